This design comes from an exercise in tuning for small area and a short achievable clock period on the open sky130 flow, not from production work. Only simulation tests tie the RTL to the original design; equivalence was not proved. Runs are listed by start time; runs that overlapped did not see each other's results, and the first one shown may already differ from the original design. Not every run is shown, and edits may drop behaviour that the tests do not exercise. No activity file was given, so power comes from the tool's default toggle rates.

`flow/config.mk`:
```
export PLATFORM = sky130hd
export DESIGN_NAME = armsCore
export DESIGN_NICKNAME = armsCore
export VERILOG_FILES = /design/flow/design.v
export SDC_FILE = /design/flow/constraint.sdc
export NUM_CORES = 8
export LEC_CHECK = 0
export CAP_MARGIN = 20
export CORE_MARGIN = 2
export CORE_UTILIZATION = 40
export SETUP_SLACK_MARGIN = 0.3
export SLEW_MARGIN = 20
```
`flow/constraint.sdc`:
```
create_clock -name core_clock -period 6.8 [get_ports {clk}]
set_input_delay 1.3600 -clock core_clock [delete_from_list [all_inputs] [get_ports {clk}]]
set_output_delay 1.3600 -clock core_clock [all_outputs]
set_load 0.01 [all_outputs]
```
`flow/design.v`:
```
`timescale 1ns/1ps
package legPkg;
  localparam int wordW = 64;
  localparam int instrW = 32;
  typedef logic [wordW-1:0] wordT;
  typedef logic [63:0] addrT;
  typedef logic [instrW-1:0] instrT;
  typedef logic [4:0] regIdxT;
  localparam regIdxT zeroReg = 5'd31;
  typedef enum logic [2:0] {
    aluAdd,
    aluSub,
    aluAnd,
    aluOrr,
    aluEor
  } aluOpT;
  typedef enum logic [1:0] {
    memNone,
    memLoad,
    memStore
  } memOpT;
  typedef enum logic [2:0] {
    brNone,
    brAlways,
    brEq,
    brNe,
    brLt,
    brGe,
    brCbz,
    brCbnz
  } branchT;
  typedef struct packed {
    logic n;
    logic z;
    logic v;
    logic c;
  } flagsT;
endpackage
`timescale 1ns/1ps
import legPkg::*;
module alu64 (
  input  legPkg::wordT  a,
  input  legPkg::wordT  b,
  input  legPkg::aluOpT op,
  output legPkg::wordT  result,
  output logic  carry,
  output logic  overflow
);
  localparam int levels = $clog2(wordW);
  logic cin;
  legPkg::wordT bEff;
  legPkg::wordT sum;
  logic [levels:0][wordW-1:0] gT;
  logic [levels:0][wordW-1:0] pT;
  logic [levels:0][wordW-1:0] cT;
  assign cin = (op == aluSub);
  assign bEff = cin ? ~b : b;
  assign gT[0] = a & bEff;
  assign pT[0] = a ^ bEff;
  for (genvar lv = 1; lv <= levels; lv++) begin : gUp
    for (genvar n = 0; n < (wordW >> lv); n++) begin : gNode
      assign gT[lv][n] = gT[lv-1][2*n+1] | (pT[lv-1][2*n+1] & gT[lv-1][2*n]);
      assign pT[lv][n] = pT[lv-1][2*n+1] & pT[lv-1][2*n];
    end
  end
  assign cT[levels][0] = cin;
  for (genvar lv = levels; lv >= 1; lv--) begin : gDown
    for (genvar n = 0; n < (wordW >> lv); n++) begin : gNode
      assign cT[lv-1][2*n] = cT[lv][n];
      assign cT[lv-1][2*n+1] = gT[lv-1][2*n] | (pT[lv-1][2*n] & cT[lv][n]);
    end
  end
  assign sum = pT[0] ^ cT[0];
  assign carry = gT[levels][0] | (pT[levels][0] & cin);
  assign overflow = carry ^ cT[0][wordW-1];
  always_comb begin
    case (op)
      aluAnd:  result = a & b;
      aluOrr:  result = a | b;
      aluEor:  result = a ^ b;
      default: result = sum;
    endcase
  end
endmodule
`timescale 1ns/1ps
import legPkg::*;
module regFile (
  input  logic   clk,
  input  legPkg::regIdxT rdIdxA,
  input  legPkg::regIdxT rdIdxB,
  output legPkg::wordT   rdDataA,
  output legPkg::wordT   rdDataB,
  input  logic   wbEn,
  input  legPkg::regIdxT wbIdx,
  input  legPkg::wordT   wbData
);
  legPkg::wordT regs [0:30];
  always_ff @(posedge clk) begin
    if (wbEn && wbIdx != zeroReg) begin
      regs[wbIdx] <= wbData;
    end
  end
  assign rdDataA = (rdIdxA == zeroReg) ? '0 :
                   (wbEn && wbIdx == rdIdxA) ? wbData : regs[rdIdxA];
  assign rdDataB = (rdIdxB == zeroReg) ? '0 :
                   (wbEn && wbIdx == rdIdxB) ? wbData : regs[rdIdxB];
endmodule
`timescale 1ns/1ps
import legPkg::*;
module decodeStage #(
  parameter legPkg::addrT resetAddr = '0
) (
  input  logic   clk,
  input  logic   rstN,
  input  legPkg::instrT  instr,
  output legPkg::addrT   instrAddr,
  output legPkg::regIdxT rdIdxA,
  output legPkg::regIdxT rdIdxB,
  input  legPkg::wordT   rdDataA,
  input  legPkg::wordT   rdDataB,
  input  legPkg::flagsT  flags,
  output logic   idExValid,
  output legPkg::aluOpT  idExAluOp,
  output logic   idExSetFlags,
  output logic   idExUseImm,
  output legPkg::wordT   idExOperandA,
  output legPkg::wordT   idExOperandB,
  output legPkg::wordT   idExImm,
  output legPkg::memOpT  idExMemOp,
  output legPkg::regIdxT idExDest
);
  legPkg::addrT   pc;
  legPkg::addrT   pcNext;
  legPkg::instrT  ifInstr;
  legPkg::addrT   ifPc;
  logic   ifValid;
  logic [10:0] opField;
  legPkg::regIdxT rn;
  legPkg::regIdxT rm;
  legPkg::regIdxT rt;
  legPkg::wordT   aluImm;
  legPkg::wordT   memOffset;
  legPkg::addrT   brOffset;
  legPkg::addrT   brTarget;
  legPkg::aluOpT  aluOp;
  logic   setFlags;
  logic   useImm;
  legPkg::memOpT  memOp;
  legPkg::branchT branch;
  logic   writesRt;
  logic   condMet;
  logic   takeBranch;
  always_ff @(posedge clk) begin
    if (!rstN) begin
      pc <= resetAddr;
      ifValid <= 1'b0;
    end else begin
      pc <= pcNext;
      ifValid <= 1'b1;
    end
  end
  always_ff @(posedge clk) begin
    ifInstr <= instr;
    ifPc <= pc;
  end
  assign instrAddr = pc;
  assign opField = ifInstr[31:21];
  assign rn = ifInstr[9:5];
  assign rm = ifInstr[20:16];
  assign rt = ifInstr[4:0];
  assign aluImm = {{(wordW-12){1'b0}}, ifInstr[21:10]};
  assign memOffset = {{(wordW-9){ifInstr[20]}}, ifInstr[20:12]};
  always_comb begin
    aluOp = aluAdd;
    setFlags = 1'b0;
    useImm = 1'b0;
    memOp = memNone;
    branch = brNone;
    writesRt = 1'b0;
    casez (opField)
      11'b10001011000, 11'b1001000100?, 11'b10101011000: writesRt = 1'b1;  
      11'b11001011000, 11'b1101000100?, 11'b11101011000: begin  
        aluOp = aluSub;
        writesRt = 1'b1;
      end
      11'b10001010000, 11'b1001001000?: begin  
        aluOp = aluAnd;
        writesRt = 1'b1;
      end
      11'b10101010000, 11'b1011001000?: begin  
        aluOp = aluOrr;
        writesRt = 1'b1;
      end
      11'b11001010000, 11'b1101001000?: begin  
        aluOp = aluEor;
        writesRt = 1'b1;
      end
      11'b11111000010: begin  
        memOp = memLoad;
        writesRt = 1'b1;
      end
      11'b11111000000: memOp = memStore;  
      11'b000101?????: branch = brAlways;  
      11'b01010101???: branch = brEq;  
      11'b01010110???: branch = brNe;  
      11'b01010111???: branch = brLt;  
      11'b01011000???: branch = brGe;  
      11'b10110100???: branch = brCbz;  
      11'b10110101???: branch = brCbnz;  
      default: ;
    endcase
    casez (opField)
      11'b1001000100?, 11'b1101000100?, 11'b1001001000?, 11'b1011001000?, 11'b1101001000?: useImm = 1'b1;  
      11'b10101011000, 11'b11101011000: setFlags = 1'b1;  
      default: ;
    endcase
  end
  assign rdIdxA = (branch == brCbz || branch == brCbnz) ? rt : rn;
  assign rdIdxB = (memOp == memStore) ? rt : rm;
  always_comb begin
    case (branch)
      brAlways: condMet = 1'b1;
      brEq:     condMet = flags.z;
      brNe:     condMet = !flags.z;
      brLt:     condMet = flags.n != flags.v;
      brGe:     condMet = flags.n == flags.v;
      brCbz:    condMet = rdDataA == '0;
      brCbnz:   condMet = rdDataA != '0;
      default:  condMet = 1'b0;
    endcase
  end
  assign brOffset = (branch == brAlways) ? {{36{ifInstr[25]}}, ifInstr[25:0], 2'b00}
                                         : {{43{ifInstr[23]}}, ifInstr[23:5], 2'b00};
  assign brTarget = ifPc + brOffset;
  assign takeBranch = ifValid && condMet;
  assign pcNext = takeBranch ? brTarget : pc + 64'd4;
  assign idExValid = ifValid;
  assign idExAluOp = aluOp;
  assign idExSetFlags = setFlags;
  assign idExUseImm = useImm;
  assign idExOperandA = rdDataA;
  assign idExOperandB = rdDataB;
  assign idExImm = (memOp != memNone) ? memOffset : aluImm;
  assign idExMemOp = memOp;
  assign idExDest = writesRt ? rt : zeroReg;
endmodule
`timescale 1ns/1ps
import legPkg::*;
module executeStage (
  input  logic   clk,
  input  logic   rstN,
  input  logic   idExValid,
  input  legPkg::aluOpT  idExAluOp,
  input  logic   idExSetFlags,
  input  logic   idExUseImm,
  input  legPkg::wordT   idExOperandA,
  input  legPkg::wordT   idExOperandB,
  input  legPkg::wordT   idExImm,
  input  legPkg::memOpT  idExMemOp,
  input  legPkg::regIdxT idExDest,
  output legPkg::flagsT  flags,
  output legPkg::memOpT  memOp,
  output legPkg::wordT   aluResult,
  output legPkg::wordT   storeData,
  output legPkg::regIdxT dest,
  output logic   valid
);
  logic   dxValid;
  logic   dxSetFlags;
  legPkg::memOpT  dxMemOp;
  legPkg::aluOpT  dxAluOp;
  logic   dxUseImm;
  legPkg::wordT   dxA;
  legPkg::wordT   dxB;
  legPkg::wordT   dxImm;
  legPkg::regIdxT dxDest;
  legPkg::wordT   aluB;
  legPkg::aluOpT  aluOpSel;
  legPkg::wordT   result;
  logic   carry;
  logic   overflow;
  always_ff @(posedge clk) begin
    if (!rstN) begin
      dxValid <= 1'b0;
      dxSetFlags <= 1'b0;
      dxMemOp <= memNone;
    end else begin
      dxValid <= idExValid;
      dxSetFlags <= idExSetFlags;
      dxMemOp <= idExMemOp;
    end
  end
  always_ff @(posedge clk) begin
    dxAluOp <= idExAluOp;
    dxUseImm <= idExUseImm;
    dxA <= idExOperandA;
    dxB <= idExOperandB;
    dxImm <= idExImm;
    dxDest <= idExDest;
  end
  assign aluB = (dxUseImm || dxMemOp != memNone) ? dxImm : dxB;
  assign aluOpSel = (dxMemOp != memNone) ? aluAdd : dxAluOp;
  alu64 uAlu (
    .a(dxA), .b(aluB), .op(aluOpSel), .result(result), .carry(carry), .overflow(overflow)
  );
  always_ff @(posedge clk) begin
    if (!rstN) begin
      flags <= '0;
    end else if (dxValid && dxSetFlags) begin
      flags.n <= result[wordW-1];
      flags.z <= result == '0;
      flags.v <= overflow;
      flags.c <= carry;
    end
  end
  always_ff @(posedge clk) begin
    if (!rstN) begin
      valid <= 1'b0;
      memOp <= memNone;
    end else begin
      valid <= dxValid;
      memOp <= dxMemOp;
    end
  end
  always_ff @(posedge clk) begin
    aluResult <= result;
    storeData <= dxB;
    dest <= dxDest;
  end
endmodule
`timescale 1ns/1ps
import legPkg::*;
module memWriteback (
  input  logic   clk,
  input  logic   rstN,
  input  logic   valid,
  input  legPkg::memOpT  memOp,
  input  legPkg::wordT   aluResult,
  input  legPkg::regIdxT dest,
  input  legPkg::wordT   dataRd,
  output logic   wbEn,
  output legPkg::regIdxT wbIdx,
  output legPkg::wordT   wbData
);
  logic wbValid;
  logic wbStore;
  always_ff @(posedge clk) begin
    if (!rstN) begin
      wbValid <= 1'b0;
      wbStore <= 1'b0;
    end else begin
      wbValid <= valid;
      wbStore <= memOp == memStore;
    end
  end
  always_ff @(posedge clk) begin
    wbIdx <= dest;
    wbData <= (memOp == memLoad) ? dataRd : aluResult;
  end
  assign wbEn = wbValid && !wbStore && wbIdx != zeroReg;
endmodule
`timescale 1ns/1ps
import legPkg::*;
module armsCore #(
  parameter legPkg::addrT resetAddr = '0
) (
  input  logic  clk,
  input  logic  rstN,
  output legPkg::addrT  instrAddr,
  input  legPkg::instrT instr,
  output legPkg::addrT  dataAddr,
  output legPkg::wordT  dataWr,
  input  legPkg::wordT  dataRd,
  output logic  memWrite,
  output logic  memRead
);
  legPkg::regIdxT rdIdxA;
  legPkg::regIdxT rdIdxB;
  legPkg::wordT   rdDataA;
  legPkg::wordT   rdDataB;
  legPkg::flagsT  flags;
  legPkg::memOpT  exMemOp;
  legPkg::wordT   exAluResult;
  legPkg::wordT   exStoreData;
  legPkg::regIdxT exDest;
  logic   exValid;
  logic   wbEn;
  legPkg::regIdxT wbIdx;
  legPkg::wordT   wbData;
  logic   idExValid;
  legPkg::aluOpT  idExAluOp;
  logic   idExSetFlags;
  logic   idExUseImm;
  legPkg::wordT   idExOperandA;
  legPkg::wordT   idExOperandB;
  legPkg::wordT   idExImm;
  legPkg::memOpT  idExMemOp;
  legPkg::regIdxT idExDest;
  decodeStage #(.resetAddr(resetAddr)) uDecode (
    .clk(clk), .rstN(rstN), .instr(instr), .instrAddr(instrAddr),
    .rdIdxA(rdIdxA), .rdIdxB(rdIdxB), .rdDataA(rdDataA), .rdDataB(rdDataB),
    .flags(flags),
    .idExValid(idExValid), .idExAluOp(idExAluOp), .idExSetFlags(idExSetFlags),
    .idExUseImm(idExUseImm), .idExOperandA(idExOperandA), .idExOperandB(idExOperandB),
    .idExImm(idExImm), .idExMemOp(idExMemOp), .idExDest(idExDest)
  );
  regFile uRegFile (
    .clk(clk), .rdIdxA(rdIdxA), .rdIdxB(rdIdxB), .rdDataA(rdDataA), .rdDataB(rdDataB),
    .wbEn(wbEn), .wbIdx(wbIdx), .wbData(wbData)
  );
  executeStage uExecute (
    .clk(clk), .rstN(rstN), .idExValid(idExValid), .idExAluOp(idExAluOp),
    .idExSetFlags(idExSetFlags), .idExUseImm(idExUseImm), .idExOperandA(idExOperandA),
    .idExOperandB(idExOperandB), .idExImm(idExImm), .idExMemOp(idExMemOp),
    .idExDest(idExDest), .flags(flags), .memOp(exMemOp),
    .aluResult(exAluResult), .storeData(exStoreData), .dest(exDest), .valid(exValid)
  );
  memWriteback uMemWb (
    .clk(clk), .rstN(rstN), .valid(exValid), .memOp(exMemOp), .aluResult(exAluResult),
    .dest(exDest), .dataRd(dataRd), .wbEn(wbEn), .wbIdx(wbIdx), .wbData(wbData)
  );
  assign memWrite = exValid && (exMemOp == memStore);
  assign memRead  = exValid && (exMemOp == memLoad);
  assign dataAddr = exAluResult;
  assign dataWr   = exStoreData;
endmodule
```
`flow/run.sh`:
```
#!/bin/bash
# synth_recipe.tcl (not shown) runs the flow's synth.tcl, then flattens the netlist and writes it again
# the make line also repeats each setting of config.mk as NAME=value (left out here)
make -C /OpenROAD-flow-scripts/flow DESIGN_CONFIG=/design/flow/config.mk WORK_HOME=/design/flow/orfs CLKGATE_MAP_FILE= SYNTH_SCRIPT=/design/flow/synth_recipe.tcl finish
```
==> impl_metrics.tcl, run 1 <==
set metrics [dict create \
    status "no timing/DRC/antenna violations" \
    cellPowerDensity_nw_per_um2 294 \
    synth.area.top_cells "edfxtp_1 47%, dfxtp_1 8.3%, nand2_1 7.1%, nand3_1 4.2%, and3_1 2.6%" \
    ios 292 \
    wl_met3_mm 93.6 \
    overflow 0 \
    grt_pass1_wl_mm 799 \
    cp_max_fo 22 \
    synthAdderAreaFrac_pct 3.03 \
    synth_compound_area_share_pct 15.2 \
    grt_max_degree 110 \
    drt-vias-per-instance 6.83 \
    relSlewSlack_pct 12.7 \
    cp_data_arrival_time_ps 7410 \
    skew_ps 53.0 \
    worstHoldPathType "flip-flop to flip-flop" \
    nets 12566 \
    synth-xor-area-share_pct 1.46 \
    wl_per_cell_um 35.1 \
    vias 113132 \
    drc_errors 0 \
    wl_met2_mm 240 \
    grt_usage_pct 34.9 \
    preCtsSetupSlack_ps -1.76 \
    gp_congestion 0.945 \
    drv_slew 0 \
    slowest_stage "and3b_1" \
    synth_cell_type_count 101 \
    dr.pass1.iters 10 \
    ys_async_sr_fraction_pct 0 \
    core_sq_um 314000 \
    peakVddDrop_mv 0.299 \
    die_area_sq_um 320000 \
    ys_ff_latch 2509 \
    routed_wirelength_mm 581 \
    dp_hpwl_mm 346 \
    num-fill-cells 28178 \
    multi_input_area_sq_um 52000 \
    cp-end-kind "flip-flop" \
    rows 206 \
    synth_enable_flop_cells 1984 \
    antenna_found_initial 45 \
    setup_tns_ps 0 \
    cts_buffer_depth 4 \
    layout_setup_ws_ps 174 \
    yosysSeqAreaShare_pct 55.6 \
    fin_crit_sh_pct 97.4 \
    syn-cell-area_sq_um 126000 \
    clockRootBuffer "clkbuf_16" \
    critPathMostFrequentCell "buf_4" \
    netlist.area_leader.share_pct 47.3 \
    synthMuxAreaShare_pct 3.94 \
    worstSetupPathType "flip-flop to flip-flop" \
    die_w_um 565 \
    io_buffers 291 \
    synthToLayoutAreaGrowth_pct 16.0 \
    fin_crit_ps 6630 \
    power.total_mw 43.0 \
    synthFlopType "edfxtp_1" \
    total_leakage_power_nw 52.5 \
    htree_levels 5 \
    syn_area_per_cell_sq_um 10.5 \
    first_iter_violations 20946 \
    yosysTopAreaCell "edfxtp_1" \
    crit_path_start_kind "flip-flop" \
    initial_core_util_pct 40.1 \
    cp.required_ps 7580 \
    cts_tree "done" \
    synth_cells 12032 \
    cp_cell_sequence "and3b_1 > nand4_1 > o21a_4 > buf_4 > a211oi_1 > or4_1 > a2bb2oi_1 > a21oi_1 > nor4_2 > nand4_1 > nor4b_4 > buf_4 > and3_1 > nor3_4 > buf_12 > buf_4 > a311oi_1" \
    wl_met1_mm 204 \
    setup_viol 0 \
    synth_comb_area_leader "simple AND/OR/NAND/NOR gates" \
    synthTopCellsByCount "2,379 x nand2_1, 1,984 x edfxtp_1, 1,049 x nand3_1" \
    grt_pass1_vias 105810 \
    clk_latency_ps 920 \
    clk_pin_slew_ps 60 \
    maxUsedRoutingLayer "met5" \
    fmax_mhz 151 \
    clkSinkCount 2509 \
    hold_viol 0 \
    maxCapViolations 0 \
    synth-simple-area-share_pct 16.8 \
    numCtsBuffers 281 \
    yosysMostFrequentCell "nand2_1" \
    cp_slowest_stage_delay_ps 1130 \
    fp.dieH_um 565 \
    rsz0062_at_grt "true" \
    drtAntennaViolNets 0 \
    register_area_sq_um 70100 \
    yosysWarnings 5 \
    tightest_slew_ps 1310 \
    drive_above_1_share_pct 11.1 \
]
## logic make-up after synthesis
logic type,count (synthesis)
and+or+nand+nor,4597
AOI/OAI and AO/OA,2774
DFF,2509
buffers and inverters,1263
muxes,393
adders and majority gates,286
xor gates and xnor gates,210
## stage by stage
step | instances | util, % | hold slack (ps) | cell area, sq um
2_1_floorplan | 12032 | - | 310 | 126000
3_3_place_gp | 16031 | 43.5 | 312 | 137000
3_5_place_dp | 16032 | 43.5 | 312 | 137000
4_1_cts | 16527 | 46.4 | 324 | 146000
5_1_grt | 16549 | 46.5 | 330 | 146000
6_report | 16567 | 46.5 | 321 | 146000
## sequential cells by signal (all words and copies together) (netlist names), 3 cells and up
signal,flops
uMemWb.wbData,64
uDecode.ifPc,64
uExecute.dxB,64
uExecute.aluResult,64
uExecute.dxA,64
uExecute.dxImm,13
uRegFile.regs,1984
uDecode.pc,64
uDecode.ifInstr,32
uExecute.dest,5
uExecute.storeData,64
uExecute.dxDest,5
uMemWb.wbIdx,5
uExecute.flags,3
uExecute.dxAluOp,3
## cell type report
cell class                      instances  area share [%]
Antenna cell                           19          0.0325
Timing Repair Buffer                  893            6.18
Inverter                              235           0.605
Clock buffer                          392            5.46
Multi-Input combinational cell       8262            35.5
Tap cell                             4160            3.56
Sequential cell                      2509            48.0
Clock inverter                         97           0.655
## where the power goes
| group | switching (mW) | leakage [nW] | internal (mW) |
|---|---|---|---|
| Clock | 6.52 | 4.38 | 8.78 |
| Combinational | 5.10 | 25.9 | 2.28 |
| Sequential | 1.35 | 22.2 | 19.0 |
## worst max-delay path, delay by kind of cell, from the launching register on
kind | cells | cell delay, ps
simple gates | 8 | 3330
buf+inv | 4 | 890
flops | 1 | 650
compound gates | 5 | 1630
## cell usage in the layout, fill, tap and decap left out, drive strengths merged, types with 142 or more instances in the layout
| cell | Yosys | layout |
|---|---|---|
| nand2 | 2379 | 2379 |
| edfxtp | 1984 | 1984 |
| nand3 | 1053 | 1054 |
| o21ai | 609 | 609 |
| buf | 262 | 602 |
| dfxtp | 525 | 525 |
| and3 | 522 | 522 |
| a21oi | 443 | 443 |
| a211oi | 416 | 416 |
| clkbuf | 766 | 393 |
| a311oi | 332 | 332 |
| clkdlybuf4s50 | 0 | 290 |
| ha | 254 | 254 |
| inv | 233 | 243 |
| mux2i | 238 | 238 |
| nor2 | 226 | 226 |
| a31oi | 211 | 211 |
| xnor2 | 142 | 142 |
## layer usage
metal	GRT usage (%)	vias up
met1	44.0	54815
met2	50.4	10456
met3	13.1	2411
met5	0.0595	-
li1	-	45418
met4	21.4	32
## worst paths after layout
path	startpoint	end	slack [ps]	cells after the start
hold reg to reg	uExecute.dxDest[2]	uExecute.dest[2]	320	0
hold / removal	uExecute.dxDest[2]	uExecute.dest[2]	320	0
setup / recovery	uDecode.ifInstr[31]	uDecode.pc[16]	170	17
setup reg to reg	uDecode.ifInstr[31]	uDecode.pc[16]	170	17
## timing repair
action                                  CTS  global route
endpoints found under the setup margin   65            65
resized for setup                         8            51
setup buffers                             5            18
cloned                                    1             2
hold buffers                              0             0
pin swaps                                 0            16
==> inputs of run 2 (changes only) <==
==> flow/design.v (replaced) <==
`timescale 1ns/1ps
package legPkg;
  localparam int wordW = 64;
  localparam int instrW = 32;
  typedef logic [wordW-1:0] wordT;
  typedef logic [63:0] addrT;
  typedef logic [instrW-1:0] instrT;
  typedef logic [4:0] regIdxT;
  localparam regIdxT zeroReg = 5'd31;
  typedef struct packed {
    logic we;        
    logic load;      
    logic store;     
    logic setFlags;  
    logic sub;       
    logic useImm;    
    logic opAnd;     
    logic opOrr;     
    logic opEor;     
    logic brB;       
    logic brEq;
    logic brNe;
    logic brLt;
    logic brGe;
    logic brCbz;
    logic brCbnz;
  } ctrlT;
  typedef struct packed {
    logic n;
    logic z;
    logic v;
    logic c;
  } flagsT;
endpackage
`timescale 1ns/1ps
import legPkg::*;
module alu64 (
  input  legPkg::wordT  a,
  input  legPkg::wordT  b,
  input  logic  cin,
  input  logic  opAnd,
  input  logic  opOrr,
  input  logic  opEor,
  output legPkg::wordT  result,
  output logic  n,
  output logic  z,
  output logic  v
);
  legPkg::wordT sum;
  legPkg::wordT p;
  legPkg::wordT o;
  assign sum = a + b + {63'd0, cin};
  assign p = a ^ b;
  assign o = a | b;
  assign z = &(~(p ^ {o[62:0], cin}));
  assign n = sum[63];
  assign v = (a[63] ~^ b[63]) & (a[63] ^ sum[63]);
  always_comb begin
    if (opAnd) result = a & b;
    else if (opOrr) result = o;
    else if (opEor) result = p;
    else result = sum;
  end
endmodule
`timescale 1ns/1ps
import legPkg::*;
module regFile (
  input  logic   clk,
  input  logic [30:0] selA,
  input  logic [30:0] selB,
  output legPkg::wordT   rdDataA,
  output legPkg::wordT   rdDataB,
  input  logic   wrEn,
  input  legPkg::regIdxT wrIdx,
  input  legPkg::wordT   wrData
);
  legPkg::wordT regs [0:30];
  always_ff @(posedge clk) begin
    if (wrEn) begin
      regs[wrIdx] <= wrData;
    end
  end
  always_comb begin
    rdDataA = '0;
    rdDataB = '0;
    for (int i = 0; i < 31; i++) begin
      rdDataA = rdDataA | (regs[i] & {64{selA[i]}});
      rdDataB = rdDataB | (regs[i] & {64{selB[i]}});
    end
  end
endmodule
`timescale 1ns/1ps
import legPkg::*;
module decodeStage (
  input  legPkg::instrT  instr,
  output legPkg::ctrlT   ctrl,
  output logic [30:0]    selA,    
  output logic [30:0]    selB,    
  output legPkg::regIdxT dest
);
  logic [10:0] op;
  logic isAddR, isAddsR, isSubR, isSubsR, isAndR, isOrrR, isEorR;
  logic isAddI, isSubI, isAndI, isOrrI, isEorI;
  logic isLd, isSt, isCb;
  logic [31:0] ohRt, ohRn, ohRm;
  assign op = instr[31:21];
  assign isAddR  = op == 11'b10001011000;
  assign isAddsR = op == 11'b10101011000;
  assign isSubR  = op == 11'b11001011000;
  assign isSubsR = op == 11'b11101011000;
  assign isAndR  = op == 11'b10001010000;
  assign isOrrR  = op == 11'b10101010000;
  assign isEorR  = op == 11'b11001010000;
  assign isAddI  = op[10:1] == 10'b1001000100;
  assign isSubI  = op[10:1] == 10'b1101000100;
  assign isAndI  = op[10:1] == 10'b1001001000;
  assign isOrrI  = op[10:1] == 10'b1011001000;
  assign isEorI  = op[10:1] == 10'b1101001000;
  assign isLd    = op == 11'b11111000010;
  assign isSt    = op == 11'b11111000000;
  assign isCb    = op[10:4] == 7'b1011010;
  always_comb begin
    ctrl = '0;
    ctrl.load = isLd;
    ctrl.store = isSt;
    ctrl.setFlags = isAddsR | isSubsR;
    ctrl.sub = isSubR | isSubsR | isSubI;
    ctrl.useImm = isAddI | isSubI | isAndI | isOrrI | isEorI;
    ctrl.opAnd = isAndR | isAndI;
    ctrl.opOrr = isOrrR | isOrrI;
    ctrl.opEor = isEorR | isEorI;
    ctrl.we = (isAddR | isAddsR | isSubR | isSubsR | isAndR | isOrrR | isEorR |
               isAddI | isSubI | isAndI | isOrrI | isEorI | isLd) && instr[4:0] != zeroReg;
    ctrl.brB = op[10:5] == 6'b000101;
    ctrl.brEq = op[10:3] == 8'b01010101;
    ctrl.brNe = op[10:3] == 8'b01010110;
    ctrl.brLt = op[10:3] == 8'b01010111;
    ctrl.brGe = op[10:3] == 8'b01011000;
    ctrl.brCbz = isCb & ~op[3];
    ctrl.brCbnz = isCb & op[3];
  end
  always_comb begin
    ohRt = '0;
    ohRn = '0;
    ohRm = '0;
    ohRt[instr[4:0]] = 1'b1;
    ohRn[instr[9:5]] = 1'b1;
    ohRm[instr[20:16]] = 1'b1;
  end
  assign selA = isCb ? ohRt[30:0] : ohRn[30:0];
  assign selB = isSt ? ohRt[30:0] : ohRm[30:0];
  assign dest = instr[4:0];
endmodule
`timescale 1ns/1ps
import legPkg::*;
module executeStage (
  input  logic   clk,
  input  logic   rstN,
  input  logic   idWe,
  input  logic   idLoad,
  input  logic   idStore,
  input  logic   idSetFlags,
  input  logic   idSub,
  input  logic   idAnd,
  input  logic   idOrr,
  input  logic   idEor,
  input  legPkg::wordT   idA,
  input  legPkg::wordT   idB,
  input  logic [8:0]     idImm9,
  input  legPkg::regIdxT idDest,
  output legPkg::flagsT  flags,
  output logic   exWe,
  output logic   exLoad,
  output logic   exStore,
  output legPkg::wordT   exResult,
  output legPkg::wordT   exStoreData,
  output legPkg::regIdxT exDest
);
  logic   dxWe, dxLoad, dxStore, dxSetFlags;
  logic   dxSub, dxAnd, dxOrr, dxEor;
  legPkg::wordT   dxA;
  legPkg::wordT   dxB;
  logic [8:0]     dxImm9;
  legPkg::regIdxT dxDest;
  legPkg::wordT   aluB;
  legPkg::wordT   result;
  logic   n, z, v;
  always_ff @(posedge clk) begin
    if (!rstN) begin
      dxWe <= 1'b0;
      dxLoad <= 1'b0;
      dxStore <= 1'b0;
      dxSetFlags <= 1'b0;
    end else begin
      dxWe <= idWe;
      dxLoad <= idLoad;
      dxStore <= idStore;
      dxSetFlags <= idSetFlags;
    end
  end
  always_ff @(posedge clk) begin
    dxSub <= idSub;
    dxAnd <= idAnd;
    dxOrr <= idOrr;
    dxEor <= idEor;
    dxA <= idA;
    dxB <= idB;
    dxImm9 <= idImm9;
    dxDest <= idDest;
  end
  assign aluB = dxStore ? {{55{dxImm9[8]}}, dxImm9} : dxB;
  alu64 uAlu (
    .a(dxA), .b(aluB), .cin(dxSub), .opAnd(dxAnd), .opOrr(dxOrr), .opEor(dxEor),
    .result(result), .n(n), .z(z), .v(v)
  );
  always_ff @(posedge clk) begin
    if (!rstN) begin
      flags <= '0;
    end else if (dxSetFlags) begin
      flags.n <= n;
      flags.z <= z;
      flags.v <= v;
      flags.c <= 1'b0;
    end
  end
  always_ff @(posedge clk) begin
    if (!rstN) begin
      exWe <= 1'b0;
      exLoad <= 1'b0;
      exStore <= 1'b0;
    end else begin
      exWe <= dxWe;
      exLoad <= dxLoad;
      exStore <= dxStore;
    end
  end
  always_ff @(posedge clk) begin
    exResult <= result;
    exStoreData <= dxB;
    exDest <= dxDest;
  end
endmodule
`timescale 1ns/1ps
import legPkg::*;
module memWriteback (
  input  logic   rstN,
  input  logic   exWe,
  input  logic   exLoad,
  input  legPkg::wordT   exResult,
  input  legPkg::wordT   dataRd,
  output logic   wrEn,
  output legPkg::wordT   wrData
);
  assign wrEn = rstN && exWe;
  assign wrData = exLoad ? dataRd : exResult;
endmodule
`timescale 1ns/1ps
import legPkg::*;
module armsCore #(
  parameter legPkg::addrT resetAddr = '0
) (
  input  logic  clk,
  input  logic  rstN,
  output legPkg::addrT  instrAddr,
  input  legPkg::instrT instr,
  output legPkg::addrT  dataAddr,
  output legPkg::wordT  dataWr,
  input  legPkg::wordT  dataRd,
  output logic  memWrite,
  output logic  memRead
);
  logic [63:2]    pc;
  legPkg::ctrlT   fCtrl;
  logic [30:0]    fSelA;
  logic [30:0]    fSelB;
  legPkg::regIdxT fDest;
  legPkg::ctrlT   ifCtrl;
  logic [30:0]    ifSelA;
  logic [30:0]    ifSelB;
  legPkg::regIdxT ifDest;
  logic [25:0]    ifImm;
  logic [63:2]    ifPc;
  legPkg::wordT   rdDataA;
  legPkg::wordT   rdDataB;
  legPkg::wordT   opB;
  legPkg::flagsT  flags;
  logic           condMet;
  logic [63:2]    brOffset;
  logic [63:2]    brTarget;
  logic [63:2]    pcNext;
  logic   exWe, exLoad, exStore;
  legPkg::wordT   exResult;
  legPkg::wordT   exStoreData;
  legPkg::regIdxT exDest;
  logic   wrEn;
  legPkg::wordT   wrData;
  decodeStage uDecode (
    .instr(instr), .ctrl(fCtrl), .selA(fSelA), .selB(fSelB), .dest(fDest)
  );
  always_ff @(posedge clk) begin
    if (!rstN) begin
      pc <= resetAddr[63:2];
      ifCtrl <= '0;
    end else begin
      pc <= pcNext;
      ifCtrl <= fCtrl;
    end
  end
  always_ff @(posedge clk) begin
    ifSelA <= fSelA;
    ifSelB <= fSelB;
    ifDest <= fDest;
    ifImm <= instr[25:0];
    ifPc <= pc;
  end
  assign instrAddr = {pc, resetAddr[1:0]};
  regFile uRegFile (
    .clk(clk), .selA(ifSelA), .selB(ifSelB), .rdDataA(rdDataA), .rdDataB(rdDataB),
    .wrEn(wrEn), .wrIdx(exDest), .wrData(wrData)
  );
  always_comb begin
    condMet = ifCtrl.brB |
              (ifCtrl.brEq & flags.z) |
              (ifCtrl.brNe & ~flags.z) |
              (ifCtrl.brLt & (flags.n ^ flags.v)) |
              (ifCtrl.brGe & ~(flags.n ^ flags.v));
    if (ifCtrl.brCbz & (rdDataA == '0)) condMet = 1'b1;
    if (ifCtrl.brCbnz & (rdDataA != '0)) condMet = 1'b1;
  end
  assign brOffset = ifCtrl.brB ? {{36{ifImm[25]}}, ifImm[25:0]}
                               : {{43{ifImm[23]}}, ifImm[23:5]};
  assign brTarget = ifPc + brOffset;
  assign pcNext = condMet ? brTarget : pc + 62'd1;
  always_comb begin
    if (ifCtrl.useImm) opB = {52'd0, ifImm[21:10]};
    else if (ifCtrl.load) opB = {{55{ifImm[20]}}, ifImm[20:12]};
    else opB = rdDataB;
    if (ifCtrl.sub) opB = ~opB;
  end
  executeStage uExecute (
    .clk(clk), .rstN(rstN),
    .idWe(ifCtrl.we), .idLoad(ifCtrl.load), .idStore(ifCtrl.store),
    .idSetFlags(ifCtrl.setFlags), .idSub(ifCtrl.sub), .idAnd(ifCtrl.opAnd),
    .idOrr(ifCtrl.opOrr), .idEor(ifCtrl.opEor),
    .idA(rdDataA), .idB(opB), .idImm9(ifImm[20:12]), .idDest(ifDest),
    .flags(flags),
    .exWe(exWe), .exLoad(exLoad), .exStore(exStore), .exResult(exResult),
    .exStoreData(exStoreData), .exDest(exDest)
  );
  memWriteback uMemWb (
    .rstN(rstN), .exWe(exWe), .exLoad(exLoad), .exResult(exResult), .dataRd(dataRd),
    .wrEn(wrEn), .wrData(wrData)
  );
  assign memWrite = exStore;
  assign memRead  = exLoad;
  assign dataAddr = exResult;
  assign dataWr   = exStoreData;
endmodule
==> run 2 against run 1 <==
Net effect:
- fmax up 2.8%
- synthesized area decreased by 14%
- register-to-register slack better by 180 ps
- largest power group unchanged
==> impl_metrics.tcl, run 2 <==
set metrics [dict create \
    status "no timing/DRC/antenna violations" \
    rows 190 \
    netlist.area_leader.share_pct 55.1 \
    overflow 0 \
    relSlewSlack_pct 5.55 \
    largest_reg_flops 1984 \
    grt_usage_pct 39.0 \
    ff2ff_path_depth 15 \
    io_buffers 289 \
    mostFrequentLayoutCell "edfxtp_1" \
    synthFlopType "edfxtp_1" \
    drv_slew 0 \
    setup_viol 0 \
    ios 292 \
    placed_area_sq_um 116000 \
    largest-register "uRegFile.regs" \
    min_to "uExecute.dxEor" \
    peakVddDrop_mv 0.212 \
    cp.required_ps 7510 \
    preCtsSetupSlack_ps 836 \
    cts_tree "done" \
    yosysWarnings 5 \
    cts_buffer_depth 4 \
    synthTopCellsByCount "1,984 x edfxtp_1, 796 x a22oi_1, 536 x a221oi_1" \
    die_area_sq_um 275000 \
    initial_core_util_pct 40.3 \
    synth.area.top_cells "edfxtp_1 55%, dfxtp_1 9.6%, a22oi_1 5.5%, a221oi_1 4.3%, a22o_1 4.3%" \
    rsz0062_at_grt "false" \
    cp_slowest_stage_delay_ps 1020 \
    num-fill-cells 23367 \
    crit_path_start_kind "flip-flop" \
    min_from "ifCtrl[7]" \
    yosysSeqAreaShare_pct 64.6 \
    dp_hpwl_mm 317 \
    skew_ps 71.3 \
    cts_resized 0 \
    cts_hold_buf 0 \
    r2r_start "ifSelA[8]" \
    total_leakage_power_nw 42.0 \
    synth_cell_type_count 86 \
    cp_max_fo 32 \
    cp_num_buf_inv 4 \
    ys_async_sr_fraction_pct 0 \
    die_w_um 524 \
    first_iter_violations 22629 \
    syn-cell-area_sq_um 108000 \
    dr.pass1.iters 17 \
    min_path_cells 0 \
    cp_cell_sequence "buf_4 > a22oi_1 > nand2_1 > nor4_1 > nand4_1 > nor4_1 > nand4_1 > buf_4 > nor3_2 > buf_4 > mux2_4 > nor2_4 > buf_4 > nor3b_1 > a2111oi_0" \
    cellPowerDensity_nw_per_um2 341 \
    routed_wirelength_mm 554 \
    antenna_found_initial 68 \
    gp_congestion 0.985 \
    drtAntennaViolNets 0 \
    yosysTopAreaCell "edfxtp_1" \
    register_area_sq_um 70200 \
    synth_enable_flop_cells 1984 \
    cp_data_arrival_time_ps 7160 \
    nets 8675 \
    worstReg2RegEnd "pc[55]" \
    critPathTopFamily "simple AND/OR/NAND/NOR gates" \
    clockRootBuffer "clkbuf_16" \
    wl_per_cell_um 45.4 \
    grt_max_degree 73 \
    ys_ff_latch 2501 \
    syn_area_per_cell_sq_um 13.3 \
    synthToLayoutAreaGrowth_pct 16.0 \
    htree_levels 5 \
    grt_pass1_wl_mm 734 \
    vias 92332 \
    hold_slack_ps 327 \
    drc_errors 0 \
    clk_pin_slew_ps 60 \
    clk_latency_ps 900 \
    drt-vias-per-instance 7.58 \
    layout_setup_ws_ps 357 \
    tightest_slew_ps 1410 \
    slowest_stage "nor4_1" \
    reg2reg_slack_ps 360 \
    hold_viol 0 \
    fin_crit_sh_pct 94.7 \
    cts_setup_buffers 0 \
    maxCapViolations 0 \
    worstHoldPathType "flip-flop to flip-flop" \
    critPathMostFrequentCell "buf_4" \
    multi_input_area_sq_um 35500 \
    clkSinkCount 2501 \
    grt_pass1_vias 85282 \
    final_cell_mix "1,984 x edfxtp_1, 796 x a22oi_1, 536 x a221oi_1, 531 x a22o_1, 449 x dfxtp_1" \
    cp-end-kind "flip-flop" \
    fmax_mhz 155 \
    synth_cells 8161 \
    core_sq_um 269000 \
    numCtsBuffers 269 \
    fp.dieH_um 524 \
    stdcell_area_sq_um 126000 \
    utilization_pct 46.7 \
    yosysMostFrequentCell "edfxtp_1" \
    worstSetupPathType "flip-flop to flip-flop" \
    fin_crit_ps 6440 \
    setup_tns_ps 0 \
    drive_above_1_share_pct 10.3 \
]
run 2: cell types whose count changed after synthesis, moves of 186 or more:
cell      before  now
clkbuf_1     766  347
a31oi_1      211   25
a22o_1         7  531
nand3_1     1049  227
a221oi_1      68  536
a22oi_1       61  796
and3_1       522   33
o21ai_0      603  201
nand2_1     2379  422
a211oi_1     413   53
mux2i_1      238   27
a311oi_1     332    4
run 2: cells by family (layout without fill, tap and decap cells):
group           count (synthesis)  in the layout  share of synthesized area [%]
compound gates               2830           2830                           19.9
xor+xnor                      273            273                           2.21
fa+ha+maj                     203            203                           2.37
buf+inv                       797           1217                           3.02
flops                        2501           2501                           64.6
mux                           115            115                           1.17
other cells                     1             51                        0.00347
simple gates                 1441           1441                           6.71
run 2: layout make-up:
| type | count | share of cell area, % |
|---|---|---|
| sequential | 2501 | 55.9 |
| multi-input combinational | 4864 | 28.3 |
| clock buffer | 340 | 5.91 |
| timing repair buffer | 537 | 4.51 |
| tap | 3552 | 3.54 |
| clock inverter | 139 | 1.18 |
| inverter | 201 | 0.601 |
| antenna | 49 | 0.0976 |
run 2: layer usage:
metal	vias to the layer above	part of all wire (%)	track usage (%)
met5	-	0.13	0.988
li1	33718	-	-
met2	10973	39	54.3
met4	54	8.3	24.0
met3	3126	19	20.2
met1	44461	33	47.3
run 2: report_power, final:
| group | switching [mW] | total (mW) | internal, mW |
|---|---|---|---|
| clock network | 6.38 | 15.3 | 8.89 |
| registers | 0.911 | 19.8 | 18.8 |
| logic | 5.68 | 7.82 | 2.13 |
| total | 13.0 | 42.8 | 29.9 |
run 2: metrics by stage:
step / std cells / power (mW)
6_report: 12183 / 42.8
4_1_cts: 12131 / 42.2
2_1_floorplan: 8162 / 23.1
3_5_place_dp: 11652 / 27.3
3_3_place_gp: 11644 / 27.3
5_1_grt: 12145 / 43.5
run 2: worst max path at each step:
stage | startpoint | endpoint | depth (start not counted)
after global routing | ifSelA[23] | pc[55] | 15
after floorplan | rstN | uRegFile.regs[26][0] | 3
after detailed placement | ifSelA[8] | pc[55] | 15
after CTS | ifSelA[27] | pc[55] | 15
after global placement | ifSelA[5] | pc[55] | 15
final | ifSelA[8] | pc[55] | 15
run 2: worst reg2reg max path: cells and delay by family, from the launching register on:
kind | cells | cell delay [ps]
DFF | 1 | 530
muxes | 1 | 370
AOI/OAI and AO/OA | 2 | 730
buffers and inverters | 4 | 1420
and+or+nand+nor | 8 | 3250
==> inputs of run 3 (changes only) <==
--- a/flow/config.mk
+++ b/flow/config.mk
@@ -8,5 +8,5 @@
 export CAP_MARGIN = 20
 export CORE_MARGIN = 2
 export CORE_UTILIZATION = 40
-export SETUP_SLACK_MARGIN = 0.3
+export SETUP_SLACK_MARGIN = 3.8
 export SLEW_MARGIN = 20
==> run 3 against run 2 <==
Net effect:
- first-iteration DRC count rose by 11%
- global-route usage rose by 2.2 points
- sequential share of layout area fell by 3.0 points
- sequential cell count did not move
- final area rose by 5.8%
- sequential power barely moved
- routed wire length rose by 7.2%
- clock power barely moved
- die area did not move
- power rose by 2.4%
==> impl_metrics.tcl, run 3 <==
set metrics [dict create \
    status "no timing/DRC/antenna violations" \
    synth_comb_area_leader "compound AO/OA/AOI/OAI gates" \
    fp.dieH_um 524 \
    maxUsedRoutingLayer "met5" \
    critPathMostFrequentCell "nand4_1" \
    drive_above_1_share_pct 19.1 \
    grt_usage_pct 41.2 \
    final_cell_mix "1,984 x edfxtp_1, 791 x a22oi_1, 530 x a22o_1, 516 x a221oi_1, 401 x nand2_1" \
    setup_tns_ps 0 \
    synthMuxAreaShare_pct 1.17 \
    worstHoldPathType "flip-flop to flip-flop" \
    ios 292 \
    netlist.area_leader.share_pct 55.1 \
    synth_enable_flop_cells 1984 \
    peakVddDrop_mv 0.238 \
    syn_area_per_cell_sq_um 13.3 \
    die_w_um 524 \
    wl_met2_mm 225 \
    rows 190 \
    syn-cell-area_sq_um 108000 \
    drv_slew 0 \
    yosysTopAreaCell "edfxtp_1" \
    skew_ps 81.6 \
    clkSinkCount 2501 \
    relSlewSlack_pct 6.75 \
    drc_errors 0 \
    die_area_sq_um 275000 \
    layout_setup_ws_ps 1880 \
    wl_per_cell_um 47.4 \
    wl_met3_mm 116 \
    largest_reg_flops 1984 \
    synthAdderAreaFrac_pct 2.37 \
    synth_cells 8161 \
    yosysSeqAreaShare_pct 64.6 \
    r2r_start "ifSelA[24]" \
    dp_hpwl_mm 315 \
    fin_crit_sh_pct 72.3 \
    fin_crit_ps 4920 \
    cp-end-kind "flip-flop" \
    slowest_stage "nor3_4" \
    synth-simple-area-share_pct 6.71 \
    htree_levels 5 \
    overflow 0 \
    numCtsBuffers 268 \
    cts_buffer_depth 4 \
    cts_tree "done" \
    worstReg2RegEnd "pc[62]" \
    preCtsSetupSlack_ps 928 \
    routed_wirelength_mm 594 \
    antenna_found_initial 71 \
    synth_compound_area_share_pct 19.9 \
    fin_cells 12520 \
    cp-endpoint "pc[62]" \
    gp_congestion 0.997 \
    grt_max_degree 69 \
    initial_core_util_pct 40.3 \
    ff2ff_path_depth 14 \
    clk_pin_slew_ps 70 \
    ys_ff_latch 2501 \
    core_sq_um 269000 \
    largest-register "uRegFile.regs" \
    synthFlopType "edfxtp_1" \
    rsz0062_at_grt "true" \
    fmax_mhz 203 \
    yosysWarnings 5 \
    crit_start "ifSelA[24]" \
    cp_max_fo 28 \
    wl_met1_mm 189 \
    total_leakage_power_nw 45.4 \
    clk_latency_ps 940 \
    crit_path_start_kind "flip-flop" \
    cp.required_ps 7550 \
    reg2reg_slack_ps 1880 \
    grt_pass1_vias 87763 \
    maxCapViolations 0 \
    drt-vias-per-instance 7.79 \
    synth-xor-area-share_pct 2.21 \
    drtAntennaViolNets 0 \
    worstSetupPathType "flip-flop to flip-flop" \
    hold_slack_ps 324 \
    synth.area.top_cells "edfxtp_1 55%, dfxtp_1 9.6%, a22oi_1 5.5%, a221oi_1 4.3%, a22o_1 4.3%" \
    cp_slowest_stage_delay_ps 590 \
    synth_cell_type_count 86 \
    placedCellCount 11629 \
    first_iter_violations 25203 \
    io_buffers 289 \
    dr.pass1.iters 17 \
    clockRootBuffer "clkbuf_16" \
    cp_cell_sequence "buf_4 > bufbuf_16 > a221oi_1 > and4_1 > nand4_1 > nor4_4 > nand4_1 > nor3_4 > mux2_4 > nor2_4 > buf_6 > buf_12 > nor3_1 > or4_1" \
    cp_data_arrival_time_ps 5670 \
    ys_async_sr_fraction_pct 0 \
    mostFrequentLayoutCell "edfxtp_1" \
    synthToLayoutAreaGrowth_pct 22.7 \
    tightest_slew_ps 1400 \
    grt_pass1_wl_mm 768 \
    vias 97527 \
    hold_viol 0 \
    synthTopCellsByCount "1,984 x edfxtp_1, 796 x a22oi_1, 536 x a221oi_1" \
    nets 8990 \
    cellPowerDensity_nw_per_um2 330 \
    setup_viol 0 \
    yosysMostFrequentCell "edfxtp_1" \
]
-- run 3: cell count changes in the layout (fill, tap and decap cells not counted), sizes merged --
cell,change
and2,+2
buf,+285
clkinv,-16
clkdlybuf4s50,-198
clkdlybuf4s15,+5
dlymetal6s2s,+5
clkbuf,+17
diode,+28
dlygate4sd2,+187
inv,+10
bufinv,-6
bufbuf,+18
-- run 3: through the flow --
step                utilization (%)  total power, mW  cell area, sq um
floorplan                         -             23.3            109000
global placement               43.4             27.4            116000
detailed placement             43.4             27.5            117000
CTS                            48.6             42.6            131000
global route                   49.4             44.4            133000
finish                         49.4             43.9            133000
-- run 3: timing repair --
| action | CTS | global route |
|---|---|---|
| gates resized for setup | 763 | 260 |
| pin swaps | 137 | 118 |
| setup buffers | 238 | 68 |
| gates cloned | 26 | 9 |
| hold buffers | 0 | 0 |
| endpoints found under the setup margin | 1597 | 221 |
-- run 3: layout make-up --
class	instances	area [sq um]
Tap cell	3552	4440
Clock buffer	346	7300
Timing Repair inverter	1	16.3
Multi-Input combinational cell	4866	38600
Inverter	201	779
Fill cell	22726	136000
Timing Repair Buffer	850	9820
Antenna cell	77	193
Sequential cell	2501	70300
Clock inverter	126	1350
-- run 3: cell families (layout without fill, tap and decap cells) --
family	after synthesis	after routing
AOI/OAI and AO/OA	2830	2830
adders and majority gates	203	203
buffers and inverters	797	1524
DFF	2501	2501
muxes	115	115
xor gates and xnor gates	273	273
and+or+nand+nor	1441	1443
other	1	79
-- run 3: worst max-delay path, delay by kind of cell (launching register included) --
family / cells / cell delay [ps]
and+or+nand+nor: 8 / 2660
muxes: 1 / 390
DFF: 1 / 450
buffers and inverters: 4 / 860
AOI/OAI and AO/OA: 1 / 350
-- run 3: worst min-delay path by stage --
stage / start / endpoint / slack (ps) / cells past startpoint
6_report: ifCtrl[9] / uExecute.dxAnd / 320 / 0
5_1_grt: uExecute.dxDest[0] / uExecute.exDest[0] / 330 / 0
4_1_cts: ifCtrl[9] / uExecute.dxAnd / 330 / 0
3_5_place_dp: uExecute.dxDest[0] / uExecute.exDest[0] / 310 / 0
3_3_place_gp: ifCtrl[9] / uExecute.dxAnd / 320 / 0
2_1_floorplan: ifCtrl[9] / uExecute.dxAnd / 310 / 0
-- run 3: report_power, final --
part | switching [mW] | total [mW] | internal, mW
clock network | 6.42 | 15.0 | 8.54
logic | 6.61 | 9.32 | 2.71
registers | 0.717 | 19.6 | 18.9
total | 13.7 | 43.9 | 30.1
-- run 3: routing by layer --
layer / vias to the layer above / global-route usage [%]
met5: - / 1.61
met4: 64 / 29.6
met3: 3989 / 23.0
met2: 12414 / 55.6
met1: 46611 / 48.8
li1: 34449 / -
==> inputs of run 4 (changes only) <==
--- a/flow/design.v
+++ b/flow/design.v
@@ -34,6 +34,90 @@
 endpackage
 `timescale 1ns/1ps
 import legPkg::*;
+module gpMerge (
+  input  logic gHi,
+  input  logic pHi,
+  input  logic gLo,
+  input  logic pLo,
+  output logic g,
+  output logic p
+);
+  assign g = gHi | (pHi & gLo);
+  assign p = pHi & pLo;
+endmodule
+module gMerge (
+  input  logic gHi,
+  input  logic pHi,
+  input  logic gLo,
+  output logic g
+);
+  assign g = gHi | (pHi & gLo);
+endmodule
+module andMerge (
+  input  logic hi,
+  input  logic lo,
+  output logic y
+);
+  assign y = hi & lo;
+endmodule
+module prefixAdd #(
+  parameter int W = 64
+) (
+  input  logic [W-1:0] a,
+  input  logic [W-1:0] b,
+  input  logic         cin,
+  output logic [W-1:0] sum
+);
+  localparam int levels = $clog2(W);
+  logic [W-1:0] gT [0:levels];
+  logic [W-1:0] pT [0:levels];
+  logic [W-1:0] p0;
+  assign p0 = a ^ b;
+  always_comb begin
+    gT[0] = a & b;
+    gT[0][0] = (a[0] & b[0]) | (p0[0] & cin);
+    pT[0] = p0;
+  end
+  for (genvar lv = 0; lv < levels; lv++) begin : gLevel
+    for (genvar i = 0; i < W; i++) begin : gBit
+      if (((i >> lv) & 1) == 1) begin : gMrg
+        localparam int j = ((i >> lv) << lv) - 1;
+        if (j < (1 << lv)) begin : gToZero
+          gMerge uNode (.gHi(gT[lv][i]), .pHi(pT[lv][i]), .gLo(gT[lv][j]), .g(gT[lv+1][i]));
+          assign pT[lv+1][i] = pT[lv][i];
+        end else begin : gInner
+          gpMerge uNode (.gHi(gT[lv][i]), .pHi(pT[lv][i]), .gLo(gT[lv][j]), .pLo(pT[lv][j]),
+                         .g(gT[lv+1][i]), .p(pT[lv+1][i]));
+        end
+      end else begin : gPass
+        assign gT[lv+1][i] = gT[lv][i];
+        assign pT[lv+1][i] = pT[lv][i];
+      end
+    end
+  end
+  assign sum = p0 ^ {gT[levels][W-2:0], cin};
+endmodule
+module prefixInc #(
+  parameter int W = 62
+) (
+  input  logic [W-1:0] a,
+  output logic [W-1:0] sum
+);
+  localparam int levels = $clog2(W);
+  logic [W-1:0] cT [0:levels];
+  assign cT[0] = a;
+  for (genvar lv = 0; lv < levels; lv++) begin : gLevel
+    for (genvar i = 0; i < W; i++) begin : gBit
+      if (((i >> lv) & 1) == 1) begin : gMrg
+        localparam int j = ((i >> lv) << lv) - 1;
+        andMerge uNode (.hi(cT[lv][i]), .lo(cT[lv][j]), .y(cT[lv+1][i]));
+      end else begin : gPass
+        assign cT[lv+1][i] = cT[lv][i];
+      end
+    end
+  end
+  assign sum = a ^ {cT[levels][W-2:0], 1'b1};
+endmodule
 module alu64 (
   input  legPkg::wordT  a,
   input  legPkg::wordT  b,
@@ -49,7 +133,7 @@
   legPkg::wordT sum;
   legPkg::wordT p;
   legPkg::wordT o;
-  assign sum = a + b + {63'd0, cin};
+  prefixAdd #(.W(64)) uAdd (.a(a), .b(b), .cin(cin), .sum(sum));
   assign p = a ^ b;
   assign o = a | b;
   assign z = &(~(p ^ {o[62:0], cin}));
@@ -69,17 +153,21 @@
   input  logic [30:0] selA,
   input  logic [30:0] selB,
   output legPkg::wordT   rdDataA,
+  output logic   rdNonzeroA,
   output legPkg::wordT   rdDataB,
   input  logic   wrEn,
   input  legPkg::regIdxT wrIdx,
   input  legPkg::wordT   wrData
 );
   legPkg::wordT regs [0:30];
+  logic [30:0]  nonzero;
   always_ff @(posedge clk) begin
     if (wrEn) begin
       regs[wrIdx] <= wrData;
+      nonzero[wrIdx] <= |wrData;
     end
   end
+  assign rdNonzeroA = |(selA & nonzero);
   always_comb begin
     rdDataA = '0;
     rdDataB = '0;
@@ -274,20 +362,22 @@
   logic [30:0]    fSelA;
   logic [30:0]    fSelB;
   legPkg::regIdxT fDest;
+  logic [63:2]    fOffset;
+  logic [63:2]    fTarget;
   legPkg::ctrlT   ifCtrl;
   logic [30:0]    ifSelA;
   logic [30:0]    ifSelB;
   legPkg::regIdxT ifDest;
-  logic [25:0]    ifImm;
-  logic [63:2]    ifPc;
+  logic [21:10]   ifImm;
+  logic [63:2]    ifTarget;
   legPkg::wordT   rdDataA;
+  logic           rdNonzeroA;
   legPkg::wordT   rdDataB;
   legPkg::wordT   opB;
   legPkg::flagsT  flags;
   logic           condMet;
-  logic [63:2]    brOffset;
-  logic [63:2]    brTarget;
   logic [63:2]    pcNext;
+  logic [63:2]    pcPlus1;
   logic   exWe, exLoad, exStore;
   legPkg::wordT   exResult;
   legPkg::wordT   exStoreData;
@@ -306,16 +396,20 @@
       ifCtrl <= fCtrl;
     end
   end
+  assign fOffset = fCtrl.brB ? {{36{instr[25]}}, instr[25:0]}
+                             : {{43{instr[23]}}, instr[23:5]};
+  prefixAdd #(.W(62)) uTarget (.a(pc), .b(fOffset), .cin(1'b0), .sum(fTarget));
+  prefixInc #(.W(62)) uInc (.a(pc), .sum(pcPlus1));
   always_ff @(posedge clk) begin
     ifSelA <= fSelA;
     ifSelB <= fSelB;
     ifDest <= fDest;
-    ifImm <= instr[25:0];
-    ifPc <= pc;
+    ifImm <= instr[21:10];
+    ifTarget <= fTarget;
   end
   assign instrAddr = {pc, resetAddr[1:0]};
   regFile uRegFile (
-    .clk(clk), .selA(ifSelA), .selB(ifSelB), .rdDataA(rdDataA), .rdDataB(rdDataB),
+    .clk(clk), .selA(ifSelA), .selB(ifSelB), .rdDataA(rdDataA), .rdNonzeroA(rdNonzeroA), .rdDataB(rdDataB),
     .wrEn(wrEn), .wrIdx(exDest), .wrData(wrData)
   );
   always_comb begin
@@ -324,13 +418,10 @@
               (ifCtrl.brNe & ~flags.z) |
               (ifCtrl.brLt & (flags.n ^ flags.v)) |
               (ifCtrl.brGe & ~(flags.n ^ flags.v));
-    if (ifCtrl.brCbz & (rdDataA == '0)) condMet = 1'b1;
-    if (ifCtrl.brCbnz & (rdDataA != '0)) condMet = 1'b1;
+    if (ifCtrl.brCbz & ~rdNonzeroA) condMet = 1'b1;
+    if (ifCtrl.brCbnz & rdNonzeroA) condMet = 1'b1;
   end
-  assign brOffset = ifCtrl.brB ? {{36{ifImm[25]}}, ifImm[25:0]}
-                               : {{43{ifImm[23]}}, ifImm[23:5]};
-  assign brTarget = ifPc + brOffset;
-  assign pcNext = condMet ? brTarget : pc + 62'd1;
+  assign pcNext = condMet ? ifTarget : pcPlus1;
   always_comb begin
     if (ifCtrl.useImm) opB = {52'd0, ifImm[21:10]};
     else if (ifCtrl.load) opB = {{55{ifImm[20]}}, ifImm[20:12]};
--- a/flow/config.mk
+++ b/flow/config.mk
@@ -8,5 +8,6 @@
 export CAP_MARGIN = 20
 export CORE_MARGIN = 2
 export CORE_UTILIZATION = 40
-export SETUP_SLACK_MARGIN = 3.8
+export SETUP_SLACK_MARGIN = 3.95
 export SLEW_MARGIN = 20
+export SYNTH_HIERARCHICAL = 1
==> run 4 against run 3 <==
Net effect:
- first-iteration DRC count shrank 4.4%
- power grew 2.0%
- sequential power is essentially flat
- critical path type unchanged
==> impl_metrics.tcl, run 4 <==
set metrics [dict create \
    rsz0062_at_grt "true" \
    power.total_mw 44.7 \
    synth_cells 8415 \
    syn-cell-area_sq_um 112000 \
    fin_crit_sh_pct 55.5 \
    setup_tns_ps 0 \
    cp.required_ps 7600 \
    dp_hpwl_mm 288 \
    total_leakage_power_nw 49.4 \
    die_area_sq_um 285000 \
    nets 9274 \
    largest-register "uRegFile.regs" \
    vias 97546 \
    clockRootBuffer "clkbuf_16" \
    wl_per_cell_um 45.4 \
    tightest_slew_ps 1280 \
    initial_core_util_pct 40.2 \
    worstHoldPathType "flip-flop to flip-flop" \
    hold_viol 0 \
    peakVddDrop_mv 0.253 \
    ios 292 \
    largest_reg_flops 1984 \
    dr.pass1.iters 14 \
    grt_max_degree 92 \
    antenna_found_initial 62 \
    cp_max_fo 6 \
    cts_buffer_depth 4 \
    maxCapViolations 0 \
    first_iter_violations 24098 \
    mostFrequentLayoutCell "edfxtp_1" \
    fin_crit_ps 3770 \
    grt_pass1_wl_mm 761 \
    fmax_mhz 265 \
    htree_levels 5 \
    setup_viol 0 \
    cp_data_arrival_time_ps 4580 \
    cp-end-kind "flip-flop" \
    status "no timing/DRC/antenna violations" \
    drv_slew 0 \
    worstSetupPathType "flip-flop to flip-flop" \
    drtAntennaViolNets 0 \
    relSlewSlack_pct 14.2 \
    cts_tree "done" \
    yosysWarnings 1977 \
    numCtsBuffers 268 \
    drc_errors 0 \
    rows 194 \
    grt_pass1_vias 89236 \
    clk_latency_ps 910 \
    cellPowerDensity_nw_per_um2 330 \
    utilization_pct 48.5 \
    fp.dieH_um 534 \
    gp_congestion 0.943 \
    crit_path_start_kind "flip-flop" \
    die_w_um 534 \
    grt_usage_pct 38.8 \
    drive_above_1_share_pct 19.2 \
    drt-vias-per-instance 7.55 \
    overflow 0 \
    cts_hold_buf 0 \
    final_cell_mix "2,015 x edfxtp_1, 1,286 x a22oi_1, 418 x nand3_1, 414 x and2_1, 344 x a21o_1" \
    skew_ps 80.3 \
    synthToLayoutAreaGrowth_pct 20.4 \
    clkSinkCount 2523 \
    routed_wirelength_mm 586 \
    syn_area_per_cell_sq_um 13.4 \
    io_buffers 289 \
    core_sq_um 279000 \
    clk_pin_slew_ps 70 \
]
[run 4: cell count changes in the layout (fill, tap and decap cells not counted), sizes merged, moves of 103 or more]
cell	delta
nand3	+193
a21oi	-237
mux2	+106
nor2	-181
dlygate4sd2	-130
a22oi	+490
a21o	+309
and2	+420
a221oi	-281
or4	+103
a22o	-271
[run 4: final timing paths]
kind / slack [ps] / startpoint / endpoint / cells past startpoint
min: 320 / ifCtrl[7] / uExecute.dxEor / 0
min reg2reg: 320 / ifCtrl[7] / uExecute.dxEor / 0
max reg2reg: 3030 / uExecute.dxStore / uExecute.flags[1] / 18
max: 3030 / uExecute.dxStore / uExecute.flags[1] / 18
[run 4: layer usage]
layer	up-vias	routed length [um]	GRT usage, %
li1	34927	-	-
met1	47320	191000	47.4
met2	11903	225000	52.1
met3	3346	114000	20.7
met4	50	55500	26.8
met5	-	881	0.250
[run 4: critical path, stage by stage (launching register included)]
cell     delay, ps
dfxtp_4        390
buf_16         160
buf_12         140
buf_16         170
o21ai_4        210
ha_4           240
a21o_4         240
a21o_1         190
a21o_1         200
a21o_4         230
a21o_4         270
buf_12         160
a21o_4         270
xor3_1         240
buf_6          140
xnor2_2        120
nor2_1         110
mux2i_1         80
nor2b_1        130
[run 4: power by group]
group	internal, mW	switching, mW
clock network	8.39	6.43
logic	3.33	6.76
registers	19.0	0.762
total	30.8	14.0
[run 4: cell type report]
type | count | area, sq um
repair buffers | 759 | 8410
diodes | 77 | 193
inverters | 201 | 754
multi-input cells | 5156 | 41500
flip-flops and latches | 2523 | 71300
clock buffers | 357 | 7390
clock inverters | 117 | 1120
well taps | 3724 | 4660
fillers | 23879 | 144000
[run 4: metrics by stage]
step | worst slack (ps) | instance area, sq um | cells | hold WS (ps)
2_1_floorplan | 2440 | 113000 | 8417 | 310
3_3_place_gp | 1340 | 120000 | 12041 | 313
3_5_place_dp | 1240 | 120000 | 12041 | 312
4_1_cts | 3000 | 133000 | 12759 | 322
5_1_grt | 2950 | 135000 | 12853 | 322
6_report | 3030 | 135000 | 12914 | 318
[run 4: what timing repair did]
action,4_1_cts,5_1_grt
gates resized for setup,1121,320
pin swaps,64,56
setup buffers,197,64
cloned,47,14
setup endpoints to repair,1710,344
==> inputs of run 5 (changes only) <==
--- a/flow/design.v
+++ b/flow/design.v
@@ -34,68 +34,115 @@
 endpackage
 `timescale 1ns/1ps
 import legPkg::*;
-module gpMerge (
-  input  logic gHi,
-  input  logic pHi,
-  input  logic gLo,
-  input  logic pLo,
+module pgNode #(
+  parameter bit invH = 0,
+  parameter bit invL = 0,
+  parameter bit invO = 0,
+  parameter bit withP = 1
+) (
+  input  logic gH,
+  input  logic pH,
+  input  logic gL,
+  input  logic pL,
   output logic g,
   output logic p
 );
-  assign g = gHi | (pHi & gLo);
-  assign p = pHi & pLo;
-endmodule
-module gMerge (
-  input  logic gHi,
-  input  logic pHi,
-  input  logic gLo,
-  output logic g
-);
-  assign g = gHi | (pHi & gLo);
-endmodule
-module andMerge (
-  input  logic hi,
-  input  logic lo,
-  output logic y
-);
-  assign y = hi & lo;
+  logic gh, ph, gl, pl;
+  assign gh = gH ^ invH;
+  assign ph = pH ^ invH;
+  assign gl = gL ^ invL;
+  assign pl = pL ^ invL;
+  assign g = (gh | (ph & gl)) ^ invO;
+  if (withP) begin : gP
+    assign p = (ph & pl) ^ invO;
+  end else begin : gNoP
+    assign p = 1'b0;
+  end
 endmodule
-module prefixAdd #(
-  parameter int W = 64
+module pfxAdd #(
+  parameter int W = 64,
+  parameter int TOPO = 0
 ) (
   input  logic [W-1:0] a,
   input  logic [W-1:0] b,
   input  logic         cin,
-  output logic [W-1:0] sum
-);
-  localparam int levels = $clog2(W);
-  logic [W-1:0] gT [0:levels];
-  logic [W-1:0] pT [0:levels];
+  output logic [W-1:0] sum,
+  output logic [W-1:0] prop,    
+  output logic [W-1:0] carry    
+);
+  localparam int LG = $clog2(W);
+  localparam int levels = (TOPO == 2) ? LG + 1 : LG;
+  function automatic integer partner(input integer i, input integer l);
+    integer j;
+    begin
+      j = -1;
+      if (TOPO == 0) begin
+        if (i >= (1 << l)) j = i - (1 << l);
+      end else if (TOPO == 1) begin
+        if (((i >> l) & 1) == 1) j = ((i >> l) << l) - 1;
+      end else begin
+        if (l == 0) begin
+          if (i % 2 == 1) j = i - 1;
+        end else if (l < LG) begin
+          if (i % 2 == 1 && i >= (1 << l)) j = i - (1 << l);
+        end else begin
+          if (i % 2 == 0 && i >= 2) j = i - 1;
+        end
+      end
+      partner = j;
+    end
+  endfunction
+  function automatic integer low(input integer i, input integer l);
+    integer k, m;
+    begin
+      m = i;
+      for (k = 0; k < l; k = k + 1) if (partner(i, k) >= 0) m = low(partner(i, k), k);
+      low = m;
+    end
+  endfunction
+  function automatic integer pol(input integer i, input integer l);
+    integer k, n;
+    begin
+      n = 0;
+      for (k = 0; k < l; k = k + 1) if (partner(i, k) >= 0) n = n + 1;
+      pol = n % 2;
+    end
+  endfunction
+  logic [levels:0][W-1:0] gT;
+  logic [levels:0][W-1:0] pT;
   logic [W-1:0] p0;
+  logic [W-1:0] c;
   assign p0 = a ^ b;
-  always_comb begin
-    gT[0] = a & b;
-    gT[0][0] = (a[0] & b[0]) | (p0[0] & cin);
-    pT[0] = p0;
-  end
+  assign gT[0] = {a[W-1:1] & b[W-1:1], (a[0] & b[0]) | (p0[0] & cin)};
+  assign pT[0] = p0;
   for (genvar lv = 0; lv < levels; lv++) begin : gLevel
     for (genvar i = 0; i < W; i++) begin : gBit
-      if (((i >> lv) & 1) == 1) begin : gMrg
-        localparam int j = ((i >> lv) << lv) - 1;
-        if (j < (1 << lv)) begin : gToZero
-          gMerge uNode (.gHi(gT[lv][i]), .pHi(pT[lv][i]), .gLo(gT[lv][j]), .g(gT[lv+1][i]));
-          assign pT[lv+1][i] = pT[lv][i];
-        end else begin : gInner
-          gpMerge uNode (.gHi(gT[lv][i]), .pHi(pT[lv][i]), .gLo(gT[lv][j]), .pLo(pT[lv][j]),
-                         .g(gT[lv+1][i]), .p(pT[lv+1][i]));
-        end
+      localparam int j = partner(i, lv);
+      if (j >= 0) begin : gMrg
+        pgNode #(.invH(pol(i, lv)), .invL(pol(j, lv)), .invO(!pol(i, lv)),
+                 .withP(low(j, lv) != 0)) uNode (
+          .gH(gT[lv][i]), .pH(pT[lv][i]), .gL(gT[lv][j]), .pL(pT[lv][j]),
+          .g(gT[lv+1][i]), .p(pT[lv+1][i]));
       end else begin : gPass
         assign gT[lv+1][i] = gT[lv][i];
         assign pT[lv+1][i] = pT[lv][i];
       end
     end
   end
-  assign sum = p0 ^ {gT[levels][W-2:0], cin};
+  assign c[0] = cin;
+  for (genvar i = 1; i < W; i++) begin : gCarry
+    assign c[i] = gT[levels][i-1] ^ pol(i - 1, levels);
+  end
+  assign sum = p0 ^ c;
+  assign prop = p0;
+  assign carry = c;
+endmodule
+module andMerge (
+  input  logic hi,
+  input  logic lo,
+  output logic y
+);
+  assign y = hi & lo;
 endmodule
 module prefixInc #(
   parameter int W = 62
@@ -126,25 +173,43 @@
   input  logic  opOrr,
   input  logic  opEor,
   output legPkg::wordT  result,
-  output logic  n,
   output logic  z,
-  output logic  v
+  output logic  p63,     
+  output logic  c63      
 );
-  legPkg::wordT sum;
   legPkg::wordT p;
+  legPkg::wordT c;
   legPkg::wordT o;
-  prefixAdd #(.W(64)) uAdd (.a(a), .b(b), .cin(cin), .sum(sum));
-  assign p = a ^ b;
+  legPkg::wordT early;
+  logic arith;
+  pfxAdd #(.W(64), .TOPO(2)) uAdd (.a(a), .b(b), .cin(cin), .sum(), .prop(p), .carry(c));
   assign o = a | b;
   assign z = &(~(p ^ {o[62:0], cin}));
-  assign n = sum[63];
-  assign v = (a[63] ~^ b[63]) & (a[63] ^ sum[63]);
+  assign p63 = p[63];
+  assign c63 = c[63];
+  assign arith = ~(opAnd | opOrr | opEor);
   always_comb begin
-    if (opAnd) result = a & b;
-    else if (opOrr) result = o;
-    else if (opEor) result = p;
-    else result = sum;
-  end
+    if (opAnd) early = a & b;
+    else if (opOrr) early = o;
+    else early = p;
+  end
+  carryMix uMix (.early(early), .c(c), .en(arith), .y(result));
+endmodule
+module carryMix (
+  input  legPkg::wordT early,
+  input  legPkg::wordT c,
+  input  logic en,
+  output legPkg::wordT y
+);
+  assign y = early ^ (c & {64{en}});
+endmodule
+module lateMux (
+  input  logic s,
+  input  logic d1,
+  input  logic d0,
+  output logic y
+);
+  assign y = s ? d1 : d0;
 endmodule
 `timescale 1ns/1ps
 import legPkg::*;
@@ -157,14 +222,15 @@
   output legPkg::wordT   rdDataB,
   input  logic   wrEn,
   input  legPkg::regIdxT wrIdx,
-  input  legPkg::wordT   wrData
+  input  legPkg::wordT   wrData,
+  input  logic   wrNonzero
 );
   legPkg::wordT regs [0:30];
   logic [30:0]  nonzero;
   always_ff @(posedge clk) begin
     if (wrEn) begin
       regs[wrIdx] <= wrData;
-      nonzero[wrIdx] <= |wrData;
+      nonzero[wrIdx] <= wrNonzero;
     end
   end
   assign rdNonzeroA = |(selA & nonzero);
@@ -254,9 +320,10 @@
   input  logic   idEor,
   input  legPkg::wordT   idA,
   input  legPkg::wordT   idB,
-  input  logic [8:0]     idImm9,
+  input  legPkg::wordT   idStoreData,
   input  legPkg::regIdxT idDest,
   output legPkg::flagsT  flags,
+  output logic   dxLoadQ,
   output logic   exWe,
   output logic   exLoad,
   output logic   exStore,
@@ -268,11 +335,12 @@
   logic   dxSub, dxAnd, dxOrr, dxEor;
   legPkg::wordT   dxA;
   legPkg::wordT   dxB;
-  logic [8:0]     dxImm9;
+  legPkg::wordT   dxStoreData;
   legPkg::regIdxT dxDest;
-  legPkg::wordT   aluB;
   legPkg::wordT   result;
-  logic   n, z, v;
+  logic   z, p63, c63;
+  logic   a63;
+  logic   nIf0, nIf1, vIf0, vIf1, zNext, nNext, vNext;
   always_ff @(posedge clk) begin
     if (!rstN) begin
       dxWe <= 1'b0;
@@ -293,23 +361,27 @@
     dxEor <= idEor;
     dxA <= idA;
     dxB <= idB;
-    dxImm9 <= idImm9;
+    dxStoreData <= idStoreData;
     dxDest <= idDest;
   end
-  assign aluB = dxStore ? {{55{dxImm9[8]}}, dxImm9} : dxB;
+  assign dxLoadQ = dxLoad;
   alu64 uAlu (
-    .a(dxA), .b(aluB), .cin(dxSub), .opAnd(dxAnd), .opOrr(dxOrr), .opEor(dxEor),
-    .result(result), .n(n), .z(z), .v(v)
+    .a(dxA), .b(dxB), .cin(dxSub), .opAnd(dxAnd), .opOrr(dxOrr), .opEor(dxEor),
+    .result(result), .z(z), .p63(p63), .c63(c63)
   );
+  assign a63 = dxA[63];
+  assign nIf0 = rstN & (dxSetFlags ? p63 : flags.n);
+  assign nIf1 = rstN & (dxSetFlags ? ~p63 : flags.n);
+  assign vIf0 = rstN & (dxSetFlags ? (~p63 & a63) : flags.v);
+  assign vIf1 = rstN & (dxSetFlags ? (~p63 & ~a63) : flags.v);
+  assign zNext = rstN & (dxSetFlags ? z : flags.z);
+  lateMux uFlagN (.s(c63), .d1(nIf1), .d0(nIf0), .y(nNext));
+  lateMux uFlagV (.s(c63), .d1(vIf1), .d0(vIf0), .y(vNext));
   always_ff @(posedge clk) begin
-    if (!rstN) begin
-      flags <= '0;
-    end else if (dxSetFlags) begin
-      flags.n <= n;
-      flags.z <= z;
-      flags.v <= v;
-      flags.c <= 1'b0;
-    end
+    flags.n <= nNext;
+    flags.z <= zNext;
+    flags.v <= vNext;
+    flags.c <= 1'b0;
   end
   always_ff @(posedge clk) begin
     if (!rstN) begin
@@ -324,23 +396,52 @@
   end
   always_ff @(posedge clk) begin
     exResult <= result;
-    exStoreData <= dxB;
+    exStoreData <= dxStoreData;
     exDest <= dxDest;
   end
 endmodule
 `timescale 1ns/1ps
 import legPkg::*;
 module memWriteback (
+  input  logic   clk,
   input  logic   rstN,
+  input  logic   dxLoad,
+  output logic   memRead,
   input  logic   exWe,
   input  logic   exLoad,
   input  legPkg::wordT   exResult,
   input  legPkg::wordT   dataRd,
   output logic   wrEn,
-  output legPkg::wordT   wrData
+  output legPkg::wordT   wrData,
+  output logic   wrNonzero
 );
+  logic nzResult;
+  logic nzLoad;
+  always_ff @(posedge clk) begin
+    if (!rstN) memRead <= 1'b0;
+    else memRead <= dxLoad;
+  end
   assign wrEn = rstN && exWe;
   assign wrData = exLoad ? dataRd : exResult;
+  orReduce uNzResult (.d(exResult), .y(nzResult));
+  orReduce uNzLoad (.d(dataRd), .y(nzLoad));
+  assign wrNonzero = exLoad ? nzLoad : nzResult;
+endmodule
+module orReduce (
+  input  legPkg::wordT d,
+  output logic y
+);
+  logic [7:0] part;
+  for (genvar k = 0; k < 8; k++) begin : gPart
+    or8 uOr (.d(d[8*k +: 8]), .y(part[k]));
+  end
+  or8 uTop (.d(part), .y(y));
+endmodule
+module or8 (
+  input  logic [7:0] d,
+  output logic y
+);
+  assign y = |d;
 endmodule
 `timescale 1ns/1ps
 import legPkg::*;
@@ -362,14 +463,15 @@
   logic [30:0]    fSelA;
   logic [30:0]    fSelB;
   legPkg::regIdxT fDest;
-  logic [63:2]    fOffset;
-  logic [63:2]    fTarget;
+  logic [25:0]    fOffset;
   legPkg::ctrlT   ifCtrl;
   logic [30:0]    ifSelA;
   logic [30:0]    ifSelB;
   legPkg::regIdxT ifDest;
+  logic [25:0]    ifOffset;
+  logic [63:2]    ifPc;
   logic [21:10]   ifImm;
-  logic [63:2]    ifTarget;
+  logic [63:2]    brTarget;
   legPkg::wordT   rdDataA;
   logic           rdNonzeroA;
   legPkg::wordT   rdDataB;
@@ -384,6 +486,8 @@
   legPkg::regIdxT exDest;
   logic   wrEn;
   legPkg::wordT   wrData;
+  logic   wrNonzero;
+  logic   dxLoad;
   decodeStage uDecode (
     .instr(instr), .ctrl(fCtrl), .selA(fSelA), .selB(fSelB), .dest(fDest)
   );
@@ -396,21 +500,19 @@
       ifCtrl <= fCtrl;
     end
   end
-  assign fOffset = fCtrl.brB ? {{36{instr[25]}}, instr[25:0]}
-                             : {{43{instr[23]}}, instr[23:5]};
-  prefixAdd #(.W(62)) uTarget (.a(pc), .b(fOffset), .cin(1'b0), .sum(fTarget));
-  prefixInc #(.W(62)) uInc (.a(pc), .sum(pcPlus1));
+  assign fOffset = fCtrl.brB ? instr[25:0] : {{7{instr[23]}}, instr[23:5]};
   always_ff @(posedge clk) begin
     ifSelA <= fSelA;
     ifSelB <= fSelB;
     ifDest <= fDest;
-    ifImm <= instr[21:10];
-    ifTarget <= fTarget;
+    ifOffset <= fOffset;
+    ifPc <= pc;
   end
   assign instrAddr = {pc, resetAddr[1:0]};
   regFile uRegFile (
     .clk(clk), .selA(ifSelA), .selB(ifSelB), .rdDataA(rdDataA), .rdNonzeroA(rdNonzeroA), .rdDataB(rdDataB),
-    .wrEn(wrEn), .wrIdx(exDest), .wrData(wrData)
+    .wrEn(wrEn), .wrIdx(exDest), .wrData(wrData),
+    .wrNonzero(wrNonzero)
   );
   always_comb begin
     condMet = ifCtrl.brB |
@@ -421,10 +523,15 @@
     if (ifCtrl.brCbz & ~rdNonzeroA) condMet = 1'b1;
     if (ifCtrl.brCbnz & rdNonzeroA) condMet = 1'b1;
   end
-  assign pcNext = condMet ? ifTarget : pcPlus1;
+  assign ifImm = ifOffset[16:5];
+  pfxAdd #(.W(62), .TOPO(2)) uTarget (
+    .a(ifPc), .b({{36{ifOffset[25]}}, ifOffset}), .cin(1'b0), .sum(brTarget), .prop(), .carry()
+  );
+  prefixInc #(.W(62)) uInc (.a(pc), .sum(pcPlus1));
+  assign pcNext = condMet ? brTarget : pcPlus1;
   always_comb begin
     if (ifCtrl.useImm) opB = {52'd0, ifImm[21:10]};
-    else if (ifCtrl.load) opB = {{55{ifImm[20]}}, ifImm[20:12]};
+    else if (ifCtrl.load | ifCtrl.store) opB = {{55{ifImm[20]}}, ifImm[20:12]};
     else opB = rdDataB;
     if (ifCtrl.sub) opB = ~opB;
   end
@@ -433,17 +540,16 @@
     .idWe(ifCtrl.we), .idLoad(ifCtrl.load), .idStore(ifCtrl.store),
     .idSetFlags(ifCtrl.setFlags), .idSub(ifCtrl.sub), .idAnd(ifCtrl.opAnd),
     .idOrr(ifCtrl.opOrr), .idEor(ifCtrl.opEor),
-    .idA(rdDataA), .idB(opB), .idImm9(ifImm[20:12]), .idDest(ifDest),
+    .idA(rdDataA), .idB(opB), .idStoreData(rdDataB), .idDest(ifDest),
     .flags(flags),
-    .exWe(exWe), .exLoad(exLoad), .exStore(exStore), .exResult(exResult),
+    .dxLoadQ(dxLoad), .exWe(exWe), .exLoad(exLoad), .exStore(exStore), .exResult(exResult),
     .exStoreData(exStoreData), .exDest(exDest)
   );
   memWriteback uMemWb (
-    .rstN(rstN), .exWe(exWe), .exLoad(exLoad), .exResult(exResult), .dataRd(dataRd),
-    .wrEn(wrEn), .wrData(wrData)
+    .clk(clk), .rstN(rstN), .dxLoad(dxLoad), .memRead(memRead), .exWe(exWe), .exLoad(exLoad), .exResult(exResult), .dataRd(dataRd),
+    .wrEn(wrEn), .wrData(wrData), .wrNonzero(wrNonzero)
   );
   assign memWrite = exStore;
-  assign memRead  = exLoad;
   assign dataAddr = exResult;
   assign dataWr   = exStoreData;
 endmodule
--- a/flow/config.mk
+++ b/flow/config.mk
@@ -7,7 +7,9 @@
 export LEC_CHECK = 0
 export CAP_MARGIN = 20
 export CORE_MARGIN = 2
-export CORE_UTILIZATION = 40
-export SETUP_SLACK_MARGIN = 3.95
+export CORE_UTILIZATION = 55
+export CTS_CLUSTER_DIAMETER = 80
+export CTS_CLUSTER_SIZE = 20
+export SETUP_SLACK_MARGIN = 4.1
 export SLEW_MARGIN = 20
 export SYNTH_HIERARCHICAL = 1
==> run 5 against run 4 <==
Net effect:
- still clean on timing, DRC and antenna
- die area down 28%
- sequential share of layout area is 4.6 points higher
- via count is 2.3% lower
- setup slack improved by 800 ps
- highest routed layer unchanged
==> impl_metrics.tcl, run 5 <==
set metrics [dict create \
    fin_crit_sh_pct 43.7 \
    rsz0062_at_grt "true" \
    grt_max_degree 82 \
    mostFrequentLayoutCell "edfxtp_1" \
    fp.dieH_um 455 \
    die_w_um 455 \
    clkSinkCount 2593 \
    setup_viol 0 \
    hold_slack_ps 328 \
    clk_pin_slew_ps 80 \
    drtAntennaViolNets 0 \
    relSlewSlack_pct 20.2 \
    num-fill-cells 15373 \
    peakVddDrop_mv 0.293 \
    yosysWarnings 15 \
    numCtsBuffers 153 \
    antenna_found_initial 62 \
    dp_hpwl_mm 297 \
    ff2ff_path_depth 5 \
    fmax_mhz 336 \
    maxCapViolations 0 \
    ios 292 \
    worstSetupPathType "flip-flop to flip-flop" \
    routed_wirelength_mm 559 \
    initial_core_util_pct 55.3 \
    grt_pass1_vias 84683 \
    largest_reg_flops 1984 \
    drc_errors 0 \
    min_path_cells 0 \
    min_from "uExecute.dxDest[2]" \
    total_leakage_power_nw 42.6 \
    cellPowerDensity_nw_per_um2 304 \
    preCtsSetupSlack_ps 2390 \
    cp-end-kind "flip-flop" \
    io_buffers 289 \
    largest-register "uRegFile.regs" \
    layout_setup_ws_ps 3830 \
    utilization_pct 62.7 \
    setup_tns_ps 0 \
    cp_max_fo 32 \
    dr.pass1.iters 15 \
    clockRootBuffer "clkbuf_16" \
    worstReg2RegEnd "uExecute.dxA[52]" \
    cts_tree "done" \
    drv_slew 0 \
    clk_latency_ps 900 \
    r2r_start "ifSelA[23]" \
    worstHoldPathType "flip-flop to flip-flop" \
    synth_cells 8402 \
    overflow 0 \
    grt_usage_pct 52.0 \
    cts_buffer_depth 3 \
    fin_crit_ps 2970 \
    cts_hold_buf 0 \
    core_sq_um 202000 \
    nets 8903 \
    drive_above_1_share_pct 20.6 \
    grt_pass1_wl_mm 725 \
    cp.required_ps 7510 \
    min_to "uExecute.exDest[2]" \
    syn-cell-area_sq_um 112000 \
    cp_data_arrival_time_ps 3680 \
    wl_per_cell_um 48.4 \
    skew_ps 54.8 \
    crit_path_start_kind "flip-flop" \
    stdcell_area_sq_um 127000 \
    gp_congestion 1.00 \
    status "no timing/DRC/antenna violations" \
    reg2reg_slack_ps 3830 \
    placed_area_sq_um 117000 \
    syn_area_per_cell_sq_um 13.3 \
    tightest_slew_ps 1200 \
    first_iter_violations 24417 \
    vias 95295 \
    htree_levels 4 \
    hold_viol 0 \
    rows 165 \
    drt-vias-per-instance 8.25 \
    synthToLayoutAreaGrowth_pct 13.5 \
    final_cell_mix "2,015 x edfxtp_1, 1,547 x a22oi_1, 519 x nand2_1, 324 x dfxtp_1, 286 x buf_4" \
    die_area_sq_um 207000 \
]
[run 5: layer usage]
metal / vias up / track usage, % / wire length, um
li1: 34287 / - / -
met1: 45784 / 63.3 / 181000
met2: 11600 / 69.0 / 214000
met3: 3564 / 30.6 / 110000
met4: 60 / 34.1 / 52000
met5: - / 2.45 / 1560
[run 5: cell type report]
class	instances	area [sq um]	share of cell area, %
antenna	114	285	0.225
clock buffer	233	4220	3.33
clock inverter	27	310	0.245
inverter	104	392	0.309
multi-input combinational	5072	37900	29.8
sequential	2593	72700	57.3
tap	2672	3340	2.64
timing repair buffer	741	7730	6.10
[run 5: repair_timing]
action / CTS / global route
gates resized for setup: 1464 / 311
cloned: 10 / 8
pin swaps: 54 / 55
setup buffers: 195 / 62
endpoints found under the setup margin: 1905 / 640
[run 5: power breakdown]
| part | switching (mW) | leakage [nW] | internal [mW] | total, mW |
|---|---|---|---|---|
| registers | 0.682 | 23.0 | 19.5 | 20.2 |
| logic | 6.06 | 17.5 | 2.39 | 8.45 |
| clock network | 5.49 | 2.17 | 4.44 | 9.93 |
[run 5: worst max-delay path by stage]
stage,from,depth (start not counted),end,slack [ps]
2_1_floorplan,rstN,3,uRegFile.regs[10][0],2790
3_3_place_gp,dataRd[49],9,uRegFile.nonzero[11],2420
3_5_place_dp,dataRd[49],9,uRegFile.nonzero[11],2390
4_1_cts,pc[53],1,instrAddr[53],4040
5_1_grt,ifOffset[7],11,pc[63],3890
6_report,ifSelA[23],5,uExecute.dxA[52],3830
[run 5: metrics by stage]
| step | instances | total power [mW] |
|---|---|---|
| after floorplan | 8404 | 24.1 |
| after global placement | 10907 | 27.6 |
| after detailed placement | 10907 | 27.7 |
| after CTS | 11372 | 37.5 |
| after global routing | 11460 | 39.0 |
| final | 11556 | 38.6 |
[run 5: critical path: stages (launching register included)]
cell	delay [ps]
dfxtp_4	750
buf_6	730
buf_4	590
a22oi_1	130
nand4_1	130
or4_1	400
==> inputs of run 6 (changes only) <==
--- a/flow/design.v
+++ b/flow/design.v
@@ -225,24 +225,33 @@
   input  legPkg::wordT   wrData,
   input  logic   wrNonzero
 );
-  legPkg::wordT regs [0:30];
+  logic [64:0]  regs [0:30];
   logic [30:0]  nonzero;
   always_ff @(posedge clk) begin
     if (wrEn) begin
-      regs[wrIdx] <= wrData;
-      nonzero[wrIdx] <= wrNonzero;
+      regs[wrIdx] <= {wrNonzero, wrData};
     end
   end
-  assign rdNonzeroA = |(selA & nonzero);
+  for (genvar i = 0; i < 31; i++) begin : gNz
+    assign nonzero[i] = regs[i][64];
+  end
+  selOr31 uNzRead (.sel(selA), .d(nonzero), .y(rdNonzeroA));
   always_comb begin
     rdDataA = '0;
     rdDataB = '0;
     for (int i = 0; i < 31; i++) begin
-      rdDataA = rdDataA | (regs[i] & {64{selA[i]}});
-      rdDataB = rdDataB | (regs[i] & {64{selB[i]}});
+      rdDataA = rdDataA | (regs[i][63:0] & {64{selA[i]}});
+      rdDataB = rdDataB | (regs[i][63:0] & {64{selB[i]}});
     end
   end
 endmodule
+module selOr31 (
+  input  logic [30:0] sel,
+  input  logic [30:0] d,
+  output logic y
+);
+  assign y = |(sel & d);
+endmodule
 `timescale 1ns/1ps
 import legPkg::*;
 module decodeStage (
@@ -477,7 +486,10 @@
   legPkg::wordT   rdDataB;
   legPkg::wordT   opB;
   legPkg::flagsT  flags;
-  logic           condMet;
+  logic           condFlags;
+  logic           condIfNonzero;
+  logic           condIfZero;
+  logic [3:0]     take;
   logic [63:2]    pcNext;
   logic [63:2]    pcPlus1;
   logic   exWe, exLoad, exStore;
@@ -515,20 +527,25 @@
     .wrNonzero(wrNonzero)
   );
   always_comb begin
-    condMet = ifCtrl.brB |
-              (ifCtrl.brEq & flags.z) |
-              (ifCtrl.brNe & ~flags.z) |
-              (ifCtrl.brLt & (flags.n ^ flags.v)) |
-              (ifCtrl.brGe & ~(flags.n ^ flags.v));
-    if (ifCtrl.brCbz & ~rdNonzeroA) condMet = 1'b1;
-    if (ifCtrl.brCbnz & rdNonzeroA) condMet = 1'b1;
+    condFlags = ifCtrl.brB |
+                (ifCtrl.brEq & flags.z) |
+                (ifCtrl.brNe & ~flags.z) |
+                (ifCtrl.brLt & (flags.n ^ flags.v)) |
+                (ifCtrl.brGe & ~(flags.n ^ flags.v));
+  end
+  assign condIfNonzero = condFlags | ifCtrl.brCbnz;
+  assign condIfZero = condFlags | ifCtrl.brCbz;
+  for (genvar q = 0; q < 4; q++) begin : gTake
+    lateMux uTake (.s(rdNonzeroA), .d1(condIfNonzero), .d0(condIfZero), .y(take[q]));
   end
   assign ifImm = ifOffset[16:5];
   pfxAdd #(.W(62), .TOPO(2)) uTarget (
     .a(ifPc), .b({{36{ifOffset[25]}}, ifOffset}), .cin(1'b0), .sum(brTarget), .prop(), .carry()
   );
   prefixInc #(.W(62)) uInc (.a(pc), .sum(pcPlus1));
-  assign pcNext = condMet ? brTarget : pcPlus1;
+  for (genvar k = 2; k < 64; k++) begin : gPcNext
+    assign pcNext[k] = take[(k - 2) / 16] ? brTarget[k] : pcPlus1[k];
+  end
   always_comb begin
     if (ifCtrl.useImm) opB = {52'd0, ifImm[21:10]};
     else if (ifCtrl.load | ifCtrl.store) opB = {{55{ifImm[20]}}, ifImm[20:12]};
--- a/flow/config.mk
+++ b/flow/config.mk
@@ -10,6 +10,6 @@
 export CORE_UTILIZATION = 55
 export CTS_CLUSTER_DIAMETER = 80
 export CTS_CLUSTER_SIZE = 20
-export SETUP_SLACK_MARGIN = 4.1
+export SETUP_SLACK_MARGIN = 4.0
 export SLEW_MARGIN = 20
 export SYNTH_HIERARCHICAL = 1
==> run 6 against run 5 <==
Net effect:
- routed wire length is 14% lower
- final cell count is 2.7% lower
- clock skew decreased by 17 ps
- first-iteration DRC count down 30%
- critical path depth increased by 1
- sequential share of layout area up 1.2 points
- largest cell class unchanged
- largest power group unchanged
- highest routed layer unchanged
==> impl_metrics.tcl, run 6 <==
set metrics [dict create \
    fmax_mhz 341 \
    peakVddDrop_mv 0.300 \
    worstSetupPathType "flip-flop to flip-flop" \
    wl_per_cell_um 42.9 \
    largest_reg_flops 2015 \
    clk_latency_ps 880 \
    core_sq_um 202000 \
    cp.required_ps 7520 \
    clk_pin_slew_ps 90 \
    drc_errors 0 \
    rsz0062_at_grt "true" \
    mostFrequentLayoutCell "edfxtp_1" \
    vias 85182 \
    hold_viol 0 \
    setup_viol 0 \
    grt_max_degree 93 \
    gp_congestion 1.06 \
    cp_max_fo 33 \
    power.total_mw 38.5 \
    first_iter_violations 17125 \
    synthToLayoutAreaGrowth_pct 11.3 \
    overflow 0 \
    largest-register "uRegFile.regs" \
    htree_levels 4 \
    cts_tree "done" \
    initial_core_util_pct 55.3 \
    ios 292 \
    cp_slowest_stage_delay_ps 890 \
    io_buffers 289 \
    drv_slew 0 \
    die_area_sq_um 207000 \
    clkSinkCount 2593 \
    drive_above_1_share_pct 19.0 \
    drtAntennaViolNets 0 \
    yosysWarnings 15 \
    cp-end-kind "flip-flop" \
    grt_usage_pct 45.5 \
    total_leakage_power_nw 40.9 \
    fp.dieH_um 455 \
    cellPowerDensity_nw_per_um2 310 \
    dp_hpwl_mm 286 \
    rows 165 \
    tightest_slew_ps 1070 \
    grt_pass1_vias 79489 \
    final_cell_mix "2,015 x edfxtp_1, 1,570 x a22oi_1, 394 x nand2_1, 368 x dfxtp_1, 272 x nand3_1" \
    nets 8649 \
    crit_path_start_kind "flip-flop" \
    slowest_stage "dfxtp_4" \
    fin_crit_sh_pct 43.2 \
    syn-cell-area_sq_um 112000 \
    num-fill-cells 15522 \
    cp_data_arrival_time_ps 3660 \
    cp_cell_sequence "buf_6 > a22oi_1 > nand4_1 > or4_1 > a22oi_1 > xnor2_1" \
    grt_pass1_wl_mm 643 \
    clockRootBuffer "clkbuf_16" \
    syn_area_per_cell_sq_um 13.5 \
    critPathMostFrequentCell "a22oi_1" \
    synth_cells 8242 \
    antenna_found_initial 44 \
    maxCapViolations 0 \
    status "no timing/DRC/antenna violations" \
    dr.pass1.iters 10 \
    relSlewSlack_pct 28.4 \
    die_w_um 455 \
    routed_wirelength_mm 483 \
    fin_crit_ps 2940 \
    skew_ps 38.1 \
    drt-vias-per-instance 7.58 \
    numCtsBuffers 153 \
    worstHoldPathType "flip-flop to flip-flop" \
    cts_buffer_depth 3 \
    setup_tns_ps 0 \
]
==> run 6: changes by cell type in the layout (fill, tap and decap cells not counted), sizes merged, moves of 15 or more <==
cell / before / now
nand2: 544 / 402
buf: 641 / 511
diode: 114 / 25
clkdlybuf4s50: 20 / 89
nor2b: 4 / 69
a21oi: 346 / 292
a22oi: 1548 / 1600
o21ai: 245 / 213
clkdlybuf4s15: 9 / 28
mux2: 104 / 89
nor3: 33 / 18
==> run 6: repair_timing <==
| item | CTS | global route |
|---|---|---|
| resized for setup | 1077 | 161 |
| hold buffers | 0 | 0 |
| setup buffers | 162 | 28 |
| setup endpoints to repair | 1821 | 276 |
| hold endpoints to repair | 0 | 0 |
| cloned | 4 | 0 |
| pin swaps | 25 | 22 |
==> run 6: worst paths after layout <==
kind,start,slack (ps),endpoint,cells past startpoint
hold / removal,uExecute.dxStoreData[48],330,uExecute.exStoreData[48],0
hold reg to reg,uExecute.dxStoreData[48],330,uExecute.exStoreData[48],0
setup / recovery,ifSelB[5],3860,uExecute.dxB[17],6
setup reg to reg,ifSelB[5],3860,uExecute.dxB[17],6
==> run 6: final cells by class <==
cell class / count / area, sq um / area share [%]
flip-flops and latches: 2593 / 72700 / 58.5
multi-input cells: 4915 / 37300 / 30.0
repair buffers: 643 / 5790 / 4.65
clock buffers: 258 / 4320 / 3.47
well taps: 2672 / 3340 / 2.69
inverters: 109 / 410 / 0.330
clock inverters: 27 / 388 / 0.312
diodes: 25 / 62.6 / 0.0503
==> run 6: per-stage QoR <==
| step | setup slack (ps) | cell area, sq um | hold slack (ps) | util [%] | std cells |
|---|---|---|---|---|---|
| 3_5_place_dp | 2220 | 117000 | 312 | 57.8 | 10737 |
| 6_report | 3860 | 124000 | 329 | 61.6 | 11242 |
| 5_1_grt | 3900 | 124000 | 336 | 61.5 | 11219 |
| 3_3_place_gp | 2260 | 117000 | 310 | 57.8 | 10737 |
| 2_1_floorplan | 3210 | 112000 | 310 | - | 8244 |
| 4_1_cts | 3780 | 123000 | 331 | 61.1 | 11188 |
==> run 6: report_power, final <==
group | switching, mW | total (mW) | internal [mW]
Sequential | 0.856 | 20.4 | 19.5
Clock | 5.47 | 9.99 | 4.52
Combinational | 5.78 | 8.12 | 2.33
==> run 6: routing by layer <==
metal  part of all wire, %  GRT usage (%)
met1                    34           57.0
met4                   8.9           32.9
met5                 0.064              0
met3                    14           13.9
met2                    43           66.9
==> run 6: worst max-delay path, delay by kind of cell, from the launching register on <==
kind / cells / cell delay [ps]
buffers and inverters: 1 / 580
DFF: 1 / 890
xor gates and xnor gates: 1 / 170
AOI/OAI and AO/OA: 2 / 400
and+or+nand+nor: 2 / 660
==> inputs of run 7 (changes only) <==
--- a/flow/design.v
+++ b/flow/design.v
@@ -184,7 +184,7 @@
   logic arith;
   pfxAdd #(.W(64), .TOPO(2)) uAdd (.a(a), .b(b), .cin(cin), .sum(), .prop(p), .carry(c));
   assign o = a | b;
-  assign z = &(~(p ^ {o[62:0], cin}));
+  zeroTest uZero (.p(p), .o({o[62:0], cin}), .z(z));
   assign p63 = p[63];
   assign c63 = c[63];
   assign arith = ~(opAnd | opOrr | opEor);
@@ -211,6 +211,25 @@
 );
   assign y = s ? d1 : d0;
 endmodule
+module zeroTest (
+  input  legPkg::wordT p,
+  input  legPkg::wordT o,
+  output logic z
+);
+  legPkg::wordT eq;
+  logic [7:0] part;
+  assign eq = ~(p ^ o);
+  for (genvar k = 0; k < 8; k++) begin : gPart
+    and8 uAnd (.d(eq[8*k +: 8]), .y(part[k]));
+  end
+  and8 uTop (.d(part), .y(z));
+endmodule
+module and8 (
+  input  logic [7:0] d,
+  output logic y
+);
+  assign y = &d;
+endmodule
 `timescale 1ns/1ps
 import legPkg::*;
 module regFile (
@@ -236,13 +255,17 @@
     assign nonzero[i] = regs[i][64];
   end
   selOr31 uNzRead (.sel(selA), .d(nonzero), .y(rdNonzeroA));
-  always_comb begin
-    rdDataA = '0;
-    rdDataB = '0;
-    for (int i = 0; i < 31; i++) begin
-      rdDataA = rdDataA | (regs[i][63:0] & {64{selA[i]}});
-      rdDataB = rdDataB | (regs[i][63:0] & {64{selB[i]}});
+  for (genvar b = 0; b < 64; b++) begin : gBit
+    logic [10:0] tA;
+    logic [10:0] tB;
+    for (genvar g = 0; g < 10; g++) begin : gGrp
+      aoi3 uA (.s(selA[3*g +: 3]), .d({regs[3*g+2][b], regs[3*g+1][b], regs[3*g][b]}), .yN(tA[g]));
+      aoi3 uB (.s(selB[3*g +: 3]), .d({regs[3*g+2][b], regs[3*g+1][b], regs[3*g][b]}), .yN(tB[g]));
     end
+    assign tA[10] = ~(selA[30] & regs[30][b]);
+    assign tB[10] = ~(selB[30] & regs[30][b]);
+    nand11 uOrA (.d(tA), .y(rdDataA[b]));
+    nand11 uOrB (.d(tB), .y(rdDataB[b]));
   end
 endmodule
 module selOr31 (
@@ -252,6 +275,19 @@
 );
   assign y = |(sel & d);
 endmodule
+module aoi3 (
+  input  logic [2:0] s,
+  input  logic [2:0] d,
+  output logic yN
+);
+  assign yN = ~|(s & d);
+endmodule
+module nand11 (
+  input  logic [10:0] d,
+  output logic y
+);
+  assign y = ~&d;
+endmodule
 `timescale 1ns/1ps
 import legPkg::*;
 module decodeStage (
==> run 7 against run 6 <==
Net effect:
- sequential cell count is the same
- critical path depth grew 2
- global-route usage shrank 0.89 points
- synthesized area fell by 4.1%
- combinational power is 1% lower
- fmax shrank 2.2%
- non-clock buffer count up 15
- register-to-register slack lost 60 ps
- still clean
- clock-buffer cell count rose by 3
- worst hold slack worse by 4.4 ps
- die area shrank 4.1%
- highest routed layer unchanged
==> impl_metrics.tcl, run 7 <==
set metrics [dict create \
    largest-register "uRegFile.regs" \
    crit_path_start_kind "flip-flop" \
    dp_hpwl_mm 260 \
    mostFrequentLayoutCell "edfxtp_1" \
    r2r_start "uExecute.dxA[45]" \
    drv_slew 0 \
    drc_errors 0 \
    hold_viol 0 \
    drtAntennaViolNets 0 \
    io_buffers 289 \
    die_w_um 445 \
    cellPowerDensity_nw_per_um2 314 \
    syn_area_per_cell_sq_um 15.0 \
    gp_congestion 0.973 \
    crit_start "uExecute.dxA[45]" \
    ios 292 \
    status "no timing/DRC/antenna violations" \
    grt_max_degree 93 \
    grt_usage_pct 44.6 \
    clk_pin_slew_ps 80 \
    cts_tree "done" \
    fin_crit_ps 3000 \
    cts_buffer_depth 3 \
    yosysWarnings 15 \
    worstHoldPathType "flip-flop to flip-flop" \
    dr.pass1.iters 19 \
    skew_ps 33.7 \
    relSlewSlack_pct 17.9 \
    clkSinkCount 2593 \
    die_area_sq_um 198000 \
    tightest_slew_ps 1230 \
    synth_cells 7157 \
    first_iter_violations 21957 \
    cp_data_arrival_time_ps 3800 \
    overflow 0 \
    fp.dieH_um 445 \
    routed_wirelength_mm 462 \
    htree_levels 4 \
    fin_crit_sh_pct 44.1 \
    maxCapViolations 0 \
    numCtsBuffers 151 \
    syn-cell-area_sq_um 107000 \
    peakVddDrop_mv 0.435 \
    setup_tns_ps 0 \
    final_cell_mix "2,015 x edfxtp_1, 1,281 x a222oi_1, 441 x nand2_1, 368 x dfxtp_1, 282 x nand4_1" \
    rows 161 \
    drt-vias-per-instance 7.93 \
    min_from "uExecute.dxStoreData[1]" \
    rsz0062_at_grt "true" \
    core_sq_um 193000 \
    cp_max_fo 4 \
    total_leakage_power_nw 40.2 \
    power.total_mw 38.1 \
    grt_pass1_vias 77910 \
    cp.required_ps 7600 \
    fmax_mhz 333 \
    wl_per_cell_um 44.2 \
    nets 7998 \
    synthToLayoutAreaGrowth_pct 13.1 \
    worstSetupPathType "flip-flop to flip-flop" \
    clockRootBuffer "clkbuf_16" \
    cp-end-kind "flip-flop" \
    antenna_found_initial 39 \
    drive_above_1_share_pct 19.5 \
    initial_core_util_pct 55.5 \
    largest_reg_flops 2015 \
    num-fill-cells 14631 \
    setup_viol 0 \
    vias 82908 \
    register_area_sq_um 72600 \
    clk_latency_ps 880 \
    grt_pass1_wl_mm 611 \
    multi_input_area_sq_um 34100 \
]
==> run 7: area by class of cell <==
class,instances,area share [%]
tap,2526,2.61
inverter,169,0.524
timing repair buffer,658,4.88
clock inverter,19,0.200
antenna,37,0.0764
sequential,2593,60.0
clock buffer,261,3.61
multi-input combinational,4191,28.1
==> run 7: report_power, final <==
part	leakage, nW	internal (mW)	switching [mW]	total [mW]
Sequential	22.9	19.5	0.644	20.1
Combinational	15.1	2.36	5.68	8.04
Clock	2.21	4.52	5.37	9.89
==> run 7: per-stage QoR <==
stage	instances	worst slack [ps]	hold slack, ps	cell area (sq um)	utilization, %
after CTS	10354	3990	330	120000	62.3
after global routing	10427	3940	330	121000	62.7
after global placement	9909	2310	310	113000	58.8
after detailed placement	9911	2480	312	113000	58.8
after floorplan	7159	2680	310	107000	-
final	10454	3800	325	121000	62.8
==> run 7: layer usage <==
metal | vias up | wire [um] | GRT usage (%)
met1 | 41145 | 151000 | 54.8
met4 | 24 | 43300 | 34.8
li1 | 32043 | - | -
met2 | 7915 | 195000 | 64.5
met5 | - | 218 | 0
met3 | 1781 | 72400 | 15.3
==> run 7: timing repair <==
item                                    CTS  global route
cloned                                    2             5
gates resized for setup                 982           209
hold buffers                              0             0
setup buffers                           161            58
setup endpoints to repair              1090           760
endpoints found under the hold margin     0             0
pin swaps                                17            30
==> run 7: path summary, 6_finish.rpt <==
path | to | slack [ps] | cells past startpoint
setup / recovery | uExecute.flags[2] | 3800 | 8
hold / removal | uExecute.exStoreData[1] | 320 | 0
setup reg to reg | uExecute.flags[2] | 3800 | 8
hold reg to reg | uExecute.exStoreData[1] | 320 | 0
==> run 7: worst max-delay path, cell delays in order (launching register included) <==
cell and delay, ps:
dfxtp_1 490, ha_1 370, xnor2_1 200, nand4_1 120, nor2_1 720, nand4_1 320
nor2_1 450, mux2i_1 140, nor2b_1 120
==> inputs of run 8 (changes only) <==
--- a/flow/design.v
+++ b/flow/design.v
@@ -193,15 +193,15 @@
     else if (opOrr) early = o;
     else early = p;
   end
-  carryMix uMix (.early(early), .c(c), .en(arith), .y(result));
+  lateXor uMix (.early(early), .late(c), .en(arith), .y(result));
 endmodule
-module carryMix (
+module lateXor (
   input  legPkg::wordT early,
-  input  legPkg::wordT c,
+  input  legPkg::wordT late,
   input  logic en,
   output legPkg::wordT y
 );
-  assign y = early ^ (c & {64{en}});
+  assign y = early ^ (late & {64{en}});
 endmodule
 module lateMux (
   input  logic s,
@@ -239,16 +239,19 @@
   output legPkg::wordT   rdDataA,
   output logic   rdNonzeroA,
   output legPkg::wordT   rdDataB,
-  input  logic   wrEn,
-  input  legPkg::regIdxT wrIdx,
+  input  logic   rstN,
+  input  logic [3:0] wrHi,    
+  input  logic [7:0] wrLo,    
   input  legPkg::wordT   wrData,
   input  logic   wrNonzero
 );
   logic [64:0]  regs [0:30];
   logic [30:0]  nonzero;
-  always_ff @(posedge clk) begin
-    if (wrEn) begin
-      regs[wrIdx] <= {wrNonzero, wrData};
+  logic [30:0] rowEn;
+  for (genvar i = 0; i < 31; i++) begin : gRow
+    assign rowEn[i] = rstN & wrHi[i / 8] & wrLo[i % 8];
+    always_ff @(posedge clk) begin
+      if (rowEn[i]) regs[i] <= {wrNonzero, wrData};
     end
   end
   for (genvar i = 0; i < 31; i++) begin : gNz
@@ -273,7 +276,12 @@
   input  logic [30:0] d,
   output logic y
 );
-  assign y = |(sel & d);
+  logic [10:0] t;
+  for (genvar g = 0; g < 10; g++) begin : gGrp
+    aoi3 uTerm (.s(sel[3*g +: 3]), .d(d[3*g +: 3]), .yN(t[g]));
+  end
+  assign t[10] = ~(sel[30] & d[30]);
+  nand11 uOr (.d(t), .y(y));
 endmodule
 module aoi3 (
   input  logic [2:0] s,
@@ -369,12 +377,12 @@
   input  legPkg::regIdxT idDest,
   output legPkg::flagsT  flags,
   output logic   dxLoadQ,
-  output logic   exWe,
+  output logic [3:0] exWrHi,    
+  output logic [7:0] exWrLo,    
   output logic   exLoad,
   output logic   exStore,
   output legPkg::wordT   exResult,
-  output legPkg::wordT   exStoreData,
-  output legPkg::regIdxT exDest
+  output legPkg::wordT   exStoreData
 );
   logic   dxWe, dxLoad, dxStore, dxSetFlags;
   logic   dxSub, dxAnd, dxOrr, dxEor;
@@ -430,11 +438,11 @@
   end
   always_ff @(posedge clk) begin
     if (!rstN) begin
-      exWe <= 1'b0;
+      exWrLo <= '0;
       exLoad <= 1'b0;
       exStore <= 1'b0;
     end else begin
-      exWe <= dxWe;
+      for (int j = 0; j < 8; j++) exWrLo[j] <= dxWe && dxDest[2:0] == 3'(j);
       exLoad <= dxLoad;
       exStore <= dxStore;
     end
@@ -442,7 +450,7 @@
   always_ff @(posedge clk) begin
     exResult <= result;
     exStoreData <= dxStoreData;
-    exDest <= dxDest;
+    for (int k = 0; k < 4; k++) exWrHi[k] <= dxDest[4:3] == 2'(k);
   end
 endmodule
 `timescale 1ns/1ps
@@ -452,11 +460,9 @@
   input  logic   rstN,
   input  logic   dxLoad,
   output logic   memRead,
-  input  logic   exWe,
   input  logic   exLoad,
   input  legPkg::wordT   exResult,
   input  legPkg::wordT   dataRd,
-  output logic   wrEn,
   output legPkg::wordT   wrData,
   output logic   wrNonzero
 );
@@ -466,7 +472,6 @@
     if (!rstN) memRead <= 1'b0;
     else memRead <= dxLoad;
   end
-  assign wrEn = rstN && exWe;
   assign wrData = exLoad ? dataRd : exResult;
   orReduce uNzResult (.d(exResult), .y(nzResult));
   orReduce uNzLoad (.d(dataRd), .y(nzLoad));
@@ -521,6 +526,8 @@
   logic           rdNonzeroA;
   legPkg::wordT   rdDataB;
   legPkg::wordT   opB;
+  legPkg::wordT   opBEarly;
+  logic           immSel;
   legPkg::flagsT  flags;
   logic           condFlags;
   logic           condIfNonzero;
@@ -528,11 +535,11 @@
   logic [3:0]     take;
   logic [63:2]    pcNext;
   logic [63:2]    pcPlus1;
-  logic   exWe, exLoad, exStore;
+  logic   exLoad, exStore;
+  logic [3:0]     exWrHi;
+  logic [7:0]     exWrLo;
   legPkg::wordT   exResult;
   legPkg::wordT   exStoreData;
-  legPkg::regIdxT exDest;
-  logic   wrEn;
   legPkg::wordT   wrData;
   logic   wrNonzero;
   logic   dxLoad;
@@ -559,7 +566,7 @@
   assign instrAddr = {pc, resetAddr[1:0]};
   regFile uRegFile (
     .clk(clk), .selA(ifSelA), .selB(ifSelB), .rdDataA(rdDataA), .rdNonzeroA(rdNonzeroA), .rdDataB(rdDataB),
-    .wrEn(wrEn), .wrIdx(exDest), .wrData(wrData),
+    .rstN(rstN), .wrHi(exWrHi), .wrLo(exWrLo), .wrData(wrData),
     .wrNonzero(wrNonzero)
   );
   always_comb begin
@@ -582,12 +589,14 @@
   for (genvar k = 2; k < 64; k++) begin : gPcNext
     assign pcNext[k] = take[(k - 2) / 16] ? brTarget[k] : pcPlus1[k];
   end
+  assign immSel = ifCtrl.useImm | ifCtrl.load | ifCtrl.store;
   always_comb begin
-    if (ifCtrl.useImm) opB = {52'd0, ifImm[21:10]};
-    else if (ifCtrl.load | ifCtrl.store) opB = {{55{ifImm[20]}}, ifImm[20:12]};
-    else opB = rdDataB;
-    if (ifCtrl.sub) opB = ~opB;
+    if (ifCtrl.useImm) opBEarly = {52'd0, ifImm[21:10]};
+    else if (ifCtrl.load | ifCtrl.store) opBEarly = {{55{ifImm[20]}}, ifImm[20:12]};
+    else opBEarly = '0;
+    if (ifCtrl.sub) opBEarly = ~opBEarly;
   end
+  lateXor uOpB (.early(opBEarly), .late(rdDataB), .en(~immSel), .y(opB));
   executeStage uExecute (
     .clk(clk), .rstN(rstN),
     .idWe(ifCtrl.we), .idLoad(ifCtrl.load), .idStore(ifCtrl.store),
@@ -595,12 +604,12 @@
     .idOrr(ifCtrl.opOrr), .idEor(ifCtrl.opEor),
     .idA(rdDataA), .idB(opB), .idStoreData(rdDataB), .idDest(ifDest),
     .flags(flags),
-    .dxLoadQ(dxLoad), .exWe(exWe), .exLoad(exLoad), .exStore(exStore), .exResult(exResult),
-    .exStoreData(exStoreData), .exDest(exDest)
+    .dxLoadQ(dxLoad), .exWrHi(exWrHi), .exWrLo(exWrLo), .exLoad(exLoad), .exStore(exStore), .exResult(exResult),
+    .exStoreData(exStoreData)
   );
   memWriteback uMemWb (
-    .clk(clk), .rstN(rstN), .dxLoad(dxLoad), .memRead(memRead), .exWe(exWe), .exLoad(exLoad), .exResult(exResult), .dataRd(dataRd),
-    .wrEn(wrEn), .wrData(wrData), .wrNonzero(wrNonzero)
+    .clk(clk), .rstN(rstN), .dxLoad(dxLoad), .memRead(memRead), .exLoad(exLoad), .exResult(exResult), .dataRd(dataRd),
+    .wrData(wrData), .wrNonzero(wrNonzero)
   );
   assign memWrite = exStore;
   assign dataAddr = exResult;
==> run 8 against run 7 <==
Net effect:
- still clean on timing, DRC and antenna
- sequential share of layout area grew 1.0 points
- non-clock buffer count fell by 107
- register-to-register slack improved by 90 ps
- utilization decreased by 0.90 points
- setup slack worse by 84 ps
- clock-buffer cell count shrank 2
- worst hold slack worse by 9.7 ps
- clock skew grew 3.7 ps
- critical path type is now primary input to flip-flop
- critical endpoint is now uRegFile.regs[30][31]
- largest cell class unchanged
==> impl_metrics.tcl, run 8 <==
set metrics [dict create \
    yosysWarnings 16 \
    synthToLayoutAreaGrowth_pct 11.5 \
    numCtsBuffers 152 \
    fp.dieH_um 445 \
    cp.required_ps 7280 \
    syn_area_per_cell_sq_um 15.0 \
    die_w_um 445 \
    mostFrequentLayoutCell "edfxtp_1" \
    fin_crit_sh_pct 45.3 \
    drtAntennaViolNets 0 \
    crit_path_start_kind "primary input" \
    placedCellCount 9904 \
    final_cell_mix "2,015 x edfxtp_1, 1,290 x a222oi_1, 518 x nand2_1, 386 x dfxtp_1, 282 x nand4_1" \
    synth_cells 7154 \
    total_leakage_power_nw 39.5 \
    ff2ff_path_depth 5 \
    peakVddDrop_mv 0.276 \
    drv_slew 0 \
    drt-vias-per-instance 7.84 \
    die_area_sq_um 198000 \
    cp_data_arrival_time_ps 3560 \
    clockRootBuffer "clkbuf_16" \
    drc_errors 0 \
    vias 80953 \
    grt_max_degree 94 \
    preCtsSetupSlack_ps 2620 \
    fmax_mhz 324 \
    rows 161 \
    grt_pass1_vias 76581 \
    clk_latency_ps 880 \
    min_path_cells 0 \
    routed_wirelength_mm 440 \
    nets 7902 \
    fin_cells 10332 \
    worstHoldPathType "flip-flop to flip-flop" \
    gp_congestion 1.04 \
    initial_core_util_pct 55.5 \
    drive_above_1_share_pct 17.5 \
    status "no timing/DRC/antenna violations" \
    dp_hpwl_mm 258 \
    layout_setup_ws_ps 3720 \
    worstSetupPathType "primary input to flip-flop" \
    grt_pass1_wl_mm 587 \
    cellPowerDensity_nw_per_um2 315 \
    tightest_slew_ps 1260 \
    hold_viol 0 \
    rsz0062_at_grt "true" \
    htree_levels 4 \
    first_iter_violations 21931 \
    core_sq_um 193000 \
    largest_reg_flops 2015 \
    syn-cell-area_sq_um 107000 \
    wl_per_cell_um 42.6 \
    relSlewSlack_pct 16.1 \
    clkSinkCount 2599 \
    ios 292 \
    cp-end-kind "flip-flop" \
    overflow 0 \
    setup_tns_ps 0 \
    grt_usage_pct 42.5 \
    maxCapViolations 0 \
    io_buffers 289 \
    largest-register "uRegFile.regs" \
    cp_max_fo 33 \
    cts_tree "done" \
    fin_crit_ps 3080 \
    setup_viol 0 \
    antenna_found_initial 36 \
    skew_ps 37.4 \
    clk_pin_slew_ps 80 \
    dr.pass1.iters 17 \
    cts_buffer_depth 3 \
]
## run 8: worst paths after layout
| check | from | endpoint | slack (ps) |
|---|---|---|---|
| max reg2reg | ifSelA[5] | uExecute.dxA[34] | 3890 |
| min reg2reg | uExecute.dxStoreData[31] | uExecute.exStoreData[31] | 320 |
| min | uExecute.dxStoreData[31] | uExecute.exStoreData[31] | 320 |
| max | rstN | uRegFile.regs[30][31] | 3720 |
## run 8: cell type report
cell class                      count  area, sq um
Tap cell                         2526         3160
Antenna cell                       13         32.5
Fill cell                       14595        73500
Clock inverter                     20          213
Sequential cell                  2599        72700
Clock buffer                      259         4440
Inverter                          163          613
Multi-Input combinational cell   4201        33500
Timing Repair Buffer              551         4570
## run 8: report_power, final
group	total, mW	internal [mW]	switching [mW]
clock	9.86	4.52	5.35
sequential	20.3	19.5	0.709
combinational	7.47	2.22	5.25
## run 8: critical path, stage by stage
cell	delay (ps)
buf_4	310
and3_4	960
buf_4	850
## run 8: what timing repair did
action / 4_1_cts / 5_1_grt
gates cloned: 0 / 1
pin swaps: 14 / 21
hold buffers: 0 / 0
setup buffers: 99 / 36
endpoints found under the setup margin: 593 / 530
gates resized for setup: 1014 / 105
## run 8: per-stage QoR
step / total power, mW / instance area [sq um] / hold slack, ps / utilization [%]
after floorplan: 24.2 / 107000 / 310 / -
after global placement: 27.2 / 113000 / 310 / 58.6
after detailed placement: 27.3 / 113000 / 312 / 58.6
after CTS: 37.2 / 119000 / 326 / 61.5
after global routing: 38.4 / 119000 / 333 / 61.9
final: 37.6 / 119000 / 315 / 61.9
## run 8: layer usage
layer	up-vias	track usage, %	part of all wire, %
li1	31748	-	-
met1	39783	53.3	33
met2	7637	63.4	43
met3	1745	13.4	16
met4	40	28.4	8.4
met5	-	0.464	0.11

[re-timing with driven ports]
Ports are ideal in the flow. The routed layouts listed here were re-timed in OpenROAD.
Step 1, drivers: a clkbuf_16 drives clk and a buf_2 each remaining input, both assumed.
Step 2 also shifts input and output timing later by t, the mid clock arrival at the registers, as if the neighbouring blocks saw the same clock.
Slacks: no drivers / after step 1 / after step 2; pairs: no drivers / after step 1.
run | shift t [ns] | slack for setup (ns) | clock arrival spread, ns | worst register clock-pin slew, ns | worst data-port slew with drivers (ns)
run 1 | 0.993 | 0.174 / 0.174 / 0.174 | 0.064 / 0.064 | 0.07 / 0.07 | 0.10
run 2 | 0.975 | 0.357 / 0.357 / 0.357 | 0.071 / 0.072 | 0.07 / 0.07 | 0.12
run 3 | 0.984 | 1.883 / 1.883 / 1.883 | 0.082 / 0.081 | 0.07 / 0.07 | 0.11
run 4 | 0.968 | 3.026 / 3.026 / 2.196 | 0.082 / 0.082 | 0.07 / 0.07 | 0.15
run 5 | 0.968 | 3.826 / 3.826 / 3.016 | 0.058 / 0.058 | 0.09 / 0.09 | 0.12
run 6 | 0.953 | 3.865 / 3.840 / 3.046 | 0.038 / 0.038 | 0.09 / 0.09 | 0.06
run 7 | 0.960 | 3.800 / 3.800 / 2.876 | 0.044 / 0.044 | 0.09 / 0.09 | 0.17
run 8 | 0.944 | 3.717 / 3.634 / 2.691 | 0.053 / 0.053 | 0.09 / 0.09 | 0.16
After both steps every run listed still meets setup and hold. The setup slack of run 8, which loses most, moves by -0.083 ns with the drivers and by -1.026 ns with both steps.
